Background: an optimization exercise with open tools, aiming at small area. Do not read the settings as production practice.
The RTL was checked by simulation tests, not by an equivalence proof against the original design.
Order is by start time. A run may have started before the one above it ended, and the first run may already hold edits.
The series may have gaps, and a smaller design here may also do less where the tests do not look.

<file path="design.v">
package gecko_reg_scoreboard_pkg;
  localparam int unsigned STATUS_W = 2;
  typedef logic [STATUS_W-1:0] gecko_reg_status_t;
  localparam gecko_reg_status_t GECKO_REG_STATUS_VALID = '0;
  localparam gecko_reg_status_t GECKO_REG_STATUS_FULL  = '1;
  typedef gecko_reg_status_t gecko_reg_file_status_t [32];
endpackage
module gecko_reg_status_counter (
  input  logic              clk,
  input  logic              rst,
  input  logic              inc,
  input  logic              dec,
  output gecko_reg_scoreboard_pkg::gecko_reg_status_t count,
  output logic              underflow
);
  gecko_reg_scoreboard_pkg::gecko_reg_status_t count_q;
  gecko_reg_scoreboard_pkg::gecko_reg_status_t count_d;
  always_comb begin
    count_d   = count_q;
    underflow = 1'b0;
    case ({inc, dec})
      2'b10: begin
        if (count_q != gecko_reg_scoreboard_pkg::GECKO_REG_STATUS_FULL) count_d = count_q + 1'b1;
      end
      2'b01: begin
        if (count_q == gecko_reg_scoreboard_pkg::GECKO_REG_STATUS_VALID) underflow = 1'b1;
        else count_d = count_q - 1'b1;
      end
      default: count_d = count_q;
    endcase
  end
  always_ff @(posedge clk) begin
    if (!rst) count_q <= gecko_reg_scoreboard_pkg::GECKO_REG_STATUS_VALID;
    else      count_q <= count_d;
  end
  assign count = count_q;
endmodule
module gecko_reg_scoreboard #(
  parameter logic [31:0] REG_RESET_VALUE = 32'h0000_0000,
  parameter bit          ERROR_STICKY    = 1'b1
) (
  input  logic                    clk,
  input  logic                    rst,
  input  logic                    issue_valid,
  output logic                    issue_ready,
  input  logic [4:0]              issue_reg_addr,
  input  logic                    wb_valid,
  input  logic [4:0]              wb_reg_addr,
  input  logic [31:0]             wb_value,
  input  logic [4:0]              rs1_addr,
  input  logic [4:0]              rs2_addr,
  output logic [31:0]             rs1_value,
  output logic [31:0]             rs2_value,
  output logic [32*gecko_reg_scoreboard_pkg::STATUS_W-1:0]  reg_status,
  output logic                    underflow_error
);
  gecko_reg_scoreboard_pkg::gecko_reg_file_status_t counts;
  logic [31:0]            uf_vec;
  logic [31:0]            regs [1:31];
  logic                   issue_fire;
  logic                   wb_same;
  assign wb_same     = wb_valid && (wb_reg_addr == issue_reg_addr);
  assign issue_ready = (issue_reg_addr == 5'd0) ||
                       (counts[issue_reg_addr] != gecko_reg_scoreboard_pkg::GECKO_REG_STATUS_FULL) || wb_same;
  assign issue_fire  = issue_valid && issue_ready;
  assign counts[0] = gecko_reg_scoreboard_pkg::GECKO_REG_STATUS_VALID;
  assign uf_vec[0] = 1'b0;
  for (genvar i = 1; i < 32; i++) begin : g_cnt
    gecko_reg_status_counter u_cnt (
      .clk       (clk),
      .rst       (rst),
      .inc       (issue_fire && (issue_reg_addr == 5'(i))),
      .dec       (wb_valid && (wb_reg_addr == 5'(i))),
      .count     (counts[i]),
      .underflow (uf_vec[i])
    );
  end
  always_ff @(posedge clk) begin
    if (!rst) begin
      underflow_error <= 1'b0;
    end else if (ERROR_STICKY) begin
      underflow_error <= underflow_error || (uf_vec != '0);
    end else begin
      underflow_error <= (uf_vec != '0);
    end
  end
  always_ff @(posedge clk) begin
    if (!rst) begin
      for (int unsigned i = 1; i < 32; i++) regs[i] <= REG_RESET_VALUE;
    end else if (wb_valid && (wb_reg_addr != 5'd0)) begin
      regs[wb_reg_addr] <= wb_value;
    end
  end
  function automatic logic [31:0] read_port(input logic [4:0] addr);
    logic [31:0] v;
    v = '0;
    if (addr != 5'd0) begin
      v = regs[addr];
    end
    read_port = v;
  endfunction
  assign rs1_value = read_port(rs1_addr);
  assign rs2_value = read_port(rs2_addr);
  always_comb begin
    reg_status = '0;
    for (int unsigned i = 0; i < 32; i++) begin
      reg_status[i*gecko_reg_scoreboard_pkg::STATUS_W +: gecko_reg_scoreboard_pkg::STATUS_W] = counts[i];
    end
  end
endmodule
</file>
<file path="run.sh">
#!/bin/bash
# synth_recipe.tcl (not shown) runs the flow's synth.tcl, then flattens the netlist and writes it again
# the make line also repeats each setting of config.mk as NAME=value (left out here)
make -C /OpenROAD-flow-scripts/flow DESIGN_CONFIG=/design/flow/config.mk WORK_HOME=/design/flow/orfs CLKGATE_MAP_FILE= SYNTH_SCRIPT=/design/flow/synth_recipe.tcl finish
</file>
<file path="config.mk">
export PLATFORM = sky130hd
export DESIGN_NAME = gecko_reg_scoreboard
export DESIGN_NICKNAME = gecko_reg_scoreboard
export VERILOG_FILES = /design/flow/design.v
export SDC_FILE = /design/flow/constraint.sdc
export NUM_CORES = 4
export LEC_CHECK = 0
export CAP_MARGIN = 20
export CORE_MARGIN = 2
export CORE_UTILIZATION = 40
export SLEW_MARGIN = 20
</file>
<file path="constraint.sdc">
create_clock -name core_clock -period 5.5 [get_ports {clk}]
set_input_delay 1.1000 -clock core_clock [delete_from_list [all_inputs] [get_ports {clk}]]
set_output_delay 1.1000 -clock core_clock [all_outputs]
set_load 0.01 [all_outputs]
</file>
==> metrics.md, run 1 <==
| Metric | Value |
|---|---|
| Total GRT Usage | between 20% and 30% |
| First-pass GRT wire length | around 290000 um |
| Total wire length | a little over 200000 um |
| Port Buffers | around 180 |
| DP HPWL | about 120000 um |
| Synth Warn # | 4 |
| Drt via density | just over 6 |
| Antenna Violating Nets Remaining | 0 |
| Startpoint Class | primary input |
| Post-synthesis register bit count | 1087 |
| Row count | 142 |
| Vias in the first global route | 39160 |
| Largest net degree at the start of global routing | 65 |
| Gpl congestion | 0.9277 |
| Top cell type's share of synthesized area | about half |
| Post-synth EDFFs | between 1000 and 1500 |
| Cells after Synth | between 4000 and 5000 |
| Met2 WL | ~100000 um |
| Crit path from | issue_reg_addr[0] |
| Area contributors post-synth | edfxtp_1, mux4_2, and2_1 |
| Worst Path Max Fanout | 15 |
| Worst Path Required | approximately 4.4 ns |
| Final worst path period share | around 90% |
| Most instantiated cells after synthesis | and2_1, edfxtp_1, mux4_2 |
| Worst setup margin | 0.4064 ns |
| Placement Setup Slack | 0.1077 ns |
| Final Max Tran Viols | 0 |
| Antenna violations before repair | 20 |
| Crit path DAT | 3.99 ns |
| Crit path capture | issue_ready |
| Worst reg2reg path endpoint | underflow_error |
| Area of the core | approximately 150000 um2 |
| Outcome | complete, no violations |
| Avg Cell Area, Syn | between 10 and 15 um2 |
| Wire per inst | 32.33 um |
| Post-Syn Area | about 60000 um2 |
| Async set-reset flop share out of synthesis | 0% |
| DIE WIDTH | around 390 um |
| Worst-Margin Slew | ~1.2 ns |
| Initial Util | 40.23% |
| Worst skew pair latency | around 0.75 ns |
| Post-CTS sizing | 0 |
| Wl on met1 | 78370 um |
| Die H | a little under 400 um |
| Crit path kind | in -> out |
| RSZ-0062 raised after global routing | no |
| Congestion Overflow GR | 0 |
| Worst Setup End Kind | output pin |
| Reg2Reg Launch Point | g_cnt[4].u_cnt.count_q[1] |
| R2r setup slk | ~1.7 ns |
| Sink Count | 1087 |
| Num CTS Buffers | around 120 |
| Root Buffer | clkbuf_16 |
| Detailed-route DRC error count | 0 |
| Final-layout setup total negative slack | 0 ns |
| DR iter-0 viols | roughly 5300 |
| Fin Clk Skew | ~0.015 ns |
| Setup bufs post-CTS | 0 |
| Post-synthesis sequential area ratio | approximately 53% |
| Highest routed layer | met4 |
| # IOs | roughly 190 |
| TritonRoute pass-1 iters | 6 |
| Relative slew margins | between 20% and 30% |
| Worst hold margin | a little over 0.6 ns |
| Vias | between 30000 and 40000 |
| Reg2reg path depth | 11 |
| Synth unique cells | 60 |
| Synth Flop Type | edfxtp_1 |
| Fmax | 196.3 MHz |
| Hold path depth | 2 |
| DR WL met3 | 19410 um |
| Die ar. | around 150000 um2 |
| Max_cap viols | 0 |
| Leading area contributor after synthesis | edfxtp_1 |
| Minimum clock period | 5.094 ns |
| Post-cts hold buffer count | 0 |
| Clock-pin slew on the worst setup and hold paths | 0.06 ns |
| CTS tree | done |
| Final Hold Fails | 0 |
| HP Class | reg -> reg |
| Share of cells above drive strength 1 | around a quarter |
| Area grow syn2layout | 15.30% |
| Final setup violation count | 0 |
| Final-stage net count | 4366 |
| CTS H-Tree Depth | 3 |
| Clk buf depth | 3 |
| Core Util, Final | between 40 and 50% |
[placed cells by master, fill, tap and decap left out, drive strengths merged, types with 6 or more instances in the layout]
cell / netlist / final
a21boi: 25 / 25
clkinv: 0 / 52
nand2b: 35 / 35
conb: 1 / 34
mux2i: 74 / 74
a22oi: 17 / 17
a21oi: 69 / 69
mux4: 640 / 640
buf: 99 / 191
bufinv: 0 / 12
clkbuf: 308 / 142
nand2: 30 / 30
dfxtp: 63 / 63
nor2: 255 / 255
nand3: 42 / 42
nor2b: 6 / 6
a211oi: 8 / 8
o211ai: 7 / 7
edfxtp: 1024 / 1024
nand3b: 7 / 7
nor3: 69 / 69
and2: 1025 / 1025
ha: 62 / 62
inv: 64 / 69
clkdlybuf4s50: 0 / 170
diode: 0 / 14
nand4: 9 / 9
o21ai: 151 / 151
[per-layer routing]
metal | track usage, % | vias to the layer above
met4 | 11.25 | 0
met3 | 4.942 | 419
met1 | 35.59 | 20405
met5 | 0 | -
met2 | 43.50 | 2109
li1 | - | 15965
[worst max-delay path, stage by stage]
cell and delay (ns):
clkdlybuf4s50_1 0.96, or2b_1 0.29, nor4b_1 0.08, nor4_1 0.26, nand4_1 0.16, or3_1 0.42, nand2_1 0.16, clkdlybuf4s50_1 0.56
[registers in the layout, summed over array words and instances (netlist names)]
name                 cells
regs                  1024
g_cnt.u_cnt.count_q     62
underflow_error          1
[area by class of cell]
cell class / instances / area (um2)
repair buffers: 361 / 3919
inverters: 64 / 240.2
diodes: 14 / 35.03
multi-input cells: 2617 / 27010
clock buffers: 142 / 3043
fillers: 12935 / 80300
flip-flops and latches: 1087 / 32010
well taps: 2016 / 2522
clock inverters: 72 / 696.9
[logic make-up after synthesis]
kind of cell,share of synthesized area (%)
xor gates and xnor gates,0.05813
AOI/OAI and AO/OA,2.853
and+or+nand+nor,14.23
other,0.006223
adders and majority gates,1.287
muxes,25.24
DFF,53.12
buffers and inverters,3.210
[worst min-delay path by stage]
stage / start / end / slack (ns)
2_1_floorplan: g_cnt[8].u_cnt.count_q[1] / g_cnt[8].u_cnt.count_q[1] / 0.59
3_3_place_gp: g_cnt[21].u_cnt.count_q[0] / g_cnt[21].u_cnt.count_q[1] / 0.60
3_5_place_dp: g_cnt[21].u_cnt.count_q[0] / g_cnt[21].u_cnt.count_q[1] / 0.61
4_1_cts: g_cnt[21].u_cnt.count_q[0] / g_cnt[21].u_cnt.count_q[1] / 0.61
5_1_grt: g_cnt[21].u_cnt.count_q[0] / g_cnt[21].u_cnt.count_q[1] / 0.66
6_report: g_cnt[21].u_cnt.count_q[0] / g_cnt[21].u_cnt.count_q[1] / 0.60
[through the flow]
step / cell area, um2 / cells
2_1_floorplan: 60390 / 4175
3_3_place_gp: 65710 / 6145
3_5_place_dp: 65710 / 6145
4_1_cts: 69450 / 6359
5_1_grt: 69450 / 6361
6_report: 69480 / 6373
Power of run 1 is not shown: the default activity estimate is doubtful for this run.
==> inputs of run 2 (changes only) <==
--- a/design.v
+++ b/design.v
@@ -20,7 +20,5 @@
     underflow = 1'b0;
     case ({inc, dec})
-      2'b10: begin
-        if (count_q != gecko_reg_scoreboard_pkg::GECKO_REG_STATUS_FULL) count_d = count_q + 1'b1;
-      end
+      2'b10: count_d = count_q + 1'b1;
       2'b01: begin
         if (count_q == gecko_reg_scoreboard_pkg::GECKO_REG_STATUS_VALID) underflow = 1'b1;
@@ -55,21 +53,28 @@
   output logic                    underflow_error
 );
-  gecko_reg_scoreboard_pkg::gecko_reg_file_status_t counts;
-  logic [31:0]            uf_vec;
-  logic [31:0]            regs [1:31];
-  logic                   issue_fire;
-  logic                   wb_same;
+  localparam int unsigned SW = gecko_reg_scoreboard_pkg::STATUS_W;
+  logic [SW-1:0] counts [1:31];
+  logic [31:1]   uf_vec;
+  logic [31:1]   vld;
+  logic [31:0]   regs [1:31];
+  logic [31:1]   wb_dec, is_dec, rs1_dec, rs2_dec, full;
+  logic          issue_fire;
+  logic          wb_same;
+  for (genvar i = 1; i < 32; i++) begin : g_dec
+    assign wb_dec[i]  = wb_valid && (wb_reg_addr == 5'(i));
+    assign is_dec[i]  = (issue_reg_addr == 5'(i));
+    assign rs1_dec[i] = (rs1_addr == 5'(i)) && vld[i];
+    assign rs2_dec[i] = (rs2_addr == 5'(i)) && vld[i];
+    assign full[i]    = (counts[i] == gecko_reg_scoreboard_pkg::GECKO_REG_STATUS_FULL);
+  end
   assign wb_same     = wb_valid && (wb_reg_addr == issue_reg_addr);
-  assign issue_ready = (issue_reg_addr == 5'd0) ||
-                       (counts[issue_reg_addr] != gecko_reg_scoreboard_pkg::GECKO_REG_STATUS_FULL) || wb_same;
+  assign issue_ready = ((is_dec & full) == '0) || wb_same;
   assign issue_fire  = issue_valid && issue_ready;
-  assign counts[0] = gecko_reg_scoreboard_pkg::GECKO_REG_STATUS_VALID;
-  assign uf_vec[0] = 1'b0;
   for (genvar i = 1; i < 32; i++) begin : g_cnt
     gecko_reg_status_counter u_cnt (
       .clk       (clk),
       .rst       (rst),
-      .inc       (issue_fire && (issue_reg_addr == 5'(i))),
-      .dec       (wb_valid && (wb_reg_addr == 5'(i))),
+      .inc       (issue_fire && is_dec[i]),
+      .dec       (wb_dec[i]),
       .count     (counts[i]),
       .underflow (uf_vec[i])
@@ -86,24 +91,28 @@
   end
   always_ff @(posedge clk) begin
-    if (!rst) begin
-      for (int unsigned i = 1; i < 32; i++) regs[i] <= REG_RESET_VALUE;
-    end else if (wb_valid && (wb_reg_addr != 5'd0)) begin
-      regs[wb_reg_addr] <= wb_value;
+    if (!rst) vld <= '0;
+    else      vld <= vld | wb_dec;
+  end
+  for (genvar i = 1; i < 32; i++) begin : g_reg
+    always_ff @(posedge clk) begin
+      if (wb_dec[i]) regs[i] <= wb_value;
     end
   end
-  function automatic logic [31:0] read_port(input logic [4:0] addr);
-    logic [31:0] v;
-    v = '0;
-    if (addr != 5'd0) begin
-      v = regs[addr];
+  always_comb begin
+    rs1_value = '0;
+    rs2_value = '0;
+    for (int unsigned i = 1; i < 32; i++) begin
+      rs1_value = rs1_value | ({32{rs1_dec[i]}} & regs[i]);
+      rs2_value = rs2_value | ({32{rs2_dec[i]}} & regs[i]);
     end
-    read_port = v;
-  endfunction
-  assign rs1_value = read_port(rs1_addr);
-  assign rs2_value = read_port(rs2_addr);
+    if (REG_RESET_VALUE != '0) begin
+      if (rs1_addr != 5'd0 && (rs1_dec == '0)) rs1_value = REG_RESET_VALUE;
+      if (rs2_addr != 5'd0 && (rs2_dec == '0)) rs2_value = REG_RESET_VALUE;
+    end
+  end
   always_comb begin
     reg_status = '0;
-    for (int unsigned i = 0; i < 32; i++) begin
-      reg_status[i*gecko_reg_scoreboard_pkg::STATUS_W +: gecko_reg_scoreboard_pkg::STATUS_W] = counts[i];
+    for (int unsigned i = 1; i < 32; i++) begin
+      reg_status[i*SW +: SW] = counts[i];
     end
   end
==> metrics.md, run 2 <==
| Metric | Value |
|---|---|
| Synth Flop Type | edfxtp_1 |
| Commonest non-fill, non-tap cell in the layout | edfxtp_1 |
| Post-Syn Area | about 46000 um2 |
| CTS tree | done |
| CTS H-Tree Depth | 3 |
| DR iter-0 viols | 9829 |
| Clock-pin slew on the worst setup and hold paths | about 0.06 ns |
| Largest family of logic cells by synthesized area | compound AO/OA/AOI/OAI gates |
| Crit path DAT | 4.42 ns |
| Vias | between 30000 and 40000 |
| Adder-cell area share of the yosys netlist | 0% |
| Port Buffers | 183 |
| Complex-gate fraction of the synthesized area | about a fifth |
| Most Frequent Cell on Critical Path | clkdlybuf4s50_1 |
| Worst-Margin Slew | around 1.3 ns |
| Fmax | 181.2 MHz |
| Sink Count | between 1000 and 1500 |
| Placement Setup Slack | -0.01466 ns |
| Synth unique cells | between 60 and 70 |
| Congestion Overflow GR | 0 |
| Antenna violations before repair | 11 |
| Root Buffer | clkbuf_16 |
| DIE WIDTH | 342.9 um |
| Relative slew margins | 15.25% |
| Mux share of post-synthesis cell area | 0% |
| Async set-reset flop share out of synthesis | 0% |
| Die ar. | between 100000 and 150000 um2 |
| HP Class | reg -> reg |
| Worst hold margin | approximately 0.48 ns |
| Antenna Violating Nets Remaining | 0 |
| Final worst path period share | 100.3% |
| Max_cap viols | 0 |
| Core Util, Final | 48.75% |
| Post-synth EDFFs | 992 |
| Top flop regs | regs (992), g_cnt.u_cnt.count_q (62), vld (31) |
| Vias in the first global route | 36511 |
| Area of the core | around 110000 um2 |
| RSZ-0062 raised after global routing | no |
| XOR/XNOR Fraction of Synth Area | less than 1% |
| Max incr delay on CP | 0.68 ns |
| Startpoint Class | primary input |
| Cells after Synth | ~3200 |
| Fin Clk Skew | 0.01803 ns |
| Worst skew pair latency | 0.75 ns |
| Post-CTS sizing | 2 |
| Most numerous cell in the Yosys netlist | edfxtp_1 |
| Final-stage net count | roughly 3600 |
| Worst Path Max Fanout | 10 |
| Crit path kind | in -> out |
| Initial Util | between 40% and 50% |
| Total GRT Usage | 36.89% |
| TritonRoute pass-1 iters | 11 |
| Detailed-route DRC error count | 0 |
| Largest net degree at the start of global routing | between 90 and 100 |
| Final Hold Fails | 0 |
| Top cell type's share of synthesized area | between 60% and 70% |
| Share of cells above drive strength 1 | 15.18% |
| Worst Setup End Kind | output pin |
| Drt via density | approximately 7.6 |
| # IOs | 186 |
| Cell Chain, Critical Path | clkdlybuf4s50_1 > nor3_1 > and3_2 > buf_4 > a22oi_1 > nand3_1 > or4_1 > clkdlybuf4s50_1 |
| Most frequent cells in the layout | edfxtp_1, a22oi_1, nand3_1 |
| Avg Cell Area, Syn | ~14 um2 |
| Wire per inst | 43.32 um |
| Setup bufs post-CTS | 0 |
| Final-layout setup total negative slack | -0.01855 ns |
| Die H | about 340 um |
| Post-cts hold buffer count | 0 |
| Minimum clock period | approximately 5.5 ns |
| Post-synthesis sequential area ratio | 68.93% |
| Most instantiated cells after synthesis | edfxtp_1, a22oi_1, nand3_1 |
| Post-synthesis register bit count | 1086 |
| Worst Path Required | roughly 4.4 ns |
| DP HPWL | about 130000 um |
| Leading area contributor after synthesis | edfxtp_1 |
| Clk buf depth | 3 |
| Outcome | complete, but fails checks |
| Final setup violation count | 1 |
| Row count | 124 |
| Worst setup margin | -0.01855 ns |
| Final Max Tran Viols | 0 |
| Simple-gate portion of the synthesized area | 8.110% |
| Biggest register | regs |
| Synth Warn # | 5 |
| Area contributors post-synth | edfxtp_1, a22oi_1, dfxtp_1 |
| Num CTS Buffers | around 110 |
| Area grow syn2layout | 21.17% |
| First-pass GRT wire length | 299600 um |
| Total wire length | 223100 um |
| Slowest stage cell, crit path | nor3_1 |
| Max reg flops | roughly 990 |
| Violated checks | negative setup slack |
| Gpl congestion | 1.008 |
run 2: changes by cell type in the layout (fill, tap and decap cells not counted), sizes merged, moves of 154 or more:
cell and change:
a221oi +154, a22o +155, a22oi +573, and2 -1015
mux4 -640, nand3 +195, nor2 -180
run 2: kinds of logic after synthesis:
logic type | Yosys count
DFF | 1086
xor gates and xnor gates | 6
and+or+nand+nor | 674
AOI/OAI and AO/OA | 1189
buffers and inverters | 293
other | 1
run 2: worst max-delay path, delay by kind of cell:
family                 cells  cell delay, ns
AOI/OAI and AO/OA          1            0.12
buffers and inverters      3            1.52
and+or+nand+nor            4            1.66
run 2: worst paths after layout:
kind	startpoint	to	slack [ns]	cells past startpoint
max	rs2_addr[1]	rs2_value[30]	-0.02	8
min	vld[2]	vld[2]	0.48	1
max reg2reg	g_cnt[6].u_cnt.count_q[1]	g_cnt[5].u_cnt.count_q[0]	2.00	11
min reg2reg	vld[2]	vld[2]	0.48	1
run 2: stage by stage:
step,cell area (um2),cells
finish,55670,5151
CTS,55530,5140
floorplan,45950,3250
global placement,51740,4932
global route,55660,5147
detailed placement,51740,4932
run 2: final cells by class:
cell class | count | area [um2]
antenna | 9 | 22.52
clock buffer | 138 | 2984
clock inverter | 70 | 803.3
fill | 9854 | 58520
inverter | 10 | 37.54
multi-input combinational | 1871 | 13530
sequential | 1086 | 31670
tap | 1512 | 1892
timing repair buffer | 455 | 4726
run 2: layer usage:
metal | share of wire (%) | vias to the layer above | GRT usage [%]
li1 | - | 14390 | -
met1 | 33 | 18947 | 46.79
met2 | 41 | 4564 | 53.23
met3 | 17 | 1344 | 13.54
met4 | 8.8 | 6 | 23.67
met5 | 0.025 | - | 0.1202
Power of run 2 is not shown: the default activity estimate is doubtful for this run.
==> inputs of run 3 (changes only) <==
==> design.v (replaced) <==
package gecko_reg_scoreboard_pkg;
  localparam int unsigned STATUS_W = 2;
  typedef logic [STATUS_W-1:0] gecko_reg_status_t;
  localparam gecko_reg_status_t GECKO_REG_STATUS_VALID = '0;
  localparam gecko_reg_status_t GECKO_REG_STATUS_FULL  = '1;
  typedef gecko_reg_status_t gecko_reg_file_status_t [32];
endpackage
module gecko_rd_aoi222 (
  input  logic a1, a2, b1, b2, c1, c2,
  output logic y
);
  assign y = ~((a1 & a2) | (b1 & b2) | (c1 & c2));
endmodule
module gecko_rd_nand2 (
  input  logic a, b,
  output logic y
);
  assign y = ~(a & b);
endmodule
module gecko_rd_nand11 (
  input  logic [10:0] y,
  output logic        o
);
  assign o = ~(&y);
endmodule
module gecko_rd_bit (
  input  logic [31:1] sel,
  input  logic [31:1] d,
  output logic        o
);
  logic [10:0] y;
  for (genvar g = 0; g < 10; g++) begin : g_grp
    gecko_rd_aoi222 u_aoi (
      .a1(sel[3*g+1]), .a2(d[3*g+1]),
      .b1(sel[3*g+2]), .b2(d[3*g+2]),
      .c1(sel[3*g+3]), .c2(d[3*g+3]),
      .y (y[g])
    );
  end
  gecko_rd_nand2 u_last (.a(sel[31]), .b(d[31]), .y(y[10]));
  gecko_rd_nand11 u_or (.y(y), .o(o));
endmodule
module gecko_reg_scoreboard #(
  parameter logic [31:0] REG_RESET_VALUE = 32'h0000_0000,
  parameter bit          ERROR_STICKY    = 1'b1
) (
  input  logic                    clk,
  input  logic                    rst,
  input  logic                    issue_valid,
  output logic                    issue_ready,
  input  logic [4:0]              issue_reg_addr,
  input  logic                    wb_valid,
  input  logic [4:0]              wb_reg_addr,
  input  logic [31:0]             wb_value,
  input  logic [4:0]              rs1_addr,
  input  logic [4:0]              rs2_addr,
  output logic [31:0]             rs1_value,
  output logic [31:0]             rs2_value,
  output logic [32*gecko_reg_scoreboard_pkg::STATUS_W-1:0]  reg_status,
  output logic                    underflow_error
);
  localparam int unsigned SW = gecko_reg_scoreboard_pkg::STATUS_W;
  logic [31:1]   cnt0, cnt1;         
  logic [31:1]   cnt0_d, cnt1_d;
  logic [31:1]   inc, dec, up, down;
  logic          uf_any;
  logic [31:0]   regs [1:31];
  logic [31:0]   wdata;
  logic [31:1]   wb_dec, wen, is_dec, rs1_dec, rs2_dec;
  logic          issue_fire;
  logic          wb_same;
  for (genvar i = 1; i < 32; i++) begin : g_dec
    assign wb_dec[i]  = wb_valid && (wb_reg_addr == 5'(i));
    assign wen[i]     = wb_dec[i] || !rst;
    assign is_dec[i]  = (issue_reg_addr == 5'(i));
    assign rs1_dec[i] = (rs1_addr == 5'(i));
    assign rs2_dec[i] = (rs2_addr == 5'(i));
  end
  assign wb_same     = wb_valid && (wb_reg_addr == issue_reg_addr);
  assign issue_ready = ((is_dec & cnt1 & cnt0) == '0) || wb_same;
  assign issue_fire  = issue_valid && issue_ready;
  assign inc  = {31{issue_fire}} & is_dec;
  assign dec  = wb_dec;
  assign up   = inc & ~dec;
  assign down = dec & ~inc & (cnt1 | cnt0);
  assign cnt0_d = {31{rst}} & (cnt0 ^ (up | down));
  assign cnt1_d = {31{rst}} & (cnt1 ^ ((up & cnt0) | (down & ~cnt0)));
  assign uf_any = ((dec & ~inc & ~cnt1 & ~cnt0) != '0);
  always_ff @(posedge clk) begin
    cnt0 <= cnt0_d;
    cnt1 <= cnt1_d;
  end
  always_ff @(posedge clk) begin
    if (!rst) begin
      underflow_error <= 1'b0;
    end else if (ERROR_STICKY) begin
      underflow_error <= underflow_error || uf_any;
    end else begin
      underflow_error <= uf_any;
    end
  end
  assign wdata = rst ? wb_value : REG_RESET_VALUE;
  for (genvar i = 1; i < 32; i++) begin : g_reg
    always_ff @(posedge clk) begin
      if (wen[i]) regs[i] <= wdata;
    end
  end
  logic [31:1] col [32];
  for (genvar b = 0; b < 32; b++) begin : g_col
    for (genvar i = 1; i < 32; i++) begin : g_row
      assign col[b][i] = regs[i][b];
    end
    gecko_rd_bit u_rd1 (.sel(rs1_dec), .d(col[b]), .o(rs1_value[b]));
    gecko_rd_bit u_rd2 (.sel(rs2_dec), .d(col[b]), .o(rs2_value[b]));
  end
  always_comb begin
    reg_status = '0;
    for (int unsigned i = 1; i < 32; i++) begin
      reg_status[i*SW +: SW] = {cnt1[i], cnt0[i]};
    end
  end
endmodule
--- a/config.mk
+++ b/config.mk
@@ -10,2 +10,3 @@
 export CORE_UTILIZATION = 40
 export SLEW_MARGIN = 20
+export SYNTH_HIERARCHICAL = 1
==> metrics.md, run 3 <==
| Metric | Value |
|---|---|
| Outcome | complete, but fails checks |
| Violated checks | negative setup slack |
| Filler cells | between 8000 and 9000 |
| Worst setup margin | -0.08328 ns |
| Die ar. | between 100000 and 150000 um2 |
| Placement Setup Slack | -0.09745 ns |
| Area grow syn2layout | 22.71% |
| Fmax | 179.1 MHz |
| DP HPWL | 101700 um |
| Final instance area | 52990 um2 |
| Drt via density | approximately 7.4 |
| Wire per inst | between 30 and 40 um |
| R2r setup slk | slightly below 2 ns |
| Biggest register | regs |
| Met2 WL | around 77000 um |
| Final Max Tran Viols | 0 |
| Worst Path Max Fanout | 14 |
| Total GRT Usage | a little under a third |
| Initial Util | roughly two fifths |
| Post-synthesis sequential area ratio | 71.90% |
| Congestion Overflow GR | 0 |
| RSZ-0062 raised after global routing | yes |
| Total wire length | approximately 180000 um |
| CTS tree | done |
| TritonRoute pass-1 iters | 13 |
| Vias in the first global route | around 33000 |
| DR iter-0 viols | roughly 9100 |
| Post-synthesis register bit count | between 1000 and 1500 |
| Detailed-route DRC error count | 0 |
| Vias | ~35000 |
| Crit path DAT | between 4 and 5 ns |
| Startpoint Class | primary input |
| Antenna violations before repair | 4 |
| Num CTS Buffers | around 110 |
| Worst skew pair latency | 0.68 ns |
| Max incr delay on CP | 1.05 ns |
| Port Buffers | around 180 |
| Area contributors post-synth | edfxtp_1, a222oi_1, dfxtp_1 |
| Synth Flop Type | edfxtp_1 |
| Post-cts hold buffer count | 0 |
| Die H | about 330 um |
| Avg Cell Area, Syn | ~16 um2 |
| Placed cell areas | ~50000 um2 |
| Final-layout setup total negative slack | -0.6789 ns |
| Relative slew margins | under 10% |
| Reg area | between 30000 and 40000 um2 |
| Slowest stage cell, crit path | nor2_2 |
| Synth Warn # | 11 |
| Gpl congestion | 0.9470 |
| Worst Setup End Kind | output pin |
| DR WL met3 | 28370 um |
| Share of cells above drive strength 1 | 15.83% |
| Area of the core | between 100000 and 150000 um2 |
| Root Buffer | clkbuf_16 |
| Clock-pin slew on the worst setup and hold paths | ~0.06 ns |
| Highest routed layer | met4 |
| DIE WIDTH | between 300 and 400 um |
| Worst hold margin | 0.5512 ns |
| Cell Chain, Critical Path | clkdlybuf4s50_1 > nand3b_1 > buf_4 > nor2_2 > a222oi_1 > nand4_1 > or3_1 > clkdlybuf4s50_1 |
| Max_cap viols | 0 |
| Final setup violation count | 21 |
| Top flop regs | regs (992), cnt0 (31), cnt1 (31) |
| Sink Count | 1055 |
| Worst-Margin Slew | 1.382 ns |
| Largest net degree at the start of global routing | 51 |
| CTS H-Tree Depth | 3 |
| Worst Path Required | approximately 4.4 ns |
| Post-synth EDFFs | approximately 990 |
| Async set-reset flop share out of synthesis | 0% |
| Most Frequent Cell on Critical Path | clkdlybuf4s50_1 |
| Cells after Synth | about 2700 |
| Final-stage net count | about 3300 |
| Most numerous cell in the Yosys netlist | edfxtp_1 |
| Synth unique cells | roughly 70 |
| Minimum clock period | 5.583 ns |
| Crit path kind | in -> out |
| # IOs | about 190 |
| Commonest non-fill, non-tap cell in the layout | edfxtp_1 |
| Final worst path period share | 101.5% |
| Most frequent cells in the layout | edfxtp_1, a222oi_1, clkdlybuf4s50_1 |
| First-pass GRT wire length | about 240000 um |
| Antenna Violating Nets Remaining | 0 |
| Fin Clk Skew | 0.01366 ns |
| Clk buf depth | 3 |
| Row count | 120 |
| Post-Syn Area | about 43000 um2 |
| Max reg flops | slightly below 1000 |
| Area taken by multi-input logic gates | 12630 um2 |
| Top cell type's share of synthesized area | ~69% |
| Most instantiated cells after synthesis | edfxtp_1, a222oi_1, nand2_1 |
| Final Hold Fails | 0 |
| Wl on met1 | a little over 60000 um |
| HP Class | reg -> reg |
| Leading area contributor after synthesis | edfxtp_1 |
==> run 3: changes by cell type after synthesis, moves of 151 or more <==
cell,before,now
a221oi_1,155,4
a222oi_1,64,640
a22o_1,155,2
a22oi_1,590,1
clkbuf_1,233,34
nand3_1,237,83
==> run 3: per-layer routing <==
layer / track usage [%] / vias up
li1: - / 13701
met1: 40.22 / 17032
met2: 45.84 / 3527
met3: 8.081 / 572
met4: 17.56 / 0
met5: 0 / -
==> run 3: path summary, 6_finish.rpt <==
check	cells past startpoint	endpoint	start
setup / recovery	8	rs2_value[18]	rs2_addr[4]
hold / removal	2	cnt1[14]	cnt1[14]
setup reg to reg	10	underflow_error	cnt1[5]
hold reg to reg	2	cnt1[14]	cnt1[14]
==> run 3: cell families after synthesis <==
kind of cell / Yosys count / synth area share (%)
compound gates: 845 / 17.93
xor+xnor: 15 / 0.3042
buf+inv: 61 / 0.6722
flops: 1055 / 71.90
other cells: 1 / 0.008684
simple gates: 757 / 9.190
==> run 3: stage by stage <==
| stage | std cells | util (%) |
|---|---|---|
| after floorplan | 2735 | - |
| after global placement | 4455 | 45.55 |
| after detailed placement | 4456 | 45.57 |
| after CTS | 4668 | 49.04 |
| after global routing | 4695 | 49.50 |
| final | 4696 | 49.50 |
==> run 3: area by class of cell <==
type / count / share of cell area (%)
sequential: 1055 / 58.59
multi-input combinational: 1642 / 23.84
timing repair buffer: 391 / 7.546
clock buffer: 134 / 5.324
tap: 1403 / 3.313
clock inverter: 62 / 1.325
inverter: 7 / 0.04958
antenna: 2 / 0.009444
==> run 3: timing repair <==
action | in CTS | in global routing
pin swaps | 12 | 14
setup buffers | 1 | 11
endpoints found under the setup margin | 40 | 58
resized for setup | 21 | 27
gates cloned | 15 | 8
==> run 3: per-module statistics from Yosys (local to each module, per instance), excerpt <==
module                cells inside  flip-flops and latches
gecko_rd_aoi222                  1                       0
gecko_rd_nand11                  4                       0
gecko_rd_nand2                   1                       0
gecko_reg_scoreboard          1774                    1055
==> run 3: worst max-delay path: cells and delay by family <==
kind                   cells  cell delay (ns)
AO/OA/AOI/OAI              1             0.28
buffers and inverters      3             1.44
AND/OR/NAND/NOR            4             1.65
Power of run 3 is not shown: the default activity estimate is doubtful for this run.
==> inputs of run 4 (changes only) <==
==> flow/run.sh (new file) <==
#!/bin/bash
set -o pipefail
cp standard.sh standard_sh_copy.log
export BUFFER_PORTS_ARGS="-buffer_cell sky130_fd_sc_hd__buf_1"
export CTS_ARGS="-sink_clustering_enable -repair_clock_nets -dont_use_dummy_load"
export RECOVER_POWER=100
bash standard.sh > standard_flow.log 2>&1
==> standard.sh (new file) <==
#!/bin/bash
# synth_recipe.tcl (not shown) runs the flow's synth.tcl, then flattens the netlist and writes it again
# the make line also repeats each setting of config.mk as NAME=value (left out here)
make -C /OpenROAD-flow-scripts/flow DESIGN_CONFIG=/design/flow/config.mk WORK_HOME=/design/flow/orfs CLKGATE_MAP_FILE= SYNTH_SCRIPT=/design/flow/synth_recipe.tcl "${@:-finish}"
--- a/config.mk
+++ b/config.mk
@@ -6,7 +6,8 @@
 export NUM_CORES = 4
 export LEC_CHECK = 0
-export CAP_MARGIN = 20
+export CAP_MARGIN = 0
 export CORE_MARGIN = 2
-export CORE_UTILIZATION = 40
-export SLEW_MARGIN = 20
+export CORE_UTILIZATION = 65
+export PLACE_DENSITY = 0.75
+export SLEW_MARGIN = 0
 export SYNTH_HIERARCHICAL = 1
removed: run.sh
==> metrics.md, run 4 <==
| Metric | Value |
|---|---|
| Outcome | complete, but fails checks |
| Violated checks | max-capacitance violations, max-slew violations |
| Final Max Tran Viols | 2110 |
| HP Class | reg -> reg |
| Startpoint Class | primary input |
| Crit path DAT | roughly 4.3 ns |
| Drt via density | ~8.7 |
| Final Hold Fails | 0 |
| Post-cts hold buffer count | 0 |
| Worst Setup End Kind | output pin |
| DP HPWL | roughly 90000 um |
| DR iter-0 viols | roughly 9300 |
| Antenna violations before repair | 4 |
| Area taken by multi-input logic gates | 12160 um2 |
| Filler cells | 4128 |
| Congestion Overflow GR | 0 |
| # IOs | between 150 and 200 |
| TritonRoute pass-1 iters | 14 |
| Final instance area | approximately 48000 um2 |
| Most numerous cell in the Yosys netlist | edfxtp_1 |
| Cells after Synth | 2734 |
| Met2 WL | roughly 70000 um |
| Final worst path period share | 97.36% |
| Final-layout setup total negative slack | 0 ns |
| Worst Path Required | ~4.4 ns |
| Post-synthesis sequential area ratio | 71.90% |
| DR WL met3 | approximately 29000 um |
| R2r setup slk | 1.78 ns |
| Leading area contributor after synthesis | edfxtp_1 |
| Vias | between 30000 and 40000 |
| Sink Count | about 1100 |
| Initial Util | around 66% |
| Final-stage net count | 3100 |
| Commonest non-fill, non-tap cell in the layout | edfxtp_1 |
| Placed cell areas | 45690 um2 |
| Post-synthesis register bit count | between 1000 and 1500 |
| Post-Syn Area | 43190 um2 |
| RSZ-0062 raised after global routing | no |
| Max reg flops | 992 |
| Synth Flop Type | edfxtp_1 |
| Wl on met1 | between 40000 and 50000 um |
| Crit path kind | in -> out |
| Total GRT Usage | between 40% and 50% |
| Synth Warn # | 11 |
| Reg area | between 30000 and 40000 um2 |
| Avg Cell Area, Syn | ~16 um2 |
| DIE WIDTH | 261.8 um |
| Setup bufs post-CTS | 0 |
| Wire per inst | between 30 and 40 um |
| Placement Setup Slack | a little over 0.5 ns |
| Top flop regs | regs (992), cnt0 (31), cnt1 (31) |
| CTS tree | done |
| Async set-reset flop share out of synthesis | 0% |
| Post-synth EDFFs | a little under 1000 |
| Die ar. | around 70000 um2 |
| Worst Path Max Fanout | 18 |
| Highest routed layer | met5 |
| Clock-pin slew on the worst setup and hold paths | 0.05 ns |
| Clk buf depth | 3 |
| Num CTS Buffers | around 100 |
| Most frequent cells in the layout | edfxtp_1, a222oi_1, buf_1 |
| Root Buffer | clkbuf_16 |
| CTS H-Tree Depth | 3 |
| Gpl congestion | just under 1 |
| Relative slew margins | -97.77% |
| Post-CTS sizing | 0 |
| First-pass GRT wire length | between 200000 and 250000 um |
| Fin Clk Skew | ~0.044 ns |
| Biggest register | regs |
| Top cell type's share of synthesized area | just under 70% |
| Vias in the first global route | about 33000 |
| Most instantiated cells after synthesis | edfxtp_1, a222oi_1, nand2_1 |
| Die H | about 260 um |
| Minimum clock period | approximately 5.4 ns |
| Synth unique cells | 69 |
| Row count | 94 |
| Share of cells above drive strength 1 | about 8% |
| Worst setup margin | 0.1454 ns |
| Largest net degree at the start of global routing | between 70 and 80 |
| Area of the core | approximately 66000 um2 |
| Worst skew pair latency | 0.66 ns |
| Total wire length | between 150000 and 200000 um |
| Worst-Margin Slew | 2.967 ns |
| Area grow syn2layout | 11.35% |
| Max_cap viols | 65 |
| Fmax | roughly 190 MHz |
| Antenna Violating Nets Remaining | 0 |
| Port Buffers | approximately 180 |
| Final setup violation count | 0 |
| Detailed-route DRC error count | 0 |
| Area contributors post-synth | edfxtp_1, a222oi_1, dfxtp_1 |
[run 4: cell counts after synthesis]
No cell type changed its count.
[run 4: kinds of logic (layout without fill, tap and decap cells)]
family	count (synthesis)	after routing	share of synthesized area (%)
xor+xnor	15	15	0.3042
buf+inv	61	368	0.6722
compound gates	845	845	17.93
flops	1055	1055	71.90
simple gates	757	757	9.190
other cells	1	3	0.008684
[run 4: stage by stage]
stage	utilization [%]	std cells	hold WS [ns]
finish	73.14	3907	0.5455
global route	73.14	3906	0.5707
CTS	73.34	3906	0.5324
detailed placement	69.50	3805	0.5214
global placement	69.50	3805	0.5205
floorplan	-	2735	0.5201
[run 4: Yosys stat by module (local to each module, per instance), excerpt]
module,flip-flops and latches,copies in the design
gecko_rd_nand2,0,64
gecko_rd_aoi222,0,640
gecko_rd_nand11,0,64
gecko_reg_scoreboard,1055,1
[run 4: worst max-delay path, stage by stage]
cell and delay (ns):
clkbuf_1 0.36, nand2_1 0.31, nor2_2 1.07, buf_4 0.48, a222oi_1 0.16, nand4_1 0.28
or3_1 0.30, buf_1 0.18
[run 4: metal layers]
metal / GRT usage [%] / vias up
met5: 0 / -
met4: 27.18 / 4
met3: 13.88 / 740
met2: 66.41 / 3948
met1: 58.25 / 16243
li1: - / 13241
[run 4: worst paths after layout]
path               start               to  depth (start not counted)
min             cnt1[26]         cnt1[26]                          2
max reg2reg     cnt1[16]  underflow_error                         10
max          rs1_addr[0]     rs1_value[2]                          8
min reg2reg     cnt1[26]         cnt1[26]                          2
[run 4: cell type report]
type                    instances  share of cell area [%]
repair buffers                260                   2.584
flip-flops and latches       1055                   64.57
multi-input cells            1619                   25.28
well taps                     864                   2.248
diodes                          1                0.005204
inverters                       7                 0.05464
clock buffers                 101                   5.256
Power of run 4 is not shown: the default activity estimate is doubtful for this run.
==> inputs of run 5 (changes only) <==
--- a/config.mk
+++ b/config.mk
@@ -8,6 +8,6 @@
 export CAP_MARGIN = 0
 export CORE_MARGIN = 2
-export CORE_UTILIZATION = 65
-export PLACE_DENSITY = 0.75
+export CORE_UTILIZATION = 50
+export CTS_BUF_LIST = sky130_fd_sc_hd__clkbuf_4 sky130_fd_sc_hd__clkbuf_8
 export SLEW_MARGIN = 0
 export SYNTH_HIERARCHICAL = 1
==> metrics.md, run 5 <==
| Metric | Value |
|---|---|
| # IOs | ~190 |
| Clock-pin slew on the worst setup and hold paths | roughly 0.060 ns |
| Final worst path period share | between 90% and 100% |
| Wire per inst | between 30 and 40 um |
| Vias in the first global route | between 30000 and 40000 |
| Most numerous cell in the Yosys netlist | edfxtp_1 |
| Largest net degree at the start of global routing | 48 |
| Startpoint Class | primary input |
| Top flop regs | regs (992), cnt0 (31), cnt1 (31) |
| CTS H-Tree Depth | 3 |
| Die H | a little under 300 um |
| Row count | 107 |
| Avg Cell Area, Syn | approximately 16 um2 |
| Outcome | complete, but fails checks |
| Share of cells above drive strength 1 | under 10% |
| DIE WIDTH | 297.9 um |
| Synth Flop Type | edfxtp_1 |
| Max reg flops | about 1000 |
| Fmax | 188.7 MHz |
| Crit path DAT | 4.20 ns |
| Final Max Tran Viols | about 340 |
| Worst Setup End Kind | output pin |
| Initial Util | roughly 50% |
| Congestion Overflow GR | 0 |
| RSZ-0062 raised after global routing | no |
| Worst-Margin Slew | about 2.9 ns |
| Relative slew margins | -90.61% |
| Async set-reset flop share out of synthesis | 0% |
| Die ar. | 88740 um2 |
| Drt via density | approximately 7.8 |
| Gpl congestion | around 0.99 |
| Fin Clk Skew | between 0.05 and 0.06 ns |
| Cells after Synth | 2734 |
| Top cell type's share of synthesized area | about 69% |
| Clk buf depth | 3 |
| DR iter-0 viols | about 7500 |
| Violated checks | max-capacitance violations, max-slew violations |
| Post-synthesis sequential area ratio | a little under three quarters |
| Most instantiated cells after synthesis | edfxtp_1, a222oi_1, nand2_1 |
| Reg area | ~31000 um2 |
| Post-CTS sizing | 0 |
| Minimum clock period | 5.300 ns |
| Antenna Violating Nets Remaining | 0 |
| Port Buffers | 183 |
| Total wire length | 167600 um |
| Num CTS Buffers | 110 |
| Post-synth EDFFs | 992 |
| Final setup violation count | 0 |
| Setup bufs post-CTS | 0 |
| Filler cells | about 6900 |
| Max_cap viols | 11 |
| DP HPWL | 102500 um |
| Final-stage net count | approximately 3200 |
| Worst Path Max Fanout | 22 |
| Post-cts hold buffer count | 0 |
| Area taken by multi-input logic gates | between 10000 and 15000 um2 |
| Antenna violations before repair | 3 |
| Commonest non-fill, non-tap cell in the layout | edfxtp_1 |
| CTS tree | done |
| Area contributors post-synth | edfxtp_1, a222oi_1, dfxtp_1 |
| Total GRT Usage | 36.64% |
| Synth Warn # | 11 |
| Final-layout setup total negative slack | 0 ns |
| Most frequent cells in the layout | edfxtp_1, a222oi_1, buf_1 |
| Vias | 33301 |
| Area grow syn2layout | 13.72% |
| Post-Syn Area | 43190 um2 |
| Synth unique cells | 69 |
| Sink Count | ~1100 |
| Worst Path Required | between 4 and 5 ns |
| Final Hold Fails | 0 |
| HP Class | reg -> reg |
| Biggest register | regs |
| Post-synthesis register bit count | 1055 |
| Area of the core | approximately 85000 um2 |
| Leading area contributor after synthesis | edfxtp_1 |
| Root Buffer | clkbuf_16 |
| Worst skew pair latency | between 0.6 and 0.7 ns |
| TritonRoute pass-1 iters | 11 |
| Detailed-route DRC error count | 0 |
| First-pass GRT wire length | approximately 230000 um |
| Crit path kind | in -> out |
[run 5: cell counts after synthesis]
No cell type changed its count.
[run 5: layout make-up]
type / instances / share of cell area [%]
Inverter: 7 / 0.05350
Sequential cell: 1055 / 63.22
Multi-Input combinational cell: 1619 / 24.94
Antenna cell: 4 / 0.02038
Tap cell: 1144 / 2.915
Clock buffer: 110 / 5.605
Timing Repair Buffer: 322 / 3.243
[run 5: cell families after synthesis]
group / after synthesis / synth area share, %
XOR/XNOR: 15 / 0.3042
AO/OA/AOI/OAI: 845 / 17.93
AND/OR/NAND/NOR: 757 / 9.190
other: 1 / 0.008684
buffers and inverters: 61 / 0.6722
flip-flops: 1055 / 71.90
[run 5: layer usage]
metal	up-vias	part of all wire [%]	global-route usage, %
li1	13422	-	-
met3	439	14	8.940
met5	-	0.0072	0
met1	16563	34	46.54
met4	2	7.3	23.40
met2	2875	45	56.60
[run 5: worst paths after layout]
| kind | startpoint | to | slack [ns] | cells past startpoint |
|---|---|---|---|---|
| hold / removal | cnt1[25] | cnt1[25] | 0.55 | 2 |
| hold reg to reg | cnt1[25] | cnt1[25] | 0.55 | 2 |
| setup / recovery | rs2_addr[0] | rs2_value[28] | 0.20 | 9 |
| setup reg to reg | cnt0[3] | underflow_error | 1.55 | 10 |
[run 5: per-module statistics from Yosys, one instance, submodules excluded, a selection]
module / times used / area (um2)
gecko_rd_nand2: 64 / 3.754
gecko_rd_aoi222: 640 / 10.01
gecko_reg_scoreboard: 1 / 35020
gecko_rd_nand11: 64 / 23.77
[run 5: per-stage QoR]
stage | cell area, um2 | utilization [%] | instances | hold slack [ns] | worst slack [ns]
floorplan | 43190 | - | 2735 | 0.5201 | 0.6647
global placement | 46570 | 54.52 | 4147 | 0.5245 | 0.5093
detailed placement | 46570 | 54.52 | 4147 | 0.5336 | 0.5068
CTS | 49320 | 57.75 | 4257 | 0.5466 | 0.4990
global route | 49100 | 57.49 | 4257 | 0.5864 | 0.1933
finish | 49110 | 57.50 | 4261 | 0.5520 | 0.1999
[run 5: worst max-delay path, cell delays in order]
cell      delay [ns]
buf_1           0.12
buf_4           0.26
nand2_1         0.26
nor2_4          0.83
clkbuf_1        0.63
a222oi_1        0.32
nand4_1         0.22
or3_1           0.24
buf_1           0.18
Power of run 5 is not shown: the default activity estimate is doubtful for this run.
==> inputs of run 6 (changes only) <==
==> flow/run.sh (replaced) <==
#!/bin/bash

# The whole ORFS output goes to standard_flow.log; ORFS's own per-step logs
# stay under orfs/logs.
set -o pipefail
export BUFFER_PORTS_ARGS="-buffer_cell sky130_fd_sc_hd__buf_1"
export CTS_ARGS="-sink_clustering_enable -repair_clock_nets -dont_use_dummy_load -buf_list sky130_fd_sc_hd__clkbuf_8 -sink_clustering_size 16 -sink_clustering_max_diameter 80"
bash standard.sh > standard_flow.log 2>&1
--- a/config.mk
+++ b/config.mk
@@ -8,6 +8,5 @@
 export CAP_MARGIN = 0
 export CORE_MARGIN = 2
-export CORE_UTILIZATION = 50
-export CTS_BUF_LIST = sky130_fd_sc_hd__clkbuf_4 sky130_fd_sc_hd__clkbuf_8
+export CORE_UTILIZATION = 55
 export SLEW_MARGIN = 0
 export SYNTH_HIERARCHICAL = 1
==> metrics.md, run 6 <==
| Metric | Value |
|---|---|
| Area taken by multi-input logic gates | about 12000 um2 |
| Die ar. | around 80000 um2 |
| Area of the core | 77590 um2 |
| Top flop regs | regs (992), cnt0 (31), cnt1 (31) |
| Total GRT Usage | about two fifths |
| Reg area | approximately 31000 um2 |
| Commonest non-fill, non-tap cell in the layout | edfxtp_1 |
| DIE WIDTH | between 200 and 300 um |
| Vias in the first global route | ~32000 |
| Crit path buf inv count | 3 |
| Worst Path Required | 4.40 ns |
| HP Class | reg -> reg |
| Max reg flops | a little under 1000 |
| R2r setup slk | around 2.2 ns |
| Synth unique cells | just under 70 |
| Num CTS Buffers | 77 |
| Gpl congestion | 0.9444 |
| Post-synth EDFFs | roughly 990 |
| Synth Warn # | 11 |
| Detailed-route DRC error count | 0 |
| Most Used Layer, Global Route | met2 |
| Die H | approximately 280 um |
| CTS tree | done |
| Slowest stage cell, crit path | nand2b_1 |
| Worst Path Max Fanout | 17 |
| Initial Util | a little under three fifths |
| M1 GR Usage | between 50% and 60% |
| Synth Flop Type | edfxtp_1 |
| Setup bufs post-CTS | 0 |
| Most Frequent Cell on Critical Path | buf_1 |
| Post-Syn Area | around 43000 um2 |
| DR iter-0 viols | around 8000 |
| Filler cells | 5986 |
| Final-layout setup total negative slack | 0 ns |
| Share of cells above drive strength 1 | under 10% |
| Post-cts hold buffer count | 0 |
| Final worst path period share | roughly 93% |
| Post-synthesis register bit count | between 1000 and 1500 |
| Worst-Margin Slew | about 1.4 ns |
| Leading area contributor after synthesis | edfxtp_1 |
| Cell Chain, Critical Path | buf_1 > nand2b_1 > nor3_2 > buf_4 > a222oi_1 > nand4_1 > or3_1 > buf_1 |
| Top cell type's share of synthesized area | between 60 and 70% |
| Post-synthesis sequential area ratio | a little under three quarters |
| Congestion Overflow GR | 0 |
| DP HPWL | ~100000 um |
| Root Buffer | clkbuf_8 |
| Clock-pin slew on the worst setup and hold paths | approximately 0.1 ns |
| Area contributors post-synth | edfxtp_1, a222oi_1, dfxtp_1 |
| Port Buffers | around 180 |
| Grt met2 use | between 60% and 70% |
| Antenna violations before repair | 7 |
| Core Util, Final | between 60% and 70% |
| Post-CTS sizing | 0 |
| Startpoint Class | primary input |
| Max_cap viols | 0 |
| RSZ-0062 raised after global routing | no |
| First-pass GRT wire length | 227700 um |
| Row count | just over 100 |
| Most frequent cells in the layout | edfxtp_1, a222oi_1, buf_1 |
| Crit path DAT | approximately 4.0 ns |
| Final Max Tran Viols | 0 |
| Relative slew margins | under 10% |
| Antenna Violating Nets Remaining | 0 |
| Clk buf depth | 3 |
| Async set-reset flop share out of synthesis | 0% |
| Placed cell areas | ~46000 um2 |
| Cells after Synth | between 2000 and 3000 |
| Most instantiated cells after synthesis | edfxtp_1, a222oi_1, nand2_1 |
| Final-stage net count | ~3100 |
| Wire per inst | approximately 40 um |
| Most numerous cell in the Yosys netlist | edfxtp_1 |
| # IOs | about 190 |
| Fin Clk Skew | a little under 0.05 ns |
| Fmax | 196.5 MHz |
| Final instance area | between 40000 and 50000 um2 |
| Sink Count | roughly 1100 |
| Outcome | complete, no violations |
| CTS H-Tree Depth | 3 |
| Final Hold Fails | 0 |
| TritonRoute pass-1 iters | 13 |
| Largest delay share family, worst path | simple AND/OR/NAND/NOR gates |
| Met3 usage | 9.109% |
| Area grow syn2layout | 9.674% |
| Vias | about 34000 |
| Final setup violation count | 0 |
| Biggest register | regs |
| Crit path kind | in -> out |
| Avg Cell Area, Syn | roughly 16 um2 |
| Minimum clock period | around 5.1 ns |
| Worst Setup End Kind | output pin |
| Worst skew pair latency | 0.72 ns |
| Drt via density | 8.188 |
| Largest net degree at the start of global routing | roughly 50 |
| Total wire length | ~160000 um |
| Max incr delay on CP | between 0.6 and 0.7 ns |
run 6: cell families after synthesis:
| kind of cell | after synthesis | synth area share (%) |
|---|---|---|
| AO/OA/AOI/OAI | 845 | 17.93 |
| XOR/XNOR | 15 | 0.3042 |
| buffers and inverters | 61 | 0.6722 |
| flip-flops | 1055 | 71.90 |
| other | 1 | 0.008684 |
| AND/OR/NAND/NOR | 757 | 9.190 |
run 6: worst min-delay path, delay by kind of cell, from the launching register on:
family,cells,cell delay (ns)
compound gates,1,0.05
flops,1,0.37
simple gates,1,0.07
run 6: worst paths after layout:
check | startpoint | endpoint | depth (start not counted)
setup / recovery | rs2_addr[3] | rs2_value[27] | 8
setup reg to reg | cnt1[16] | underflow_error | 10
hold reg to reg | cnt1[14] | cnt1[14] | 2
hold / removal | cnt1[14] | cnt1[14] | 2
run 6: routing by layer:
metal	share of wire [%]	wire [um]
met4	6.0	9824
met1	34	56060
met3	15	24090
met2	45	73570
met5	0.024	39
run 6: per-module statistics from Yosys, one instance, submodules excluded, excerpt:
module	area, um2	flops+latches
gecko_rd_aoi222	10.01	0
gecko_rd_nand11	23.77	0
gecko_rd_nand2	3.754	0
gecko_reg_scoreboard	35020	1055
run 6: cell type report:
type | instances | area share (%)
Clock buffer | 77 | 2.238
Multi-Input combinational cell | 1619 | 25.95
Inverter | 7 | 0.05548
Sequential cell | 1055 | 65.56
Timing Repair Buffer | 307 | 3.424
Tap cell | 1040 | 2.747
Antenna cell | 5 | 0.02642
run 6: through the flow:
step,std cells,hold slack [ns],worst slack [ns]
after floorplan,2735,0.5201,0.6647
after CTS,4105,0.5265,0.4825
after global placement,4028,0.5010,0.5204
after global routing,4107,0.5635,0.2821
after detailed placement,4028,0.5110,0.4976
final,4110,0.5295,0.4101
Power of run 6 is not shown: the default activity estimate is doubtful for this run.
==> inputs of run 7 (changes only) <==
--- a/design.v
+++ b/design.v
@@ -6,4 +6,16 @@
   typedef gecko_reg_status_t gecko_reg_file_status_t [32];
 endpackage
+module gecko_reg_status_counter (
+  input  logic rst,
+  input  logic up,
+  input  logic dn,
+  input  logic q1,
+  input  logic q0,
+  output logic d1,
+  output logic d0
+);
+  assign d1 = rst & ((q1 & q0) | (q1 & ~dn) | (q0 & up));
+  assign d0 = rst & ((q0 & ~up & ~dn) | (~q0 & up) | (~q0 & q1 & dn));
+endmodule
 module gecko_rd_aoi222 (
   input  logic a1, a2, b1, b2, c1, c2,
@@ -63,5 +75,5 @@
   logic [31:1]   cnt0, cnt1;         
   logic [31:1]   cnt0_d, cnt1_d;
-  logic [31:1]   inc, dec, up, down;
+  logic [31:1]   up, down;
   logic          uf_any;
   logic [31:0]   regs [1:31];
@@ -80,11 +92,21 @@
   assign issue_ready = ((is_dec & cnt1 & cnt0) == '0) || wb_same;
   assign issue_fire  = issue_valid && issue_ready;
-  assign inc  = {31{issue_fire}} & is_dec;
-  assign dec  = wb_dec;
-  assign up   = inc & ~dec;
-  assign down = dec & ~inc & (cnt1 | cnt0);
-  assign cnt0_d = {31{rst}} & (cnt0 ^ (up | down));
-  assign cnt1_d = {31{rst}} & (cnt1 ^ ((up & cnt0) | (down & ~cnt0)));
-  assign uf_any = ((dec & ~inc & ~cnt1 & ~cnt0) != '0);
+  logic fire_up, wb_dn;
+  assign fire_up = issue_fire && !wb_same;
+  assign wb_dn   = wb_valid && !(issue_fire && (wb_reg_addr == issue_reg_addr));
+  for (genvar i = 1; i < 32; i++) begin : g_cnt
+    assign up[i]   = fire_up && is_dec[i];
+    assign down[i] = wb_dn && (wb_reg_addr == 5'(i));
+    gecko_reg_status_counter u_cnt (
+      .rst (rst),
+      .up  (up[i]),
+      .dn  (down[i]),
+      .q1  (cnt1[i]),
+      .q0  (cnt0[i]),
+      .d1  (cnt1_d[i]),
+      .d0  (cnt0_d[i])
+    );
+  end
+  assign uf_any = ((down & ~cnt1 & ~cnt0) != '0);
   always_ff @(posedge clk) begin
     cnt0 <= cnt0_d;
==> metrics.md, run 7 <==
| Metric | Value |
|---|---|
| HP Class | reg -> reg |
| Post-synthesis sequential area ratio | just over 70% |
| Setup bufs post-CTS | 0 |
| Placement Setup Slack | roughly 0.55 ns |
| Vias | between 30000 and 40000 |
| Post-Syn Area | 42970 um2 |
| Reg2reg path depth | 8 |
| Antenna Violating Nets Remaining | 0 |
| Detailed-route DRC error count | 0 |
| Final-stage net count | slightly above 3000 |
| Final-layout setup total negative slack | 0 ns |
| Wire per inst | 39.06 um |
| Minimum clock period | between 5 and 6 ns |
| Avg Cell Area, Syn | about 16 um2 |
| Post-synth EDFFs | between 900 and 1000 |
| Final worst path period share | about 93% |
| Biggest register | regs |
| Most instantiated cells after synthesis | edfxtp_1, a222oi_1, nand4_1 |
| Commonest non-fill, non-tap cell in the layout | edfxtp_1 |
| Worst skew pair latency | between 0.7 and 0.8 ns |
| Synth Warn # | 11 |
| Crit path kind | in -> out |
| TritonRoute pass-1 iters | 11 |
| Clk buf depth | 3 |
| Area of the core | between 70000 and 80000 um2 |
| Die H | approximately 280 um |
| RSZ-0062 raised after global routing | no |
| Largest net degree at the start of global routing | 60 |
| First-pass GRT wire length | 222500 um |
| DIE WIDTH | ~280 um |
| Share of cells above drive strength 1 | 10.31% |
| Area contributors post-synth | edfxtp_1, a222oi_1, dfxtp_1 |
| Vias in the first global route | 31608 |
| Fin Clk Skew | between 0.05 and 0.06 ns |
| Fmax | 196.0 MHz |
| Relative slew margins | approximately 8.3% |
| CTS H-Tree Depth | 3 |
| Drt via density | 8.124 |
| Worst hold margin | 0.5449 ns |
| Row count | roughly 100 |
| Gpl congestion | 0.9144 |
| Final setup violation count | 0 |
| Worst setup margin | around 0.40 ns |
| # IOs | 186 |
| Crit path DAT | 4.00 ns |
| Root Buffer | clkbuf_8 |
| Worst Setup End Kind | output pin |
| Leading area contributor after synthesis | edfxtp_1 |
| Final Max Tran Viols | 0 |
| Synth unique cells | 50 |
| Top cell type's share of synthesized area | just under 70% |
| Post-synthesis register bit count | around 1100 |
| Congestion Overflow GR | 0 |
| Cells after Synth | roughly 2700 |
| Top flop regs | regs (992), cnt0 (31), cnt1 (31) |
| Final Hold Fails | 0 |
| CTS tree | done |
| Num CTS Buffers | 77 |
| Most frequent cells in the layout | edfxtp_1, a222oi_1, buf_1 |
| DP HPWL | between 90000 and 100000 um |
| Hold path depth | 2 |
| DR iter-0 viols | slightly below 8000 |
| Most numerous cell in the Yosys netlist | edfxtp_1 |
| Initial Util | 55.47% |
| Worst Path Required | 4.40 ns |
| Antenna violations before repair | 6 |
| Post-cts hold buffer count | 0 |
| Worst Path Max Fanout | 24 |
| Total GRT Usage | between 30% and 40% |
| Area grow syn2layout | 10.52% |
| Die ar. | around 80000 um2 |
| Post-CTS sizing | 0 |
| Max reg flops | 992 |
| Max_cap viols | 0 |
| Total wire length | roughly 160000 um |
| Port Buffers | ~180 |
| Clock-pin slew on the worst setup and hold paths | approximately 0.050 ns |
| Async set-reset flop share out of synthesis | 0% |
| Worst-Margin Slew | around 1.4 ns |
| Outcome | complete, no violations |
| Startpoint Class | primary input |
| Sink Count | approximately 1100 |
| Synth Flop Type | edfxtp_1 |
==> run 7: logic make-up (layout without fill, tap and decap cells) <==
| family | count (synthesis) | in the layout | share of synthesized area (%) |
|---|---|---|---|
| flops | 1055 | 1055 | 72.25 |
| compound gates | 829 | 829 | 17.78 |
| simple gates | 723 | 723 | 9.340 |
| buf+inv | 53 | 384 | 0.5153 |
| xor+xnor | 5 | 5 | 0.1019 |
| other cells | 1 | 5 | 0.008726 |
==> run 7: area by class of cell <==
cell class	count	area, um2
fillers	5822	29970
diodes	3	7.507
clock buffers	77	1060
repair buffers	303	1693
flip-flops and latches	1055	31050
inverters	4	15.01
multi-input cells	1559	12370
well taps	1040	1301
==> run 7: routing by layer <==
layer	share of wire, %	routed length (um)	GRT usage [%]	vias to the layer above
met1	34	54330	50.99	16173
met4	5.7	9062	18.80	8
met5	0.044	69	0	-
met3	15	22990	9.341	490
met2	45	71370	59.10	3087
li1	-	-	-	13073
==> run 7: stage by stage <==
stage	instances	util [%]	area, um2
after global routing	4039	61.30	47490
after CTS	4038	61.30	47490
after floorplan	2667	-	42980
after detailed placement	3961	59.93	46430
final	4041	61.31	47490
after global placement	3961	59.93	46430
==> run 7: final timing paths <==
| kind | from | to | slack [ns] |
|---|---|---|---|
| setup / recovery | rs1_addr[0] | rs1_value[12] | 0.40 |
| hold / removal | cnt1[12] | cnt1[12] | 0.54 |
| setup reg to reg | cnt0[9] | cnt0[11] | 3.12 |
| hold reg to reg | cnt1[12] | cnt1[12] | 0.54 |
==> run 7: critical path, stage by stage <==
cell and delay [ns]:
buf_1 0.13, buf_4 0.25, nand2_1 0.25, nor3_2 0.80, buf_4 0.53, a222oi_1 0.19
nand4_1 0.33, or3_1 0.23, buf_1 0.18
==> run 7: per-module statistics from Yosys (local to each module, per instance), excerpt <==
module | area [um2] | times used | flip-flops and latches | cells
gecko_rd_aoi222 | 10.01 | 640 | 0 | 1
gecko_rd_nand11 | 23.77 | 64 | 0 | 4
gecko_rd_nand2 | 3.754 | 64 | 0 | 1
gecko_reg_scoreboard | 33600 | 1 | 1055 | 1520
gecko_reg_status_counter | 38.79 | 31 | 0 | 6
Power of run 7 is not shown: the default activity estimate is doubtful for this run.
==> inputs of run 8 (changes only) <==
--- a/config.mk
+++ b/config.mk
@@ -6,7 +6,7 @@
 export NUM_CORES = 4
 export LEC_CHECK = 0
-export CAP_MARGIN = 0
+export CAP_MARGIN = 10
 export CORE_MARGIN = 2
 export CORE_UTILIZATION = 55
-export SLEW_MARGIN = 0
+export SLEW_MARGIN = 10
 export SYNTH_HIERARCHICAL = 1
==> metrics.md, run 8 <==
| Metric | Value |
|---|---|
| Most frequent cells in the layout | edfxtp_1, a222oi_1, buf_1 |
| Port Buffers | between 150 and 200 |
| Worst-Margin Slew | about 1.4 ns |
| Final setup violation count | 0 |
| Clk buf depth | 3 |
| CTS tree | done |
| Drt via density | 8.151 |
| Final instance area | roughly 47000 um2 |
| Post-CTS sizing | 0 |
| Worst Path Required | roughly 4.4 ns |
| Placed cell areas | 46430 um2 |
| Top flop regs | regs (992), cnt0 (31), cnt1 (31) |
| Fin Clk Skew | about 0.052 ns |
| Gpl congestion | roughly 0.91 |
| Largest net degree at the start of global routing | 60 |
| Crit path DAT | around 4.0 ns |
| Setup bufs post-CTS | 0 |
| Outcome | complete, no violations |
| Total GRT Usage | between 30% and 40% |
| Leading area contributor after synthesis | edfxtp_1 |
| Commonest non-fill, non-tap cell in the layout | edfxtp_1 |
| Filler cells | roughly 5800 |
| Met3 usage | about a tenth |
| Top cell type's share of synthesized area | between 60% and 70% |
| Post-synthesis sequential area ratio | a little over 70% |
| Fmax | approximately 200 MHz |
| Post-synthesis register bit count | 1055 |
| Startpoint Class | primary input |
| Async set-reset flop share out of synthesis | 0% |
| Final worst path period share | between 90% and 100% |
| Die H | 283.5 um |
| Avg Cell Area, Syn | around 16 um2 |
| Area grow syn2layout | 10.53% |
| Wire per inst | between 30 and 40 um |
| Antenna violations before repair | 6 |
| CTS H-Tree Depth | 3 |
| Final Max Tran Viols | 0 |
| Worst Setup End Kind | output pin |
| First-pass GRT wire length | ~220000 um |
| Worst Path Max Fanout | 24 |
| Post-cts hold buffer count | 0 |
| Initial Util | between 50 and 60% |
| Grt met2 use | between 50% and 60% |
| Vias in the first global route | 31608 |
| TritonRoute pass-1 iters | 13 |
| Relative slew margins | roughly 9.2% |
| Max reg flops | 992 |
| HP Class | reg -> reg |
| Root Buffer | clkbuf_8 |
| Crit path kind | in -> out |
| Max_cap viols | 0 |
| Antenna Violating Nets Remaining | 0 |
| Area taken by multi-input logic gates | 12370 um2 |
| # IOs | ~190 |
| Num CTS Buffers | a little under 80 |
| DP HPWL | between 90000 and 100000 um |
| Synth unique cells | 50 |
| Area contributors post-synth | edfxtp_1, a222oi_1, dfxtp_1 |
| Most instantiated cells after synthesis | edfxtp_1, a222oi_1, nand4_1 |
| DR iter-0 viols | about 7800 |
| Minimum clock period | roughly 5.1 ns |
| Final-stage net count | 3056 |
| Cells after Synth | ~2700 |
| Area of the core | between 70000 and 80000 um2 |
| Worst skew pair latency | 0.71 ns |
| Clock-pin slew on the worst setup and hold paths | approximately 0.05 ns |
| RSZ-0062 raised after global routing | no |
| Post-Syn Area | approximately 43000 um2 |
| Synth Warn # | 11 |
| Die ar. | about 80000 um2 |
| Share of cells above drive strength 1 | between 10% and 20% |
| Biggest register | regs |
| Most numerous cell in the Yosys netlist | edfxtp_1 |
| Row count | around 100 |
| Final-layout setup total negative slack | 0 ns |
| DIE WIDTH | between 200 and 300 um |
| M1 GR Usage | between 50% and 60% |
| Synth Flop Type | edfxtp_1 |
| Sink Count | ~1100 |
| Reg area | ~31000 um2 |
| Total wire length | between 150000 and 200000 um |
| Most Used Layer, Global Route | met2 |
| Post-synth EDFFs | 992 |
| Congestion Overflow GR | 0 |
| Detailed-route DRC error count | 0 |
| Final Hold Fails | 0 |
| Vias | roughly 33000 |
run 8: cell count changes in the layout (fill, tap and decap cells not counted):
| cell | change |
|---|---|
| and2_1 | -3 |
| and2_2 | +3 |
run 8: worst paths after layout:
path | start | to | slack, ns | cells after the start
worst max-delay path | rs1_addr[0] | rs1_value[12] | 0.39 | 9
worst min-delay path | cnt1[12] | cnt1[12] | 0.54 | 2
worst max register to register | cnt0[9] | cnt0[11] | 3.15 | 8
worst min register to register | cnt1[12] | cnt1[12] | 0.54 | 2
run 8: kinds of logic after synthesis:
kind of cell | after synthesis | share of synthesized area, %
AND/OR/NAND/NOR | 723 | 9.340
XOR/XNOR | 5 | 0.1019
AO/OA/AOI/OAI | 829 | 17.78
buffers and inverters | 53 | 0.5153
other | 1 | 0.008726
flip-flops | 1055 | 72.25
run 8: routing by layer:
| metal | up-vias | wire length, um |
|---|---|---|
| met4 | 8 | 9059 |
| met5 | - | 69 |
| li1 | 13070 | - |
| met1 | 16300 | 54620 |
| met3 | 490 | 22670 |
| met2 | 3069 | 71460 |
run 8: metrics by stage:
| step | setup slack (ns) | hold slack (ns) | utilization [%] | std cells |
|---|---|---|---|---|
| floorplan | 0.6647 | 0.5406 | - | 2667 |
| global placement | 0.6022 | 0.5251 | 59.93 | 3961 |
| detailed placement | 0.5538 | 0.5329 | 59.93 | 3961 |
| CTS | 0.5304 | 0.5475 | 61.30 | 4038 |
| global route | 0.3598 | 0.5797 | 61.31 | 4039 |
| finish | 0.3885 | 0.5449 | 61.31 | 4041 |
run 8: worst max-delay path, stage by stage:
cell and delay [ns]:
buf_1 0.13, buf_4 0.25, nand2_1 0.25, nor3_2 0.82
buf_4 0.53, a222oi_1 0.18, nand4_1 0.33, or3_1 0.23
buf_1 0.18
run 8: area by class of cell:
class,instances,area share [%]
Sequential cell,1055,65.37
Multi-Input combinational cell,1559,26.05
Timing Repair Buffer,303,3.564
Tap cell,1040,2.740
Clock buffer,77,2.231
Inverter,4,0.03161
Antenna cell,3,0.01581
run 8: per-module statistics from Yosys (local to each module, per instance), a selection:
module / copies in the design / flops+latches / cell area, um2 / cells
gecko_rd_aoi222: 640 / 0 / 10.01 / 1
gecko_rd_nand2: 64 / 0 / 3.754 / 1
gecko_reg_status_counter: 31 / 0 / 38.79 / 6
gecko_rd_nand11: 64 / 0 / 23.77 / 4
gecko_reg_scoreboard: 1 / 1055 / 33600 / 1520
Power of run 8 is not shown: the default activity estimate is doubtful for this run.
==> inputs of run 9 (changes only) <==
--- a/design.v
+++ b/design.v
@@ -6,16 +6,4 @@
   typedef gecko_reg_status_t gecko_reg_file_status_t [32];
 endpackage
-module gecko_reg_status_counter (
-  input  logic rst,
-  input  logic up,
-  input  logic dn,
-  input  logic q1,
-  input  logic q0,
-  output logic d1,
-  output logic d0
-);
-  assign d1 = rst & ((q1 & q0) | (q1 & ~dn) | (q0 & up));
-  assign d0 = rst & ((q0 & ~up & ~dn) | (~q0 & up) | (~q0 & q1 & dn));
-endmodule
 module gecko_rd_aoi222 (
   input  logic a1, a2, b1, b2, c1, c2,
@@ -75,5 +63,5 @@
   logic [31:1]   cnt0, cnt1;         
   logic [31:1]   cnt0_d, cnt1_d;
-  logic [31:1]   up, down;
+  logic [31:1]   inc, dec, up, down;
   logic          uf_any;
   logic [31:0]   regs [1:31];
@@ -92,21 +80,11 @@
   assign issue_ready = ((is_dec & cnt1 & cnt0) == '0) || wb_same;
   assign issue_fire  = issue_valid && issue_ready;
-  logic fire_up, wb_dn;
-  assign fire_up = issue_fire && !wb_same;
-  assign wb_dn   = wb_valid && !(issue_fire && (wb_reg_addr == issue_reg_addr));
-  for (genvar i = 1; i < 32; i++) begin : g_cnt
-    assign up[i]   = fire_up && is_dec[i];
-    assign down[i] = wb_dn && (wb_reg_addr == 5'(i));
-    gecko_reg_status_counter u_cnt (
-      .rst (rst),
-      .up  (up[i]),
-      .dn  (down[i]),
-      .q1  (cnt1[i]),
-      .q0  (cnt0[i]),
-      .d1  (cnt1_d[i]),
-      .d0  (cnt0_d[i])
-    );
-  end
-  assign uf_any = ((down & ~cnt1 & ~cnt0) != '0);
+  assign inc  = {31{issue_fire}} & is_dec;
+  assign dec  = wb_dec;
+  assign up   = inc & ~dec;
+  assign down = dec & ~inc & (cnt1 | cnt0);
+  assign cnt0_d = {31{rst}} & (cnt0 ^ (up | down));
+  assign cnt1_d = {31{rst}} & (cnt1 ^ ((up & cnt0) | (down & ~cnt0)));
+  assign uf_any = ((dec & ~inc & ~cnt1 & ~cnt0) != '0);
   always_ff @(posedge clk) begin
     cnt0 <= cnt0_d;
--- a/config.mk
+++ b/config.mk
@@ -6,7 +6,8 @@
 export NUM_CORES = 4
 export LEC_CHECK = 0
-export CAP_MARGIN = 10
+export CAP_MARGIN = 5
 export CORE_MARGIN = 2
 export CORE_UTILIZATION = 55
-export SLEW_MARGIN = 10
+export GPL_TIMING_DRIVEN = 0
+export SLEW_MARGIN = 5
 export SYNTH_HIERARCHICAL = 1
==> metrics.md, run 9 <==
| Metric | Value |
|---|---|
| R2r setup slk | ~1.7 ns |
| Area contributors post-synth | edfxtp_1, a222oi_1, dfxtp_1 |
| Detailed-route DRC error count | 0 |
| Synth Flop Type | edfxtp_1 |
| Fmax | between 150 and 200 MHz |
| Congestion Overflow GR | 0 |
| Reg area | ~31000 um2 |
| Total wire length | between 150000 and 200000 um |
| Leading area contributor after synthesis | edfxtp_1 |
| Commonest non-fill, non-tap cell in the layout | edfxtp_1 |
| Gpl congestion | between 0.9 and 1 |
| Post-synth EDFFs | 992 |
| Initial Util | a little under three fifths |
| Relative slew margins | roughly 13% |
| TritonRoute pass-1 iters | 13 |
| Cells after Synth | around 2700 |
| Die ar. | just over 80000 um2 |
| Vias | 33898 |
| Final setup violation count | 0 |
| Post-synthesis sequential area ratio | slightly above 70% |
| Final Max Tran Viols | 0 |
| Worst Setup End Kind | output pin |
| Core Util, Final | 63.00% |
| Biggest register | regs |
| Minimum clock period | between 5 and 6 ns |
| Worst skew pair latency | about 0.7 ns |
| Worst Path Max Fanout | 10 |
| Clock-pin slew on the worst setup and hold paths | roughly 0.10 ns |
| HP Class | reg -> reg |
| Fin Clk Skew | roughly 0.036 ns |
| Top flop regs | regs (992), cnt0 (31), cnt1 (31) |
| Synth Warn # | 11 |
| Most frequent cells in the layout | edfxtp_1, a222oi_1, buf_1 |
| Area grow syn2layout | 13.20% |
| Setup bufs post-CTS | 0 |
| CTS H-Tree Depth | 3 |
| Max_cap viols | 0 |
| Max reg flops | 992 |
| Area taken by multi-input logic gates | between 10000 and 15000 um2 |
| Antenna violations before repair | 6 |
| Root Buffer | clkbuf_8 |
| Antenna Violating Nets Remaining | 0 |
| Sink Count | 1055 |
| Placement Setup Slack | ~0.12 ns |
| DP HPWL | ~110000 um |
| Largest net degree at the start of global routing | 32 |
| Final-stage net count | around 3200 |
| Slowest stage cell, crit path | clkbuf_1 |
| Worst Path Required | around 4.4 ns |
| Wire per inst | 39.81 um |
| Area of the core | slightly below 80000 um2 |
| Worst-Margin Slew | between 1 and 1.5 ns |
| Die H | 284.2 um |
| Row count | roughly 100 |
| RSZ-0062 raised after global routing | no |
| Vias in the first global route | between 30000 and 40000 |
| Most numerous cell in the Yosys netlist | edfxtp_1 |
| Final Hold Fails | 0 |
| DIE WIDTH | between 200 and 300 um |
| Startpoint Class | primary input |
| Total GRT Usage | around 40% |
| Outcome | complete, no violations |
| Num CTS Buffers | 77 |
| Max incr delay on CP | ~0.65 ns |
| Synth unique cells | between 60 and 70 |
| Most instantiated cells after synthesis | edfxtp_1, a222oi_1, nand2_1 |
| Filler cells | 5867 |
| Post-CTS sizing | 0 |
| # IOs | roughly 190 |
| DR iter-0 viols | between 7000 and 8000 |
| Port Buffers | between 150 and 200 |
| Post-cts hold buffer count | 0 |
| Clk buf depth | 3 |
| Worst setup margin | approximately 0.11 ns |
| Avg Cell Area, Syn | 15.80 um2 |
| Cell Chain, Critical Path | buf_1 > nand2b_1 > clkbuf_1 > nor3_2 > buf_4 > buf_4 > a222oi_1 > nand4_1 > or3_1 > buf_1 |
| Share of cells above drive strength 1 | 11.03% |
| Drt via density | approximately 8 |
| Crit path DAT | between 4 and 5 ns |
| Post-Syn Area | between 40000 and 50000 um2 |
| Top cell type's share of synthesized area | 68.98% |
| CTS tree | done |
| Async set-reset flop share out of synthesis | 0% |
| Crit path kind | in -> out |
| First-pass GRT wire length | 231800 um |
| Final worst path period share | 98.08% |
| Post-synthesis register bit count | 1055 |
## run 9: Yosys stat by module, one instance, submodules excluded, a selection
module,times used,flip-flops and latches
gecko_rd_aoi222,640,0
gecko_rd_nand11,64,0
gecko_rd_nand2,64,0
gecko_reg_scoreboard,1,1055
## run 9: cells by family after synthesis
group,after synthesis,share of synthesized area [%]
compound gates,845,17.93
xor+xnor,15,0.3042
buf+inv,61,0.6722
flops,1055,71.90
other cells,1,0.008684
simple gates,757,9.190
## run 9: critical path, delay by kind of cell
family	cells	cell delay, ns
buf+inv	5	1.43
simple gates	4	1.38
compound gates	1	0.35
## run 9: layout make-up
type	instances	share of cell area [%]
Multi-Input combinational cell	1619	25.25
Antenna cell	5	0.02559
Sequential cell	1055	63.51
Timing Repair Buffer	324	5.792
Inverter	7	0.05375
Buffer	54	0.5400
Clock buffer	77	2.168
Tap cell	1040	2.662
## run 9: path summary, 6_finish.rpt
| kind | startpoint | end | cells after the start |
|---|---|---|---|
| worst max register to register | cnt1[16] | underflow_error | 10 |
| worst max-delay path | rs2_addr[3] | rs2_value[6] | 10 |
| worst min register to register | cnt1[29] | cnt1[29] | 2 |
| worst min-delay path | cnt1[29] | cnt1[29] | 2 |
## run 9: metal layers
layer	wire length (um)	vias up	GRT usage, %
li1	-	13408	-
met1	55410	16748	51.64
met2	75470	3131	62.24
met3	24260	607	9.510
met4	11290	4	23.49
met5	21	-	0
## run 9: per-stage QoR
stage          area [um2]  TNS (ns)  std cells  hold WS [ns]
2_1_floorplan       43190         0       2735        0.5201
3_3_place_gp        45150   -220.77       3951        0.5051
3_5_place_dp        47810         0       4099        0.5199
4_1_cts             48870         0       4176        0.5413
5_1_grt             48880         0       4177        0.5726
6_report            48890         0       4181        0.5569
Power of run 9 is not shown: the default activity estimate is doubtful for this run.

[separate check: timing with driven ports]
In the flow no input, the clock included, has a driving cell. The finished layouts below were timed again as built, in two steps.
Step 1 (the two cells are an assumption about what drives the block):
set clk [get_ports {clk}]
set_driving_cell -lib_cell sky130_fd_sc_hd__clkbuf_16 $clk
set_driving_cell -lib_cell sky130_fd_sc_hd__buf_2 [delete_from_list [all_inputs] $clk]
Step 2, shift: input delay + t, output delay - t, t = (earliest + latest rising clock arrival at the registers) / 2. This alone moves slack from input paths to output paths.
a / b / c = ideal ports / drivers / drivers and shift; a / b = the first two.
run	shift t [ns]	setup slack, ns	hold slack, ns	latest minus earliest clock arrival (ns)	pins driven straight from the clock port
run 1	0.822	0.406 / 0.378 / -0.007	0.604 / 0.604 / 0.604	0.035 / 0.035	1
run 2	0.800	-0.019 / -0.045 / -0.045	0.478 / 0.478 / 0.478	0.045 / 0.045	1
run 3	0.764	-0.083 / -0.111 / -0.111	0.551 / 0.551 / 0.551	0.051 / 0.051	1
run 4	0.710	0.145 / 0.117 / -0.174	0.546 / 0.546 / 0.546	0.072 / 0.072	1
run 5	0.732	0.200 / 0.176 / -0.330	0.552 / 0.552 / 0.552	0.061 / 0.061	1
run 6	0.766	0.410 / 0.374 / 0.374	0.530 / 0.530 / 0.530	0.100 / 0.100	1
run 7	0.746	0.397 / 0.368 / 0.368	0.545 / 0.545 / 0.545	0.110 / 0.111	1
run 8	0.748	0.389 / 0.359 / 0.359	0.545 / 0.545 / 0.545	0.113 / 0.112	1
run 9	0.774	0.106 / 0.080 / 0.080	0.557 / 0.557 / 0.557	0.084 / 0.085	1
For run 5, which loses most, drivers alone change the setup slack by -0.024 ns; drivers and shift together by -0.530 ns.
